Source: an optimization exercise on an open RTL-to-GDS flow (aim: small area). Production flows keep margins and buffers that such runs may drop. In this exercise RTL edits were held to simulation tests only and were not proved equivalent to the original. Order is by start time. A run may have started before the one above it ended, and the first run may already hold edits. The series may have gaps, and a smaller design here may also do less where the tests do not look. Power and IR drop assume default switching activity.

<file path="flow/run.sh">
#!/bin/bash
# synth_recipe.tcl (not shown) runs the flow's synth.tcl, then flattens the netlist and writes it again
# the make line also repeats each setting of config.mk as NAME=value (left out here)
make -C /OpenROAD-flow-scripts/flow DESIGN_CONFIG=/design/flow/config.mk WORK_HOME=/design/flow/orfs CLKGATE_MAP_FILE= SYNTH_SCRIPT=/design/flow/synth_recipe.tcl finish
</file>
<file path="flow/config.mk">
export PLATFORM = sky130hd
export DESIGN_NAME = register_file
export DESIGN_NICKNAME = register_file
export VERILOG_FILES = /design/flow/design.v
export SDC_FILE = /design/flow/constraint.sdc
export NUM_CORES = 4
export LEC_CHECK = 0
export CAP_MARGIN = 20
export CORE_MARGIN = 2
export CORE_UTILIZATION = 40
export SLEW_MARGIN = 20
</file>
<file path="flow/constraint.sdc">
create_clock -name core_clock -period 6.5 [get_ports {clk}]
set_input_delay 1.3000 -clock core_clock [delete_from_list [all_inputs] [get_ports {clk}]]
set_output_delay 1.3000 -clock core_clock [all_outputs]
set_load 0.01 [all_outputs]
</file>
<file path="flow/design.v">
module register_file #(
    parameter int unsigned XLEN  = 32,
    parameter int unsigned NREG  = 32,
    parameter int unsigned CNT_W = 32
) (
    input  logic                     clk,
    input  logic                     rst,
    input  logic                     RegWriteW,
    input  logic [$clog2(NREG)-1:0]  RdW,
    input  logic [XLEN-1:0]          ResultW,
    input  logic [$clog2(NREG)-1:0]  A1,
    input  logic [$clog2(NREG)-1:0]  A2,
    output logic [XLEN-1:0]          RD1,
    output logic [XLEN-1:0]          RD2,
    input  logic [$clog2(NREG)-1:0]  DbgA,
    output logic [XLEN-1:0]          DbgRD,
    output logic [CNT_W-1:0]         WriteCount
);
    localparam int unsigned AW = $clog2(NREG);
    logic [XLEN-1:0]  regs [NREG];
    logic [CNT_W-1:0] write_count;
    logic             write_fire;
    always_comb begin
        write_fire = RegWriteW && (RdW != '0);
    end
    always_ff @(posedge clk) begin
        if (rst) begin
            for (int unsigned i = 0; i < NREG; i++) begin
                regs[i] <= '0;
            end
            write_count <= '0;
        end else if (write_fire) begin
            regs[RdW]   <= ResultW;
            write_count <= write_count + CNT_W'(1);
        end
    end
    always_comb begin
        RD1 = regs[A1];
        RD2 = regs[A2];
        if (A1 == AW'(0)) begin
            RD1 = '0;
        end
        if (A2 == AW'(0)) begin
            RD2 = '0;
        end
    end
    always_comb begin
        DbgRD = regs[DbgA];
        if (DbgA == AW'(0)) begin
            DbgRD = '0;
        end
    end
    always_comb begin
        WriteCount = write_count;
    end
endmodule
</file>
==> impl_results.md, run 1 <==
- Reg2reg end: write_count[23]$_SDFFE_PP0P_
- Fin. max-slew vios: 0
- Routed WL: 255000 um
- Critical path class: input pin to output port
- RSZ-0062 raised after global routing: no
- Final Wtd Congestion: 0.923
- Worst rel slew slack: 0.220
- CP Launch Type: input pin
- Post-CTS setup buffer count: 0
- Clock Tree Root: clkbuf_16
- CP Max Fanout: 46
- CTS tree: done
- Number of synthesized flops with an enable pin: 1024
- Synth Instances: 4486
- Initial antenna violation count: 25
- Highest ir drop seen on vdd: 264 uV
- Most used DFF post-synth: edfxtp_1
- Total CTS buffers: 117
- GRT overflow: 0
- Final hold violation count: 0
- WP buf/inv: 3
- CTS clk-pin slew, worst paths: 0.06 ns
- Clk_skew: 0.00829 ns
- DR iter-0 viols: 7218
- Async set or reset register ratio after synthesis: 0
- Most frequent cells in the layout: edfxtp_1, and2_1, mux4_2
- Die extent in y: 406 um
- Slowest cell on crit path: a31oi_1
- Share of the yosys chip area belonging to registers: 0.487
- Adder-cell share of the synthesized area: 0.000194
- Worst reg2reg startpoint: write_count[3]$_SDFFE_PP0P_
- Syn avg cell area: 14.4 sq um
- CTS Buffer Depth: 3
- Routed Antenna Nets: 0
- # IOs: 183
- Layout Cells excl Fill: 6776
- Pleak: 25.3 nW
- Critical path arrival: 4.52 ns
- Seq cells post-synth: 1056
- Yosys warns: 1
- Cell variety after synth: 57
- Fin nets: 4575
- DP Wirelength: 156000 um
- First-pass GRT wire length: 354000 um
- Actual slew at the worst max-slew pin: 1.17 ns
- Fillers: 14000
- Area Growth Syn to Fin: 13.1%
- Reg2reg path depth: 4
- Hold WC Path Type: flop to flop
- Die Area: 165000 sq um
- First-pass DRT Iterations: 8
- Initial Util: 0.402
- Crit-path leading delay family: buffers and inverters
- Inst Count DP: 6560
- GRT Overall Usage: 0.308
- Fmax: 0.172 GHz
- Port Buf Inserts: 182
- Largest family of logic cells by synthesized area: multiplexers
- Post-synthesis mux area share: 0.301
- Num rows: 147
- Worst path max stage delay: 0.80 ns
- Share of cells above drive strength 1: 0.258
- Setup TNS: 0 ns
- Worst R2R Setup Slack: 4.26 ns
- Clock sinks: 1056
- Pwr dens: 247 nW/um^2
- Worst Hold End: write_count[26]$_SDFFE_PP0P_
- Hold path start: write_count[26]$_SDFFE_PP0P_
- Max Cap Violations: 0
- DR vias: 45700
- Worst skew pair latency: 0.74 ns
- Syn Std Cell Area: 64500 sq um
- Post-synthesis xor/xnor area fraction: 0.000679
- Status: no timing/DRC/antenna violations
- WP data required: 5.20 ns
- Post-cts repair resize count: 0
- Hold-fix buffers, CTS: 0
- Simple-gate share of the synthesized area: 0.122
- Hold Path Cell Cnt: 2
- Via density: 6.74
- Final number of setup-violating endpoints: 0
- Number of global-route vias before repair: 45000
- CP Capture Type: output port
- Crit path cell chain: clkbuf_8 > nor2_4 > buf_4 > a221oi_1 > o21ai_0 > a31oi_1 > clkdlybuf4s50_1
- Compound-Gate Fraction of Synth Area: 0.0536
- Die W: 406 um
- # H-tree levels: 3
- Final period util: 0.895
- Commonest non-fill, non-tap cell in the layout: edfxtp_1
- Core area: 160000 sq um
- # DRC: 0
- DR WL/cell: 37.6 um
- Crit path time final: 5.82 ns
- Largest net degree at the start of global routing: 57
[cell type report]
cell class                      instances  area (sq um)  area share
Sequential cell                      1056         31400       0.430
Multi-Input combinational cell       2947         31300       0.429
Timing Repair Buffer                  392          3760      0.0515
Clock buffer                          139          3020      0.0414
Tap cell                             2160          2700      0.0370
Clock inverter                         73           797      0.0109
Inverter                                5          26.3    0.000360
Antenna cell                            4          10.0    0.000137
[report_power, final]
part | switching [mW] | internal, mW | leakage, nW
combinational | 1.74 | 1.30 | 13.4
sequential | 0.284 | 7.84 | 10.0
clock | 2.92 | 3.93 | 1.86
total | 4.94 | 13.1 | 25.3
[worst max-delay path by stage]
stage,start,end,slack (ns),cells after the start
2_1_floorplan,DbgA[0],DbgRD[12],2.22,7
3_3_place_gp,DbgA[0],DbgRD[24],0.91,8
3_5_place_dp,DbgA[0],DbgRD[1],0.90,7
4_1_cts,DbgA[0],DbgRD[1],0.88,7
5_1_grt,DbgA[0],DbgRD[1],0.64,7
6_report,A2[2],RD2[6],0.68,7
[sequential cells by signal (all words and copies together), names as in the netlist]
signal       flops
regs          1024
write_count     32
[worst register-to-register path, delay by kind of cell, from the launching register on]
kind / cells / cell delay, ns
compound gates: 2 / 0.68
flops: 1 / 0.46
simple gates: 2 / 1.02
[cell usage after synthesis (all sizes together) (2+ instances only)]
library cell,n,area (sq um)
a221oi,59,517
o21ai,66,330
and3b,3,26.3
edfxtp,1024,30700
nand3,27,135
a31oi,96,601
nor3,11,55.1
clkinv,2,7.51
or3,8,52.6
o31ai,18,135
a21oi,32,160
o211ai,2,15.0
a21o,12,90.1
a2bb2oi,6,52.6
inv,3,11.3
mux4,652,14700
buf,181,985
nand4,19,125
nor2b,13,81.3
and3,3,18.8
mux2,39,439
nand2,133,499
clkbuf,326,1230
o2111ai,14,140
nand2b,2,12.5
dfxtp,32,641
a22oi,61,458
or2,38,238
nor2,39,146
a221o,96,961
mux2i,431,4310
and2,997,6240
nand3b,5,37.5
or4,19,146
and4,6,53.8
xor2,5,43.8
[routing by layer]
layer / track usage / part of all wire / routed length (um) / vias up
li1: - / - / - / 17800
met1: 0.413 / 0.37 / 94900 / 23500
met2: 0.455 / 0.44 / 112000 / 3666
met3: 0.0823 / 0.13 / 32300 / 678
met4: 0.166 / 0.062 / 15900 / 10
met5: 0 / 0.00032 / 81 / -
[cell families after synthesis]
family / Yosys count
xor+xnor: 5
mux: 1122
buf+inv: 514
simple gates: 1325
compound gates: 462
other cells: 1
flops: 1056
fa+ha+maj: 1
[stage by stage]
stage	worst slack, ns	cell area (sq um)	util	total power, mW	hold slack, ns
floorplan	2.22	64600	-	9.88	0.501
global placement	0.911	69200	0.431	11.2	0.475
detailed placement	0.901	69200	0.431	11.2	0.482
CTS	0.885	73000	0.455	18.0	0.494
global route	0.638	73000	0.455	18.4	0.515
finish	0.682	73000	0.455	18.0	0.490
==> run 2: changes to the inputs <==
==> flow/design.v (replaced) <==
module rf_hold (input logic en, input logic en_n, input logic d, input logic q, output logic y);
    assign y = (en & d) | (en_n & q);
endmodule
module rf_oa22n (input logic a1, input logic a2, input logic b1, input logic b2, output logic y);
    assign y = ~((a1 | a2) & (b1 | b2));
endmodule
module rf_or2n (input logic a, input logic b, output logic y);
    assign y = ~(a | b);
endmodule
module rf_or16 (input logic [15:0] a, output logic y);
    assign y = |a;
endmodule
module rf_rdbit #(
    parameter int unsigned NROW = 31
) (
    input  logic [NROW:1] s,       
    input  logic [NROW:1] sel_n,   
    output logic          y
);
    logic [15:0] l1;
    for (genvar k = 0; k < 15; k++) begin : g_l1
        rf_oa22n u (.a1(s[2*k+1]), .a2(sel_n[2*k+1]), .b1(s[2*k+2]), .b2(sel_n[2*k+2]), .y(l1[k]));
    end
    rf_or2n u_last (.a(s[31]), .b(sel_n[31]), .y(l1[15]));
    rf_or16 u_out (.a(l1), .y(y));
endmodule
module register_file #(
    parameter int unsigned XLEN  = 32,
    parameter int unsigned NREG  = 32,
    parameter int unsigned CNT_W = 32
) (
    input  logic                     clk,
    input  logic                     rst,
    input  logic                     RegWriteW,
    input  logic [$clog2(NREG)-1:0]  RdW,
    input  logic [XLEN-1:0]          ResultW,
    input  logic [$clog2(NREG)-1:0]  A1,
    input  logic [$clog2(NREG)-1:0]  A2,
    output logic [XLEN-1:0]          RD1,
    output logic [XLEN-1:0]          RD2,
    input  logic [$clog2(NREG)-1:0]  DbgA,
    output logic [XLEN-1:0]          DbgRD,
    output logic [CNT_W-1:0]         WriteCount
);
    localparam int unsigned AW = $clog2(NREG);
    logic [NREG-1:1]  regs_n [XLEN];
    logic [NREG-1:1]  regs_d [XLEN];
    logic [CNT_W-1:0] write_count;
    logic             write_fire;
    logic [XLEN-1:0]  wdata_n;
    logic [NREG-1:1]  wen, wen_n;
    logic [NREG-1:1]  sel1_n, sel2_n, seld_n;
    assign write_fire = RegWriteW && (RdW != '0);
    assign wdata_n = ~(ResultW & {XLEN{~rst}});
    always_comb begin
        for (int unsigned i = 1; i < NREG; i++) begin
            wen[i]    = rst || (write_fire && (RdW == AW'(i)));
            wen_n[i]  = ~wen[i];
            sel1_n[i] = (A1 != AW'(i));
            sel2_n[i] = (A2 != AW'(i));
            seld_n[i] = (DbgA != AW'(i));
        end
    end
    for (genvar j = 0; j < XLEN; j++) begin : g_bit
        for (genvar i = 1; i < NREG; i++) begin : g_row
            rf_hold u_hold (.en(wen[i]), .en_n(wen_n[i]), .d(wdata_n[j]), .q(regs_n[j][i]), .y(regs_d[j][i]));
        end
        always_ff @(posedge clk) begin
            regs_n[j] <= regs_d[j];
        end
        rf_rdbit u_rd1 (.s(regs_n[j]), .sel_n(sel1_n), .y(RD1[j]));
        rf_rdbit u_rd2 (.s(regs_n[j]), .sel_n(sel2_n), .y(RD2[j]));
        rf_rdbit u_rdd (.s(regs_n[j]), .sel_n(seld_n), .y(DbgRD[j]));
    end
    always_ff @(posedge clk) begin
        if (rst) write_count <= '0;
        else     write_count <= write_count + CNT_W'(write_fire);
    end
    assign WriteCount = write_count;
endmodule
--- a/flow/config.mk
+++ b/flow/config.mk
@@ -9,3 +9,4 @@
 export CORE_MARGIN = 2
 export CORE_UTILIZATION = 40
 export SLEW_MARGIN = 20
+export SYNTH_HIERARCHICAL = 1
==> impl_results.md, run 2 <==
- Initial antenna violation count: 8
- Die Area: 112000 sq um
- Cell variety after synth: 37
- CP Capture Type: output port
- Share of the yosys chip area belonging to registers: 0.469
- Final WS setup: -0.151 ns
- Worst skew pair latency: 0.71 ns
- Top cell type's share of synthesized area: 0.469
- Total CTS buffers: 110
- Fin nets: 5048
- # DRC: 0
- Finished layout cell area: 54300 sq um
- Pleak: 20.8 nW
- Met1 usage: 0.558
- Max Cap Violations: 0
- Setup TNS: -0.151 ns
- Worst rel slew slack: 0.131
- Worst reg2reg startpoint: write_count[0]$_SDFF_PP0_
- M2 GR Usage: 0.566
- Routed WL: 258000 um
- Seq cells post-synth: 1024
- Post-CTS setup buffer count: 0
- Core area: 109000 sq um
- Syn avg cell area: 9.85 sq um
- Area Growth Syn to Fin: 24.1%
- Fin. max-slew vios: 0
- CP Launch Type: input pin
- GRT Overall Usage: 0.438
- Pwr dens: 310 nW/um^2
- Fmax: 0.150 GHz
- RSZ-0062 raised after global routing: no
- Most numerous cell in the Yosys netlist: o22ai_1
- Share of cells above drive strength 1: 0.117
- Met3 Track Usage GR: 0.221
- Hold-fix buffers, CTS: 0
- Crit path time final: 6.65 ns
- CTS tree: done
- Final hold slack: 0.500 ns
- Final hold violation count: 0
- Critical Path Start: DbgA[3]
- Port Buf Inserts: 182
- Layout violations: setup timing
- DR WL/cell: 39.7 um
- Clk_skew: 0.0118 ns
- Top reg by flops: regs_n
- Slowest cell on crit path: nor4_1
- Routed Antenna Nets: 0
- First-pass GRT wire length: 356000 um
- Clock Tree Root: clkbuf_16
- Post-cts repair resize count: 0
- DR iter-0 viols: 11400
- Inst Count DP: 6291
- Cell mode on critical path: clkdlybuf4s50_1
- Most frequent cells in the layout: o22ai_1, dfxtp_1, a22o_1
- Cell taking the most area after synthesis: dfxtp_1
- Number of global-route vias before repair: 48200
- WP data required: 5.20 ns
- Total chip power: 16.8 mW
- # H-tree levels: 3
- Top cells by area, synth: dfxtp_1, o22ai_1, a22o_1
- Via density: 8.23
- DR vias: 53500
- Initial Util: 0.402
- Critical path class: input pin to output port
- First-pass DRT Iterations: 12
- Worst path max stage delay: 0.99 ns
- Clock sinks: 1024
- Max reg flops: 992
- CTS Buffer Depth: 3
- Dpl cell area: 50500 sq um
- Final number of setup-violating endpoints: 1
- Layout Cells excl Fill: 6502
- Largest net degree at the start of global routing: 50
- CP Max Fanout: 18
- Most used DFF post-synth: dfxtp_1
- Biggest regs: regs_n x992, write_count x32
- Async set or reset register ratio after synthesis: 0
- DP Wirelength: 150000 um
- Syn Std Cell Area: 43800 sq um
- Yosys warns: 10
- Fillers: 9944
- Post-Route Utilization: 0.499
- Crit path cell chain: clkdlybuf4s50_1 > and2_1 > nand3_2 > buf_12 > o22ai_1 > nor4_1 > nand4_1 > clkdlybuf4s50_1
- Hold WC Path Type: flop to flop
- Num rows: 121
- Post-synth top cells: o22ai_1, dfxtp_1, a22o_1
- Highest ir drop seen on vdd: 242 uV
- # IOs: 183
- Setup slack at placement: 0.460 ns
- CTS clk-pin slew, worst paths: 0.05 ns
- Final period util: 1.02
- Number of synthesized flops with an enable pin: 0
- Die extent in y: 335 um
- Die W: 335 um
- Synth Instances: 4443
- GRT busiest layer: met2
- Status: finished with violations
- Actual slew at the worst max-slew pin: 1.30 ns
- Commonest non-fill, non-tap cell in the layout: o22ai_1
- Final Wtd Congestion: 1.02
- Hold path start: write_count[13]$_SDFF_PP0_
- GRT overflow: 0
- Critical path arrival: 5.35 ns
## run 2: changes by cell type after synthesis, sizes merged, moves of 79 or more
cell,before,now
o22ai,0,1440
edfxtp,1024,0
and2,997,4
a22o,0,992
dfxtp,32,1024
mux4,652,0
mux2i,431,0
nor4,1,388
clkbuf,326,25
buf,181,6
a221o,96,0
a31oi,96,0
nand4,19,103
nor2,39,118
## run 2: final timing paths
kind | to | slack, ns | cells past startpoint
max | DbgRD[30] | -0.15 | 8
min | write_count[13]$_SDFF_PP0_ | 0.50 | 2
max reg2reg | write_count[24]$_SDFF_PP0_ | 3.92 | 6
min reg2reg | write_count[13]$_SDFF_PP0_ | 0.50 | 2
## run 2: cell type report
cell class,count,area (sq um),area share
sequential,1024,20500,0.378
multi-input combinational,3352,23300,0.429
clock buffer,151,3150,0.0580
inverter,36,138,0.00254
clock inverter,51,607,0.0112
tap,1414,1770,0.0326
antenna,7,17.5,0.000323
timing repair buffer,467,4800,0.0884
## run 2: critical path: cells and delay by family
kind                   cells  cell delay [ns]
AO/OA/AOI/OAI              1             0.13
buffers and inverters      3             1.46
AND/OR/NAND/NOR            4             2.40
## run 2: per-layer routing
metal | up-vias | part of all wire
li1 | 20700 | -
met1 | 24800 | 0.35
met2 | 6248 | 0.36
met3 | 1771 | 0.19
met4 | 12 | 0.092
met5 | - | 0.0012
## run 2: where the power goes
group	total [mW]	internal (mW)	switching, mW
Sequential	7.60	6.91	0.686
Combinational	2.53	1.06	1.46
Clock	6.68	3.86	2.82
Total	16.8	11.8	4.97
## run 2: kinds of logic (layout without fill, tap and decap cells)
family	count (synthesis)	in the layout	synth area share
xor gates and xnor gates	10	10	0.00200
muxes	1	1	0.000257
and+or+nand+nor	837	837	0.108
DFF	1024	1024	0.469
buffers and inverters	67	705	0.00595
adders and majority gates	2	2	0.000572
other	0	7	0
AOI/OAI and AO/OA	2502	2502	0.415
## run 2: per-module statistics from Yosys (local to each module, per instance), a selection
module	cells inside	flops+latches	times used	area [sq um]
register_file	1435	1024	1	22700
rf_or16	5	0	96	31.3
rf_hold	1	0	992	8.76
rf_oa22n	1	0	1440	6.26
rf_or2n	1	0	96	3.75
==> run 3: changes to the inputs <==
==> flow/flow/run.sh (new file) <==
#!/bin/bash
# Standard ORFS layout with three changes: ports buffered with the smallest
# buffer, a clock tree built from small clock buffers, and no dummy loads.
set -euo pipefail
W=$(pwd)
cat > "$W/own_config.mk" <<EOT
include $W/config.mk
export BUFFER_PORTS_ARGS = -buffer_cell sky130_fd_sc_hd__buf_1
export CTS_ARGS = -sink_clustering_enable -repair_clock_nets -dont_use_dummy_load -sink_clustering_size 20 -buf_list {sky130_fd_sc_hd__clkbuf_4 sky130_fd_sc_hd__clkbuf_8}
EOT
sed "s#DESIGN_CONFIG=[^ ]*#DESIGN_CONFIG=$W/own_config.mk#" standard.sh > own_standard.sh
bash own_standard.sh finish > "$W/orfs_make.log" 2>&1
==> flow/standard.sh (new file) <==
#!/bin/bash
# synth_recipe.tcl (not shown) runs the flow's synth.tcl, then flattens the netlist and writes it again
# the make line also repeats each setting of config.mk as NAME=value (left out here)
make -C /OpenROAD-flow-scripts/flow DESIGN_CONFIG=/design/flow/config.mk WORK_HOME=/design/flow/orfs CLKGATE_MAP_FILE= SYNTH_SCRIPT=/design/flow/synth_recipe.tcl "${@:-finish}"
==> flow/config.mk (replaced) <==
export PLATFORM = sky130hd
export DESIGN_NAME = register_file
export DESIGN_NICKNAME = register_file
export VERILOG_FILES = /design/flow/design.v
export SDC_FILE = /design/flow/constraint.sdc
export NUM_CORES = 4
export LEC_CHECK = 0
export CAP_MARGIN = 10
export CORE_MARGIN = 2
export CORE_UTILIZATION = 55
export SETUP_SLACK_MARGIN = 0.2
export SLEW_MARGIN = 10
export SYNTH_HIERARCHICAL = 1
removed: flow/run.sh
==> impl_results.md, run 3 <==
- Status: finished with violations
- Layout violations: capacitance limit, slew limit, setup timing
- # DRC: 0
- Share of cells above drive strength 1: 0.115
- CP Max Fanout: 17
- Post-synth top cells: o22ai_1, dfxtp_1, a22o_1
- DR WL/cell: 43.6 um
- Simple-gate share of the synthesized area: 0.108
- Clock sinks: 1024
- WP data required: 5.20 ns
- RSZ-0062 raised after global routing: no
- Clk_skew: 0.0416 ns
- Most frequent cells in the layout: o22ai_1, dfxtp_1, a22o_1
- Dpl cell area: 48100 sq um
- Routed Antenna Nets: 0
- Core area: 78900 sq um
- Cell variety after synth: 37
- Hold-fix buffers, CTS: 0
- Hold WC Path Type: flop to flop
- Total CTS buffers: 170
- Initial Util: 0.555
- Adder-cell share of the synthesized area: 0.000572
- Synth Instances: 4443
- Post-cts repair resize count: 0
- Die Area: 81800 sq um
- # H-tree levels: 4
- Num rows: 103
- Syn avg cell area: 9.85 sq um
- Fmax: 0.154 GHz
- Post-synthesis mux area share: 0.000257
- Compound-Gate Fraction of Synth Area: 0.415
- Final number of setup-violating endpoints: 2
- Share of the yosys chip area belonging to registers: 0.469
- Fin nets: 5071
- # IOs: 183
- Die W: 286 um
- Post-synthesis xor/xnor area fraction: 0.00200
- Initial antenna violation count: 21
- Clock Tree Root: clkbuf_8
- Final hold violation count: 0
- Pleak: 19.2 nW
- Number of synthesized flops with an enable pin: 0
- Syn Std Cell Area: 43800 sq um
- Final Wtd Congestion: 1.06
- Max reg flops: 992
- Post-Route Utilization: 0.640
- Number of global-route vias before repair: 49900
- Pwr dens: 292 nW/um^2
- Highest ir drop seen on vdd: 218 uV
- Final period util: 1.00
- Largest net degree at the start of global routing: 54
- Actual slew at the worst max-slew pin: 1.71 ns
- Die extent in y: 286 um
- Area Growth Syn to Fin: 15.4%
- Routed WL: 265000 um
- Final WS setup: -0.0125 ns
- Max Cap Violations: 3
- Port Buf Inserts: 182
- CTS Buffer Depth: 3
- Fin. max-slew vios: 5
- Commonest non-fill, non-tap cell in the layout: o22ai_1
- DR iter-0 viols: 12600
- Via density: 9.11
- Setup TNS: -0.0189 ns
- CTS tree: done
- Setup slack at placement: 0.818 ns
- Cell taking the most area after synthesis: dfxtp_1
- Top reg by flops: regs_n
- GRT Overall Usage: 0.616
- Most used DFF post-synth: dfxtp_1
- GRT overflow: 0
- First-pass GRT wire length: 362000 um
- Most numerous cell in the Yosys netlist: o22ai_1
- Post-CTS setup buffer count: 0
- First-pass DRT Iterations: 17
- Final hold slack: 0.503 ns
- Yosys warns: 10
- Worst rel slew slack: -0.150
- Layout Cells excl Fill: 6083
- DR vias: 55400
- Crit path time final: 6.51 ns
- DP Wirelength: 154000 um
- Biggest regs: regs_n x992, write_count x32
- Finished layout cell area: 50500 sq um
- Top cells by area, synth: dfxtp_1, o22ai_1, a22o_1
- Critical path arrival: 5.21 ns
- Top cell type's share of synthesized area: 0.469
- CTS clk-pin slew, worst paths: 0.06 ns
- CP Capture Type: output port
- Worst skew pair latency: 0.88 ns
- Async set or reset register ratio after synthesis: 0
- CP Launch Type: input pin
- Critical path class: input pin to output port
- Seq cells post-synth: 1024
- Inst Count DP: 5892
- Total chip power: 14.8 mW
- Largest family of logic cells by synthesized area: compound AO/OA/AOI/OAI gates
run 3: routing by layer:
metal	track usage	vias to the layer above	wire [um]
met4	0.463	40	28600
met3	0.448	2374	56300
met1	0.714	25500	87500
met5	0.0837	-	888
li1	-	20600	-
met2	0.753	6955	92100
run 3: modules after synthesis, one instance, submodules excluded, a selection:
module / times used / cells inside
register_file: 1 / 1435
rf_or16: 96 / 5
rf_hold: 992 / 1
rf_oa22n: 1440 / 1
rf_or2n: 96 / 1
run 3: kinds of logic after synthesis:
logic type | count (synthesis)
fa+ha+maj | 2
buf+inv | 67
compound gates | 2502
mux | 1
simple gates | 837
flops | 1024
xor+xnor | 10
run 3: power by group:
group          switching (mW)  leakage, nW  internal, mW  total, mW
sequential              0.689         8.63          6.92       7.61
combinational            1.51         9.39         0.847       2.36
clock                    2.50         1.22          2.29       4.80
total                    4.70         19.2          10.1       14.8
run 3: final timing paths:
check / from / endpoint / slack, ns / cells after the start
setup / recovery: A1[1] / RD1[18] / -0.01 / 7
hold / removal: write_count[23]$_SDFF_PP0_ / write_count[23]$_SDFF_PP0_ / 0.50 / 2
setup reg to reg: write_count[0]$_SDFF_PP0_ / write_count[22]$_SDFF_PP0_ / 3.93 / 6
hold reg to reg: write_count[23]$_SDFF_PP0_ / write_count[23]$_SDFF_PP0_ / 0.50 / 2
run 3: critical path, cell delays in order:
cell and delay [ns]:
buf_1 0.63, nor2b_1 0.23, nand2_2 0.72, o22ai_1 0.21
nor4_1 1.43, nand4_1 0.43, buf_1 0.25
run 3: final cells by class:
class / count / area (sq um)
inverters: 36 / 135
multi-input cells: 3352 / 23300
fillers: 6838 / 28400
diodes: 21 / 52.6
flip-flops and latches: 1024 / 20500
well taps: 1050 / 1310
clock buffers: 170 / 2340
repair buffers: 430 / 2790
==> run 4: changes to the inputs <==
==> flow/design.v (replaced) <==
module rf_hold (input logic en, input logic en_n, input logic d, input logic q, output logic y);
    assign y = (en & d) | (en_n & q);
endmodule
module rf_ao222n (
    input  logic a1, input logic a2,
    input  logic b1, input logic b2,
    input  logic c1, input logic c2,
    output logic y
);
    assign y = ~((a1 & a2) | (b1 & b2) | (c1 & c2));
endmodule
module rf_and2n (input logic a, input logic b, output logic y);
    assign y = ~(a & b);
endmodule
module rf_and3n (input logic [2:0] a, output logic y);
    assign y = ~(&a);
endmodule
module rf_and4n (input logic [3:0] a, output logic y);
    assign y = ~(&a);
endmodule
module rf_or2n (input logic a, input logic b, output logic y);
    assign y = ~(a | b);
endmodule
module rf_or3 (input logic [2:0] a, output logic y);
    assign y = |a;
endmodule
module rf_and2 (input logic a, input logic b, output logic y);
    assign y = a & b;
endmodule
module rf_inv (input logic a, output logic y);
    assign y = ~a;
endmodule
module rf_xnor_or_n (input logic a, input logic b, input logic c, output logic y);
    assign y = ~(c | ~(a ^ b));
endmodule
module rf_predec (
    input  logic [4:0] a,
    output logic [3:0] lo_n,
    output logic [7:0] hi_n
);
    for (genvar k = 0; k < 4; k++) begin : g_lo
        assign lo_n[k] = (a[1:0] != 2'(k));
    end
    for (genvar k = 0; k < 8; k++) begin : g_hi
        assign hi_n[k] = (a[4:2] != 3'(k));
    end
endmodule
module rf_dec (
    input  logic [3:0]  lo_n,
    input  logic [7:0]  hi_n,
    output logic [31:1] sel
);
    for (genvar i = 1; i < 32; i++) begin : g
        rf_or2n u (.a(lo_n[i % 4]), .b(hi_n[i / 4]), .y(sel[i]));
    end
endmodule
module rf_rdbit (
    input  logic [31:1] s,     
    input  logic [31:1] sel,   
    output logic        y
);
    logic [10:0] l1;
    logic [2:0]  l2;
    for (genvar k = 0; k < 10; k++) begin : g_l1
        rf_ao222n u (.a1(s[3*k+1]), .a2(sel[3*k+1]), .b1(s[3*k+2]), .b2(sel[3*k+2]),
                     .c1(s[3*k+3]), .c2(sel[3*k+3]), .y(l1[k]));
    end
    rf_and2n u_last (.a(s[31]), .b(sel[31]), .y(l1[10]));
    rf_and4n u_l2a (.a(l1[3:0]), .y(l2[0]));
    rf_and4n u_l2b (.a(l1[7:4]), .y(l2[1]));
    rf_and3n u_l2c (.a(l1[10:8]), .y(l2[2]));
    rf_or3   u_out (.a(l2), .y(y));
endmodule
module register_file #(
    parameter int unsigned XLEN  = 32,
    parameter int unsigned NREG  = 32,
    parameter int unsigned CNT_W = 32
) (
    input  logic                     clk,
    input  logic                     rst,
    input  logic                     RegWriteW,
    input  logic [$clog2(NREG)-1:0]  RdW,
    input  logic [XLEN-1:0]          ResultW,
    input  logic [$clog2(NREG)-1:0]  A1,
    input  logic [$clog2(NREG)-1:0]  A2,
    output logic [XLEN-1:0]          RD1,
    output logic [XLEN-1:0]          RD2,
    input  logic [$clog2(NREG)-1:0]  DbgA,
    output logic [XLEN-1:0]          DbgRD,
    output logic [CNT_W-1:0]         WriteCount
);
    logic [31:1]      regs [XLEN];
    logic [31:1]      regs_d [XLEN];
    logic [CNT_W-1:0] write_count;
    logic [CNT_W-1:0] count_d;
    logic [CNT_W:0]   carry;
    logic             write_fire;
    logic             rst_n;
    logic [XLEN-1:0]  wdata [2];
    logic [31:1]      wen [2];
    logic [31:1]      wen_n [2];
    logic [31:1]      sel1 [2];
    logic [31:1]      sel2 [2];
    logic [31:1]      seld [2];
    logic [3:0]       wlo_n, lo1_n, lo2_n, lod_n;
    logic [7:0]       whi_n, hi1_n, hi2_n, hid_n;
    logic [3:0]       wlo_rn;
    logic [7:0]       whi_rn;
    assign write_fire = RegWriteW && (RdW != '0);
    assign rst_n = ~rst;
    rf_predec u_pw (.a(RdW),  .lo_n(wlo_n), .hi_n(whi_n));
    rf_predec u_p1 (.a(A1),   .lo_n(lo1_n), .hi_n(hi1_n));
    rf_predec u_p2 (.a(A2),   .lo_n(lo2_n), .hi_n(hi2_n));
    rf_predec u_pd (.a(DbgA), .lo_n(lod_n), .hi_n(hid_n));
    assign wlo_rn = (wlo_n | {4{~RegWriteW}}) & {4{rst_n}};
    assign whi_rn = whi_n & {8{rst_n}};
    for (genvar h = 0; h < 2; h++) begin : g_half
        rf_dec u_d1 (.lo_n(lo1_n), .hi_n(hi1_n), .sel(sel1[h]));
        rf_dec u_d2 (.lo_n(lo2_n), .hi_n(hi2_n), .sel(sel2[h]));
        rf_dec u_dd (.lo_n(lod_n), .hi_n(hid_n), .sel(seld[h]));
        rf_dec u_dw (.lo_n(wlo_rn), .hi_n(whi_rn), .sel(wen[h]));
        for (genvar i = 1; i < 32; i++) begin : g_wen
            rf_inv u_n (.a(wen[h][i]), .y(wen_n[h][i]));
        end
        for (genvar j = 0; j < XLEN; j++) begin : g_wd
            rf_and2 u_wd (.a(ResultW[j]), .b(rst_n), .y(wdata[h][j]));
        end
    end
    for (genvar j = 0; j < XLEN; j++) begin : g_bit
        localparam int H = (j < XLEN / 2) ? 0 : 1;
        for (genvar i = 1; i < 32; i++) begin : g_row
            rf_hold u_hold (.en(wen[H][i]), .en_n(wen_n[H][i]), .d(wdata[(i < 16) ? 0 : 1][j]),
                            .q(regs[j][i]), .y(regs_d[j][i]));
        end
        always_ff @(posedge clk) begin
            regs[j] <= regs_d[j];
        end
        rf_rdbit u_rd1 (.s(regs[j]), .sel(sel1[H]), .y(RD1[j]));
        rf_rdbit u_rd2 (.s(regs[j]), .sel(sel2[H]), .y(RD2[j]));
        rf_rdbit u_rdd (.s(regs[j]), .sel(seld[H]), .y(DbgRD[j]));
    end
    assign carry[0] = write_fire;
    for (genvar b = 0; b < CNT_W; b++) begin : g_cnt
        rf_and2      u_c (.a(carry[b]), .b(write_count[b]), .y(carry[b+1]));
        rf_xnor_or_n u_d (.a(carry[b]), .b(write_count[b]), .c(rst), .y(count_d[b]));
    end
    always_ff @(posedge clk) begin
        write_count <= count_d;
    end
    assign WriteCount = write_count;
endmodule
==> flow/flow/run.sh (replaced) <==
#!/bin/bash
# Standard ORFS layout (standard.sh) with two changes: ports are
# buffered with the smallest buffer, and the clock tree is built from
# mid-size clock buffers in larger sink clusters, without dummy loads.
set -euo pipefail
W=$(pwd)
cat > "$W/own_config.mk" <<EOT
include $W/config.mk
export BUFFER_PORTS_ARGS = -buffer_cell sky130_fd_sc_hd__buf_1
export CTS_ARGS = -sink_clustering_enable -repair_clock_nets -dont_use_dummy_load -sink_clustering_size 30 -sink_clustering_max_diameter 100 -buf_list {sky130_fd_sc_hd__clkbuf_8 sky130_fd_sc_hd__clkbuf_16}
EOT
sed "s#DESIGN_CONFIG=[^ ]*#DESIGN_CONFIG=$W/own_config.mk#" standard.sh > own_standard.sh
bash own_standard.sh finish > "$W/orfs_make.log" 2>&1
--- a/flow/config.mk
+++ b/flow/config.mk
@@ -7,7 +7,7 @@
 export LEC_CHECK = 0
 export CAP_MARGIN = 10
 export CORE_MARGIN = 2
-export CORE_UTILIZATION = 55
+export CORE_UTILIZATION = 45
 export SETUP_SLACK_MARGIN = 0.2
 export SLEW_MARGIN = 10
 export SYNTH_HIERARCHICAL = 1
==> impl_results.md, run 4 <==
- Worst path max stage delay: 0.51 ns
- Fmax: 0.152 GHz
- Worst R2R Setup Slack: 1.26 ns
- RSZ-0062 raised after global routing: yes
- First-pass DRT Iterations: 15
- Top reg by flops: regs
- Yosys warns: 16
- Die Area: 100000 sq um
- Syn avg cell area: 11.0 sq um
- Fillers: 8872
- # H-tree levels: 2
- Share of cells above drive strength 1: 0.0779
- Multi-input gate area: 23400 sq um
- WP data required: 7.03 ns
- Reg area: 20500 sq um
- DR vias: 46100
- Status: finished with violations
- Final hold violation count: 0
- Number of global-route vias before repair: 40300
- CTS clk-pin slew, worst paths: 0.11 ns
- Worst rel slew slack: 0.101
- Largest net degree at the start of global routing: 65
- Area Growth Syn to Fin: 12.3%
- DP Wirelength: 140000 um
- Post-Route Utilization: 0.511
- Most numerous cell in the Yosys netlist: dfxtp_1
- Clock sinks: 1024
- Via density: 8.02
- Final period util: 1.01
- Seq cells post-synth: 1024
- Actual slew at the worst max-slew pin: 1.34 ns
- Final Wtd Congestion: 0.982
- Die W: 317 um
- Async set or reset register ratio after synthesis: 0
- CP Capture Type: flop
- Pwr dens: 266 nW/um^2
- Max reg flops: 992
- Crit-path leading delay family: simple AND/OR/NAND/NOR gates
- Clk_skew: 0.0265 ns
- Hold WC Path Type: flop to flop
- Cell variety after synth: 20
- DR WL/cell: 34.9 um
- DR iter-0 viols: 12200
- Fin nets: 4522
- # DRC: 0
- Initial antenna violation count: 13
- Initial Util: 0.455
- GRT overflow: 0
- Fin. max-slew vios: 0
- Cell taking the most area after synthesis: dfxtp_1
- Dpl cell area: 48200 sq um
- Synth Instances: 3993
- WP buf/inv: 2
- Routed WL: 201000 um
- Die extent in y: 317 um
- Top cell type's share of synthesized area: 0.466
- Commonest non-fill, non-tap cell in the layout: dfxtp_1
- Num rows: 114
- Pleak: 18.7 nW
- Worst skew pair latency: 0.65 ns
- Setup TNS: -0.108 ns
- Layout violations: setup timing
- Share of the yosys chip area belonging to registers: 0.466
- Crit path time final: 6.58 ns
- Most frequent cells in the layout: dfxtp_1, a22o_1, a222oi_1
- Final WS setup: -0.0788 ns
- Biggest regs: regs x992, write_count x32
- Syn Std Cell Area: 44000 sq um
- Critical path arrival: 7.11 ns
- Top cells by area, synth: dfxtp_1, a222oi_1, a22o_1
- Highest ir drop seen on vdd: 165 uV
- # IOs: 183
- CTS tree: done
- Cell mode on critical path: and2_4
- Critical path class: input pin to flop
- Max Cap Violations: 0
- Total chip power: 13.2 mW
- Slowest cell on crit path: or4_4
- Number of synthesized flops with an enable pin: 0
- Port Buf Inserts: 182
- Final number of setup-violating endpoints: 2
- CTS Buffer Depth: 3
- CP Max Fanout: 2
- Clock Tree Root: clkbuf_16
- Finished layout cell area: 49400 sq um
- Setup slack at placement: -0.804 ns
- GRT Overall Usage: 0.376
- Post-synth top cells: dfxtp_1, a22o_1, a222oi_1
- First-pass GRT wire length: 285000 um
- Routed Antenna Nets: 0
- CP Launch Type: input pin
- Most used DFF post-synth: dfxtp_1
- Core area: 96900 sq um
- Total CTS buffers: 43
[run 4: logic make-up after synthesis]
kind of cell / synth area share
flops: 0.466
buf+inv: 0.00580
xor+xnor: 0.00636
compound gates: 0.416
simple gates: 0.106
[run 4: tightest hold or removal path: cells and delay by family, from the launching register on]
family	cells	cell delay (ns)
and+or+nand+nor	1	0.03
DFF	1	0.35
xor gates and xnor gates	1	0.12
[run 4: power by group]
part,total [mW],switching (mW),internal [mW]
combinational,2.11,1.31,0.794
clock,3.24,2.04,1.20
sequential,7.82,0.801,7.02
total,13.2,4.16,9.01
[run 4: per-module statistics from Yosys (local to each module, per instance), a selection]
module	cells	area (sq um)	times used	flip-flops and latches
rf_predec	12	82.6	4	0
rf_or3	1	6.26	96	0
rf_and2	1	6.26	95	0
rf_and3n	1	5.00	96	0
rf_and2n	1	3.75	96	0
rf_hold	1	8.76	992	0
rf_xnor_or_n	2	12.5	32	0
rf_inv	1	3.75	62	0
rf_and4n	1	6.26	192	0
rf_ao222n	1	10.0	960	0
register_file	1044	20600	1	1024
[run 4: final timing paths]
| check | start | end | cells past startpoint |
|---|---|---|---|
| worst max register to register | write_count[0]$_DFF_P_ | write_count[31]$_DFF_P_ | 33 |
| worst max-delay path | RdW[1] | write_count[31]$_DFF_P_ | 37 |
| worst min-delay path | write_count[31]$_DFF_P_ | write_count[31]$_DFF_P_ | 2 |
| worst min register to register | write_count[31]$_DFF_P_ | write_count[31]$_DFF_P_ | 2 |
[run 4: what timing repair did]
action / in CTS / in global routing
resized for setup: 4 / 6
setup buffers: 9 / 8
pin swaps: 5 / 5
hold endpoints to repair: 0 / 0
setup endpoints to repair: 3 / 4
hold buffers: 0 / 0
[run 4: area by class of cell]
type | count | share of cell area
inverters | 67 | 0.00509
diodes | 6 | 0.000304
flip-flops and latches | 1024 | 0.415
repair buffers | 430 | 0.0520
multi-input cells | 2901 | 0.474
clock buffers | 43 | 0.0218
well taps | 1276 | 0.0323
[run 4: layer usage]
layer	vias up	global-route usage	routed length [um]	share of wire
met1	22500	0.542	81300	0.41
li1	19400	-	-	-
met4	10	0.0688	4730	0.024
met3	351	0.158	34400	0.17
met5	-	0	69	0.00034
met2	3778	0.523	80200	0.40
[run 4: per-stage QoR]
step | instances | hold WS (ns)
finish | 5747 | 0.528
global route | 5741 | 0.543
CTS | 5731 | 0.531
detailed placement | 5679 | 0.503
global placement | 5679 | 0.499
floorplan | 3993 | 0.484
==> run 5: changes to the inputs <==
--- a/flow/config.mk
+++ b/flow/config.mk
@@ -8,6 +8,7 @@
 export CAP_MARGIN = 10
 export CORE_MARGIN = 2
 export CORE_UTILIZATION = 45
+export GPL_TIMING_DRIVEN = 0
 export SETUP_SLACK_MARGIN = 0.2
 export SLEW_MARGIN = 10
 export SYNTH_HIERARCHICAL = 1
==> impl_results.md, run 5 <==
- Fillers: 8804
- DR WL/cell: 35.7 um
- Fin. max-slew vios: 0
- CTS tree: done
- Largest net degree at the start of global routing: 37
- Pleak: 18.1 nW
- Slowest cell on crit path: or4_4
- Final number of setup-violating endpoints: 3
- Crit path time final: 6.57 ns
- Via density: 8.16
- Cell mode on critical path: and2_4
- Post-synth top cells: dfxtp_1, a22o_1, a222oi_1
- Die Area: 100000 sq um
- Adder-cell share of the synthesized area: 0
- Reg area: 20500 sq um
- DP Wirelength: 145000 um
- Layout violations: setup timing
- Status: finished with violations
- First-pass DRT Iterations: 15
- Final WS setup: -0.0720 ns
- Post-synthesis mux area share: 0
- Port Buf Inserts: 182
- Setup TNS: -0.142 ns
- RSZ-0062 raised after global routing: yes
- Async set or reset register ratio after synthesis: 0
- Top reg by flops: regs
- Max reg flops: 992
- Cell taking the most area after synthesis: dfxtp_1
- Final hold violation count: 0
- Post-synthesis xor/xnor area fraction: 0.00636
- Clock sinks: 1024
- Top cells by area, synth: dfxtp_1, a222oi_1, a22o_1
- Worst path max stage delay: 0.52 ns
- Largest family of logic cells by synthesized area: compound AO/OA/AOI/OAI gates
- Share of cells above drive strength 1: 0.0814
- Dpl cell area: 47600 sq um
- Final hold slack: 0.525 ns
- Commonest non-fill, non-tap cell in the layout: dfxtp_1
- WP data required: 7.01 ns
- Multi-input gate area: 23800 sq um
- Syn avg cell area: 11.0 sq um
- Most frequent cells in the layout: dfxtp_1, a22o_1, a222oi_1
- Most used DFF post-synth: dfxtp_1
- Syn Std Cell Area: 44000 sq um
- Hold-fix buffers, CTS: 0
- Worst rel slew slack: 0.0363
- Fmax: 0.152 GHz
- GRT Overall Usage: 0.378
- Yosys warns: 16
- Max Cap Violations: 0
- Initial Util: 0.455
- Seq cells post-synth: 1024
- First-pass GRT wire length: 286000 um
- CP Launch Type: input pin
- Number of global-route vias before repair: 40900
- Clk_skew: 0.0405 ns
- Critical path class: input pin to flop
- Highest ir drop seen on vdd: 152 uV
- # DRC: 0
- Top cell type's share of synthesized area: 0.466
- Number of synthesized flops with an enable pin: 0
- Critical path arrival: 7.09 ns
- Finished layout cell area: 49200 sq um
- Fin nets: 4392
- Simple-gate share of the synthesized area: 0.106
- Num rows: 114
- Final Wtd Congestion: 0.985
- Reg2reg path depth: 33
- DR iter-0 viols: 12200
- Routed Antenna Nets: 0
- Actual slew at the worst max-slew pin: 1.45 ns
- Final period util: 1.01
- DR vias: 45900
- Die W: 317 um
- Clock Tree Root: clkbuf_16
- Pwr dens: 268 nW/um^2
- # H-tree levels: 2
- Routed WL: 201000 um
- Cell variety after synth: 20
- Compound-Gate Fraction of Synth Area: 0.416
- # IOs: 183
- Area Growth Syn to Fin: 11.7%
- Total CTS buffers: 42
- CTS clk-pin slew, worst paths: 0.11 ns
- Synth Instances: 3993
- Worst skew pair latency: 0.67 ns
- Initial antenna violation count: 12
- Core area: 96900 sq um
- Most numerous cell in the Yosys netlist: dfxtp_1
- CTS Buffer Depth: 3
- CP Capture Type: flop
- Hold WC Path Type: flop to flop
- CP Max Fanout: 4
- Share of the yosys chip area belonging to registers: 0.466
- GRT overflow: 0
- Biggest regs: regs x992, write_count x32
- Die extent in y: 317 um
- Hold Path Cell Cnt: 2
## run 5: modules after synthesis (local to each module, per instance), excerpt
module	copies in the design	area, sq um	cells inside
register_file	1	20600	1044
rf_predec	4	82.6	12
rf_ao222n	960	10.0	1
rf_hold	992	8.76	1
rf_or3	96	6.26	1
rf_and3n	96	5.00	1
rf_or2n	248	3.75	1
rf_and2n	96	3.75	1
## run 5: power by group
group / switching, mW / internal [mW] / total [mW]
Sequential: 0.804 / 7.02 / 7.83
Clock: 2.05 / 1.17 / 3.22
Combinational: 1.33 / 0.783 / 2.11
Total: 4.18 / 8.98 / 13.2
## run 5: critical path: cells and delay by family
kind,cells,cell delay [ns]
AND/OR/NAND/NOR,33,5.27
buffers and inverters,1,0.10
AO/OA/AOI/OAI,1,0.28
XOR/XNOR,1,0.13
## run 5: metal layers
layer  GRT usage  part of all wire
met1       0.528              0.40
met2       0.546              0.41
met5     0.00331           0.00021
met3       0.140              0.16
met4      0.0987             0.033
## run 5: timing repair
action                     in CTS  in global routing
setup buffers                  26                 17
pin swaps                       5                  5
gates cloned                    0                  0
resized for setup              12                  9
setup endpoints to repair       5                  8
hold endpoints to repair        0                  0
## run 5: worst paths after layout
kind	slack, ns	from	endpoint
max	-0.07	RdW[0]	write_count[31]$_DFF_P_
min reg2reg	0.52	write_count[31]$_DFF_P_	write_count[31]$_DFF_P_
min	0.52	write_count[31]$_DFF_P_	write_count[31]$_DFF_P_
max reg2reg	1.15	write_count[0]$_DFF_P_	write_count[31]$_DFF_P_
## run 5: per-stage QoR
step | worst slack, ns | cells | total power [mW] | utilization
2_1_floorplan | -0.490 | 3993 | 8.94 | -
3_3_place_gp | -1.21 | 5451 | 9.78 | 0.479
3_5_place_dp | -1.18 | 5522 | 9.91 | 0.492
4_1_cts | -0.0128 | 5590 | 13.0 | 0.505
5_1_grt | -0.215 | 5611 | 13.6 | 0.508
6_report | -0.0720 | 5617 | 13.2 | 0.508
## run 5: cells by family (layout without fill, tap and decap cells)
| logic type | Yosys count | after routing |
|---|---|---|
| other | 0 | 6 |
| and+or+nand+nor | 912 | 912 |
| AOI/OAI and AO/OA | 1957 | 1957 |
| xor gates and xnor gates | 32 | 32 |
| DFF | 1024 | 1024 |
| buffers and inverters | 68 | 410 |
## run 5: area by class of cell
class                           count  share of cell area
Tap cell                         1276              0.0325
Timing Repair Buffer              300              0.0401
Clock buffer                       42              0.0214
Multi-Input combinational cell   2901               0.484
Inverter                           67             0.00511
Buffer                              1           0.0000763
Sequential cell                  1024               0.417
Antenna cell                        6            0.000305
==> run 6: changes to the inputs <==
--- a/flow/design.v
+++ b/flow/design.v
@@ -26,6 +26,12 @@
 endmodule
 module rf_and2 (input logic a, input logic b, output logic y);
     assign y = a & b;
+endmodule
+module rf_and3 (input logic [2:0] a, output logic y);
+    assign y = &a;
+endmodule
+module rf_and4 (input logic [3:0] a, output logic y);
+    assign y = &a;
 endmodule
 module rf_inv (input logic a, output logic y);
     assign y = ~a;
@@ -139,9 +145,16 @@
         rf_rdbit u_rd2 (.s(regs[j]), .sel(sel2[H]), .y(RD2[j]));
         rf_rdbit u_rdd (.s(regs[j]), .sel(seld[H]), .y(DbgRD[j]));
     end
+    logic [CNT_W/4-1:0] grp_ones;
     assign carry[0] = write_fire;
+    for (genvar g = 0; g < CNT_W / 4; g++) begin : g_grp
+        rf_and4 u_p  (.a(write_count[4*g +: 4]), .y(grp_ones[g]));
+        rf_and2 u_c1 (.a(carry[4*g]), .b(write_count[4*g]), .y(carry[4*g+1]));
+        rf_and3 u_c2 (.a({carry[4*g], write_count[4*g +: 2]}), .y(carry[4*g+2]));
+        rf_and4 u_c3 (.a({carry[4*g], write_count[4*g +: 3]}), .y(carry[4*g+3]));
+        rf_and2 u_c4 (.a(carry[4*g]), .b(grp_ones[g]), .y(carry[4*g+4]));
+    end
     for (genvar b = 0; b < CNT_W; b++) begin : g_cnt
-        rf_and2      u_c (.a(carry[b]), .b(write_count[b]), .y(carry[b+1]));
         rf_xnor_or_n u_d (.a(carry[b]), .b(write_count[b]), .c(rst), .y(count_d[b]));
     end
     always_ff @(posedge clk) begin
--- a/flow/config.mk
+++ b/flow/config.mk
@@ -5,10 +5,10 @@
 export SDC_FILE = /design/flow/constraint.sdc
 export NUM_CORES = 4
 export LEC_CHECK = 0
-export CAP_MARGIN = 10
+export CAP_MARGIN = 20
 export CORE_MARGIN = 2
 export CORE_UTILIZATION = 45
 export GPL_TIMING_DRIVEN = 0
 export SETUP_SLACK_MARGIN = 0.2
-export SLEW_MARGIN = 10
+export SLEW_MARGIN = 20
 export SYNTH_HIERARCHICAL = 1
==> impl_results.md, run 6 <==
- Status: no timing/DRC/antenna violations
- Share of the yosys chip area belonging to registers: 0.465
- Final number of setup-violating endpoints: 0
- Clock Tree Root: clkbuf_16
- Adder-cell share of the synthesized area: 0
- Largest family of logic cells by synthesized area: compound AO/OA/AOI/OAI gates
- Most frequent cells in the layout: dfxtp_1, a22o_1, a222oi_1
- Most numerous cell in the Yosys netlist: dfxtp_1
- Core area: 97000 sq um
- Pleak: 17.8 nW
- Largest net degree at the start of global routing: 34
- Worst rel slew slack: 0.183
- Actual slew at the worst max-slew pin: 1.22 ns
- GRT overflow: 0
- Async set or reset register ratio after synthesis: 0
- # H-tree levels: 2
- CTS clk-pin slew, worst paths: 0.07 ns
- CP Capture Type: output port
- Critical path class: input pin to output port
- Hold-fix buffers, CTS: 0
- Num rows: 114
- DR WL/cell: 38.7 um
- Routed Antenna Nets: 0
- Highest ir drop seen on vdd: 172 uV
- Dpl cell area: 47800 sq um
- Seq cells post-synth: 1024
- Layout Cells excl Fill: 5588
- Initial Util: 0.455
- Die Area: 101000 sq um
- Max Cap Violations: 0
- Post-Route Utilization: 0.506
- Compound-Gate Fraction of Synth Area: 0.415
- Number of synthesized flops with an enable pin: 0
- Final Wtd Congestion: 1.01
- Share of cells above drive strength 1: 0.0887
- Yosys warns: 16
- Routed WL: 216000 um
- Total chip power: 13.3 mW
- Top cells by area, synth: dfxtp_1, a222oi_1, a22o_1
- DP Wirelength: 150000 um
- Max reg flops: 992
- RSZ-0062 raised after global routing: no
- Top reg by flops: regs
- Die extent in y: 317 um
- Fillers: 8930
- Post-cts repair resize count: 0
- Biggest regs: regs x992, write_count x32
- CTS Buffer Depth: 3
- Syn avg cell area: 11.0 sq um
- Inst Count DP: 5527
- Synth Instances: 4000
- CTS tree: done
- DR vias: 47700
- CP Max Fanout: 16
- Post-synth top cells: dfxtp_1, a22o_1, a222oi_1
- Top cell type's share of synthesized area: 0.465
- First-pass DRT Iterations: 22
- Fin nets: 4354
- # DRC: 0
- # IOs: 183
- Via density: 8.53
- Crit path time final: 6.25 ns
- Cell taking the most area after synthesis: dfxtp_1
- Finished layout cell area: 49100 sq um
- Initial antenna violation count: 31
- Post-synthesis xor/xnor area fraction: 0.00635
- DR iter-0 viols: 13700
- Die W: 317 um
- Fin. max-slew vios: 0
- Clock sinks: 1024
- Total CTS buffers: 42
- Simple-gate share of the synthesized area: 0.108
- Commonest non-fill, non-tap cell in the layout: dfxtp_1
- Final hold violation count: 0
- Pwr dens: 270 nW/um^2
- Worst skew pair latency: 0.66 ns
- Number of global-route vias before repair: 42000
- GRT Overall Usage: 0.407
- Post-CTS setup buffer count: 0
- Cell variety after synth: 22
- WP data required: 5.20 ns
- Most used DFF post-synth: dfxtp_1
- Clk_skew: 0.0308 ns
- Critical path arrival: 4.95 ns
- Final period util: 0.961
- Area Growth Syn to Fin: 11.3%
- Hold WC Path Type: flop to flop
- Post-synthesis mux area share: 0
- CP Launch Type: input pin
- Syn Std Cell Area: 44100 sq um
- First-pass GRT wire length: 305000 um
- Fmax: 0.160 GHz
- Port Buf Inserts: 182
==> run 6: cell types whose count changed after synthesis, sizes merged <==
cell / delta
and2: -16
and3: +8
and4: +15
==> run 6: layout make-up <==
cell class	instances	area, sq um	area share
Multi-Input combinational cell	2908	24000	0.490
Sequential cell	1024	20500	0.417
Timing Repair Buffer	255	1620	0.0329
Tap cell	1276	1600	0.0325
Clock buffer	42	1050	0.0214
Inverter	67	251	0.00512
Antenna cell	15	37.5	0.000764
Buffer	1	3.75	0.0000764
==> run 6: worst paths after layout <==
kind                                              start                      end  slack [ns]  cells past startpoint
worst max register to register   write_count[0]$_DFF_P_  write_count[31]$_DFF_P_        3.72                     11
worst max-delay path                              A1[1]                  RD1[13]        0.25                      7
worst min-delay path            write_count[31]$_DFF_P_  write_count[31]$_DFF_P_        0.53                      2
worst min register to register  write_count[31]$_DFF_P_  write_count[31]$_DFF_P_        0.53                      2
==> run 6: routing by layer <==
metal	part of all wire	vias up	GRT usage
met4	0.081	26	0.254
met1	0.36	23200	0.526
met3	0.14	839	0.117
met2	0.42	4474	0.598
li1	-	19200	-
met5	0.0011	-	0.00521
==> run 6: critical path, stage by stage <==
cell and delay, ns:
buf_1 0.27, nand2b_2 0.92, nor2_2 0.40, a222oi_1 0.90, nand4_1 0.49, or3_1 0.50, buf_1 0.14
==> run 6: metrics by stage <==
stage	hold slack (ns)	TNS (ns)	setup slack, ns
2_1_floorplan	0.484	0	2.41
3_3_place_gp	0.500	-223.40	-0.812
3_5_place_dp	0.504	0	0.663
4_1_cts	0.530	0	0.662
5_1_grt	0.545	0	0.335
6_report	0.533	0	0.252
==> run 6: power breakdown <==
| group | internal (mW) | leakage (nW) | switching (mW) |
|---|---|---|---|
| Sequential | 7.02 | 8.49 | 0.819 |
| Clock | 1.17 | 0.518 | 2.08 |
| Combinational | 0.785 | 8.83 | 1.38 |
| Total | 8.98 | 17.8 | 4.28 |
==> run 6: cells by family after synthesis <==
logic type      count (synthesis)
buf+inv                        68
compound gates               1957
flops                        1024
xor+xnor                       32
simple gates                  919
==> run 6: per-module statistics from Yosys, one instance, submodules excluded, a selection <==
module	copies in the design	cells
rf_hold	992	1
rf_and2n	96	1
rf_and4	15	1
rf_predec	4	12
rf_inv	62	1
register_file	1	1044
rf_ao222n	960	1
==> run 7: changes to the inputs <==
==> flow/flow/run.sh (replaced) <==
#!/bin/bash
# Standard ORFS layout (standard.sh) with two changes: ports are
# buffered with the smallest buffer, and the clock tree is built from
# mid-size clock buffers in larger sink clusters, without dummy loads.
set -euo pipefail
W=$(pwd)
cat > "$W/own_config.mk" <<EOT
include $W/config.mk
export BUFFER_PORTS_ARGS = -buffer_cell sky130_fd_sc_hd__buf_1
export CTS_ARGS = -sink_clustering_enable -repair_clock_nets -dont_use_dummy_load -sink_clustering_size 30 -sink_clustering_max_diameter 80 -buf_list {sky130_fd_sc_hd__clkbuf_8 sky130_fd_sc_hd__clkbuf_16}
EOT
sed "s#DESIGN_CONFIG=[^ ]*#DESIGN_CONFIG=$W/own_config.mk#" standard.sh > own_standard.sh
bash own_standard.sh finish > "$W/orfs_make.log" 2>&1
--- a/flow/config.mk
+++ b/flow/config.mk
@@ -9,6 +9,7 @@
 export CORE_MARGIN = 2
 export CORE_UTILIZATION = 45
 export GPL_TIMING_DRIVEN = 0
-export SETUP_SLACK_MARGIN = 0.2
+export PLACE_DENSITY = 0.75
+export SETUP_SLACK_MARGIN = 0.4
 export SLEW_MARGIN = 20
 export SYNTH_HIERARCHICAL = 1
==> impl_results.md, run 7 <==
- Port Buf Inserts: 182
- Async set or reset register ratio after synthesis: 0
- WP data required: 5.20 ns
- Post-synthesis mux area share: 0
- Worst R2R Setup Slack: 3.73 ns
- Slowest cell on crit path: nor2_1
- Share of the yosys chip area belonging to registers: 0.465
- Final hold violation count: 0
- Die extent in y: 317 um
- Post-synthesis xor/xnor area fraction: 0.00635
- Finished layout cell area: 48800 sq um
- Pwr dens: 273 nW/um^2
- Reg2reg end: write_count[31]$_DFF_P_
- Syn Std Cell Area: 44100 sq um
- Worst reg2reg startpoint: write_count[0]$_DFF_P_
- Final WS setup: 0.585 ns
- First-pass DRT Iterations: 15
- RSZ-0062 raised after global routing: no
- Routed Antenna Nets: 0
- Status: no timing/DRC/antenna violations
- Hold WC Path Type: flop to flop
- Initial antenna violation count: 18
- Crit path cell chain: buf_1 > nand3b_1 > nor2_1 > a222oi_1 > nand4_1 > or3_1 > buf_1
- Largest family of logic cells by synthesized area: compound AO/OA/AOI/OAI gates
- Top cell type's share of synthesized area: 0.465
- Top reg by flops: regs
- Die Area: 101000 sq um
- Inst Count DP: 5493
- CTS Buffer Depth: 3
- Worst Hold End: write_count[31]$_DFF_P_
- Critical path class: input pin to output port
- Number of synthesized flops with an enable pin: 0
- Total CTS buffers: 49
- Most frequent cells in the layout: dfxtp_1, a22o_1, a222oi_1
- Switching Power: 4.16 mW
- Routed WL: 190000 um
- Max reg flops: 992
- Hold Path Cell Cnt: 2
- Reg power frac: 0.589
- Yosys warns: 16
- Seq cells post-synth: 1024
- Fin nets: 4329
- Die W: 317 um
- Multi-input gate area: 24000 sq um
- Final number of setup-violating endpoints: 0
- CP Launch Type: input pin
- GRT Overall Usage: 0.355
- Clock Tree Root: clkbuf_16
- Clock sinks: 1024
- Adder-cell share of the synthesized area: 0
- DR WL/cell: 34.3 um
- Reg area: 20500 sq um
- Syn avg cell area: 11.0 sq um
- Area Growth Syn to Fin: 10.6%
- # DRC: 0
- Post-cts repair resize count: 0
- Num rows: 114
- Switching part of the total: 0.313
- Initial Util: 0.455
- Simple-gate share of the synthesized area: 0.108
- WP buf/inv: 2
- DR iter-0 viols: 13800
- Layout Cells excl Fill: 5552
- Fillers: 8748
- Final period util: 0.910
- Largest net degree at the start of global routing: 37
- Worst skew pair latency: 0.64 ns
- Cell mode on critical path: buf_1
- Clock power share: 0.255
- Fin. max-slew vios: 0
- Clk_skew: 0.0317 ns
- Crit-path leading delay family: simple AND/OR/NAND/NOR gates
- Hold-fix buffers, CTS: 0
- Crit path time final: 5.92 ns
- Worst rel slew slack: 0.184
- Actual slew at the worst max-slew pin: 1.22 ns
- Cell variety after synth: 22
- # H-tree levels: 2
- Combinational power share: 0.156
- Post-CTS setup buffer count: 0
- DR vias: 46200
- Fmax: 0.169 GHz
- Reg2reg path depth: 11
- Hold path start: write_count[31]$_DFF_P_
- DP Wirelength: 134000 um
- Critical path arrival: 4.62 ns
- Internal Power: 9.14 mW
- Final hold slack: 0.529 ns
- Biggest regs: regs x992, write_count x32
- GRT overflow: 0
- Share of cells above drive strength 1: 0.0782
- Max Cap Violations: 0
- CP Capture Type: output port
- CTS clk-pin slew, worst paths: 0.06 ns
- Post-synth top cells: dfxtp_1, a22o_1, a222oi_1
- Most used DFF post-synth: dfxtp_1
- Synth Instances: 4000
- Cell taking the most area after synthesis: dfxtp_1
- Dpl cell area: 47400 sq um
- Worst path max stage delay: 1.11 ns
- Final Wtd Congestion: 1.00
- Pleak: 17.7 nW
- Highest ir drop seen on vdd: 209 uV
- Setup TNS: 0 ns
- Commonest non-fill, non-tap cell in the layout: dfxtp_1
- CP Max Fanout: 16
- Compound-Gate Fraction of Synth Area: 0.415
- First-pass GRT wire length: 275000 um
- CTS tree: done
- # IOs: 183
- Top cells by area, synth: dfxtp_1, a222oi_1, a22o_1
- Via density: 8.33
- Core area: 97000 sq um
- Number of global-route vias before repair: 41100
- Post-Route Utilization: 0.503
- Setup slack at placement: 0.530 ns
- Most numerous cell in the Yosys netlist: dfxtp_1
- Total chip power: 13.3 mW
[run 7: kinds of logic (layout without fill, tap and decap cells)]
group / count (synthesis) / after routing
and+or+nand+nor: 919 / 919
AOI/OAI and AO/OA: 1957 / 1957
other: 0 / 4
buffers and inverters: 68 / 340
DFF: 1024 / 1024
xor gates and xnor gates: 32 / 32
[run 7: how the worst max path moves through the flow]
stage                     startpoint  cells past startpoint  slack [ns]                   end
after floorplan              DbgA[4]                      5        2.41              DbgRD[0]
after global placement           rst                      6        0.06  regs[10][26]$_DFF_P_
after detailed placement       A1[1]                      7        0.53                RD1[2]
after CTS                      A1[1]                      7        0.54                RD1[2]
after global routing           A1[2]                      7        0.65                RD1[2]
final                          A1[2]                      7        0.58               RD1[10]
[run 7: worst reg2reg max path: stages, from the launching register on]
cell     delay (ns)
dfxtp_1        0.41
and4_1         0.19
and2_1         0.22
and2_1         0.24
and2_1         0.24
and2_1         0.24
and2_1         0.25
and2_1         0.22
and2_1         0.21
and4_1         0.22
xnor2_1        0.12
nor2_1         0.05
[run 7: power by group through the flow]
stage | combinational [mW] | clock, mW | sequential, mW
finish | 2.08 | 3.39 | 7.83
global route | 2.16 | 3.60 | 7.92
CTS | 1.97 | 3.40 | 7.78
detailed placement | 1.97 | 0 | 7.90
global placement | 1.86 | 0 | 7.86
floorplan | 1.22 | 0 | 7.72
[run 7: cell type report]
cell class,count,area share
Multi-Input combinational cell,2908,0.492
Sequential cell,1024,0.420
Tap cell,1276,0.0327
Timing Repair Buffer,223,0.0252
Clock buffer,49,0.0251
Inverter,67,0.00515
Antenna cell,4,0.000205
Buffer,1,0.0000769
[run 7: routing by layer]
layer	up-vias	track usage	wire length [um]
met1	22300	0.475	70200
met4	18	0.107	7520
li1	19100	-	-
met5	-	0	145
met3	618	0.148	33500
met2	4153	0.520	78900
[run 7: modules after synthesis, one instance, submodules excluded, a selection]
module,area (sq um),cells inside
rf_xnor_or_n,12.5,2
rf_and4,8.76,1
rf_and2n,3.75,1
rf_ao222n,10.0,1
rf_or3,6.26,1
rf_or2n,3.75,1
register_file,20600,1044
rf_inv,3.75,1
rf_hold,8.76,1
rf_and3,6.26,1
rf_and2,6.26,1
==> run 8: changes to the inputs <==
==> flow/flow/run.sh (replaced) <==
#!/bin/bash
# Standard ORFS layout (standard.sh) with two changes: ports are
# buffered with the smallest buffer, and the clock tree is built from
# mid-size clock buffers in larger sink clusters, without dummy loads.
set -euo pipefail
W=$(pwd)
cat > "$W/own_config.mk" <<EOT
include $W/config.mk
export BUFFER_PORTS_ARGS = -buffer_cell sky130_fd_sc_hd__buf_1
export CTS_ARGS = -sink_clustering_enable -repair_clock_nets -dont_use_dummy_load -sink_clustering_size 25 -sink_clustering_max_diameter 80 -buf_list {sky130_fd_sc_hd__clkbuf_8 sky130_fd_sc_hd__clkbuf_16}
EOT
sed "s#DESIGN_CONFIG=[^ ]*#DESIGN_CONFIG=$W/own_config.mk#" standard.sh > own_standard.sh
bash own_standard.sh finish > "$W/orfs_make.log" 2>&1
--- a/flow/config.mk
+++ b/flow/config.mk
@@ -7,7 +7,7 @@
 export LEC_CHECK = 0
 export CAP_MARGIN = 20
 export CORE_MARGIN = 2
-export CORE_UTILIZATION = 45
+export CORE_UTILIZATION = 50
 export GPL_TIMING_DRIVEN = 0
 export PLACE_DENSITY = 0.75
 export SETUP_SLACK_MARGIN = 0.4
==> impl_results.md, run 8 <==
- # DRC: 0
- Slowest cell on crit path: a222oi_1
- Number of synthesized flops with an enable pin: 0
- Critical path class: input pin to output port
- GRT Overall Usage: 0.423
- Initial Util: 0.506
- # IOs: 183
- Reg area: 20500 sq um
- Die Area: 90600 sq um
- Core area: 87200 sq um
- Biggest regs: regs x992, write_count x32
- Most numerous cell in the Yosys netlist: dfxtp_1
- Share of the yosys chip area belonging to registers: 0.465
- Hold-fix buffers, CTS: 0
- Routed WL: 203000 um
- Port Buf Inserts: 182
- Pleak: 17.7 nW
- Final period util: 0.945
- Die W: 301 um
- CTS Buffer Depth: 3
- Critical path arrival: 4.85 ns
- DR vias: 47800
- # H-tree levels: 2
- Initial antenna violation count: 29
- CP Capture Type: output port
- Async set or reset register ratio after synthesis: 0
- RSZ-0062 raised after global routing: no
- Area Growth Syn to Fin: 10.3%
- Worst R2R Setup Slack: 3.69 ns
- Pwr dens: 277 nW/um^2
- Post-synth top cells: dfxtp_1, a22o_1, a222oi_1
- Routed Antenna Nets: 0
- Setup TNS: 0 ns
- DR iter-0 viols: 15000
- Reg2reg end: write_count[31]$_DFF_P_
- Worst skew pair latency: 0.70 ns
- Reg2reg path depth: 11
- Worst rel slew slack: 0.150
- Post-Route Utilization: 0.558
- Crit path time final: 6.15 ns
- Max reg flops: 992
- Syn avg cell area: 11.0 sq um
- Critical Path Start: A2[1]
- First-pass GRT wire length: 291000 um
- Cell mode on critical path: buf_1
- Top Layer Used: met5
- Die extent in y: 301 um
- Yosys warns: 16
- Total CTS buffers: 52
- Top cells by area, synth: dfxtp_1, a222oi_1, a22o_1
- Num rows: 108
- Commonest non-fill, non-tap cell in the layout: dfxtp_1
- Seq cells post-synth: 1024
- CP Max Fanout: 16
- Top cell type's share of synthesized area: 0.465
- Final number of setup-violating endpoints: 0
- Most frequent cells in the layout: dfxtp_1, a22o_1, a222oi_1
- Status: no timing/DRC/antenna violations
- Clock Tree Root: clkbuf_16
- Clk_skew: 0.0578 ns
- Final hold violation count: 0
- Setup slack at placement: 0.863 ns
- Hold path start: regs[10][31]$_DFF_P_
- CTS clk-pin slew, worst paths: 0.10 ns
- Final Wtd Congestion: 1.00
- Crit path cell chain: buf_1 > or2_2 > nor2_2 > a222oi_1 > nand4_1 > or3_1 > buf_1
- Number of global-route vias before repair: 42400
- Fmax: 0.163 GHz
- Clock sinks: 1024
- Cell variety after synth: 22
- Layout Cells excl Fill: 5437
- Cell taking the most area after synthesis: dfxtp_1
- Syn Std Cell Area: 44100 sq um
- GRT overflow: 0
- DR WL/cell: 37.4 um
- Most used DFF post-synth: dfxtp_1
- Fin. max-slew vios: 0
- Top reg by flops: regs
- Highest ir drop seen on vdd: 279 uV
- Hold WC Path Type: flop to flop
- WP data required: 5.20 ns
- Actual slew at the worst max-slew pin: 1.27 ns
- CP Launch Type: input pin
- Total chip power: 13.5 mW
- End of the critical path: RD2[29]
- Worst path max stage delay: 0.99 ns
- Length of routed met2 wiring: 81600 um
- Fillers: 7551
- Max Cap Violations: 0
- DP Wirelength: 137000 um
- Inst Count DP: 5363
- CTS tree: done
- Worst reg2reg startpoint: write_count[0]$_DFF_P_
- Final WS setup: 0.355 ns
- Share of cells above drive strength 1: 0.0785
- Fin nets: 4324
- Via density: 8.79
- Met1 Routed Length: 71000 um
- Synth Instances: 4000
- Largest net degree at the start of global routing: 37
- First-pass DRT Iterations: 19
- Met3 wire len: 33200 um
- Multi-input gate area: 24000 sq um
-- run 8: report_power, final --
group          internal [mW]  leakage (nW)  total [mW]  switching (mW)
clock                   1.42         0.641        3.52            2.09
combinational          0.770          8.57        2.13            1.36
sequential              7.02          8.49        7.83           0.811
total                   9.22          17.7        13.5            4.26
-- run 8: layout make-up --
class / instances / area share
tap: 1155 / 0.0297
buffer: 1 / 0.0000771
timing repair buffer: 215 / 0.0231
sequential: 1024 / 0.421
clock buffer: 52 / 0.0267
antenna: 15 / 0.000771
inverter: 67 / 0.00517
multi-input combinational: 2908 / 0.493
-- run 8: worst min path at each step --
stage,end,cells after the start
3_5_place_dp,regs[29][7]$_DFF_P_,1
5_1_grt,regs[20][26]$_DFF_P_,1
6_report,regs[10][31]$_DFF_P_,1
2_1_floorplan,regs[0][10]$_DFF_P_,1
4_1_cts,regs[30][31]$_DFF_P_,1
3_3_place_gp,regs[3][28]$_DFF_P_,1
-- run 8: timing repair --
action / in CTS / in global routing
endpoints found under the hold margin: 0 / 0
setup buffers: 0 / 3
setup endpoints to repair: 0 / 1
gates resized for setup: 0 / 1
-- run 8: per-module statistics from Yosys (local to each module, per instance), excerpt --
module         area, sq um  flops+latches  times used  cells inside
rf_and3               6.26              0           8             1
rf_and4n              6.26              0         192             1
register_file        20600           1024           1          1044
rf_and3n              5.00              0          96             1
rf_predec             82.6              0           4            12
rf_xnor_or_n          12.5              0          32             2
-- run 8: critical path: cells and delay by family --
family,cells,cell delay (ns)
AOI/OAI and AO/OA,1,0.99
buffers and inverters,2,0.37
and+or+nand+nor,4,2.17
-- run 8: routing by layer --
layer / vias up / track usage
met3: 1029 / 0.150
met5: - / 0.00106
li1: 19100 / -
met1: 22800 / 0.543
met2: 4861 / 0.603
met4: 30 / 0.265
-- run 8: metrics by stage --
stage / cell area [sq um] / hold slack (ns)
6_report: 48700 / 0.532
4_1_cts: 48400 / 0.530
2_1_floorplan: 44100 / 0.484
3_3_place_gp: 46200 / 0.498
3_5_place_dp: 47100 / 0.504
5_1_grt: 48600 / 0.542
-- run 8: kinds of logic (layout without fill, tap and decap cells) --
logic type | Yosys count | count (layout) | share of synthesized area
AO/OA/AOI/OAI | 1957 | 1957 | 0.415
XOR/XNOR | 32 | 32 | 0.00635
buffers and inverters | 68 | 335 | 0.00579
flip-flops | 1024 | 1024 | 0.465
other | 0 | 15 | 0
AND/OR/NAND/NOR | 919 | 919 | 0.108
==> run 9: changes to the inputs <==
==> flow/flow/run.sh (replaced) <==
#!/bin/bash
# Standard ORFS layout (standard.sh) with two changes: ports are
# buffered with the smallest buffer, and the clock tree is built from
# mid-size clock buffers in larger sink clusters, without dummy loads.
set -euo pipefail
W=$(pwd)
cat > "$W/own_config.mk" <<EOT
include $W/config.mk
export BUFFER_PORTS_ARGS = -buffer_cell sky130_fd_sc_hd__buf_1
export CTS_ARGS = -sink_clustering_enable -repair_clock_nets -dont_use_dummy_load -sink_clustering_size 22 -sink_clustering_max_diameter 80 -buf_list {sky130_fd_sc_hd__clkbuf_8 sky130_fd_sc_hd__clkbuf_16}
EOT
sed "s#DESIGN_CONFIG=[^ ]*#DESIGN_CONFIG=$W/own_config.mk#" standard.sh > own_standard.sh
bash own_standard.sh finish > "$W/orfs_make.log" 2>&1
--- a/flow/config.mk
+++ b/flow/config.mk
@@ -7,7 +7,7 @@
 export LEC_CHECK = 0
 export CAP_MARGIN = 20
 export CORE_MARGIN = 2
-export CORE_UTILIZATION = 50
+export CORE_UTILIZATION = 45
 export GPL_TIMING_DRIVEN = 0
 export PLACE_DENSITY = 0.75
 export SETUP_SLACK_MARGIN = 0.4
==> impl_results.md, run 9 <==
- Status: no timing/DRC/antenna violations
- Reg2reg end: write_count[31]$_DFF_P_
- WP buf/inv: 2
- Post-Route Utilization: 0.505
- Worst rel slew slack: 0.162
- Setup slack at placement: 0.530 ns
- Total chip power: 13.5 mW
- Num rows: 114
- Final WS setup: 0.611 ns
- First-pass GRT wire length: 275000 um
- Clock Tree Root: clkbuf_16
- Initial Util: 0.455
- # DRC: 0
- Worst path max stage delay: 1.12 ns
- GRT Overall Usage: 0.356
- Clk_skew: 0.0487 ns
- Highest ir drop seen on vdd: 211 uV
- Port Buf Inserts: 182
- Most frequent cells in the layout: dfxtp_1, a22o_1, a222oi_1
- Core area: 97000 sq um
- WP data required: 5.20 ns
- End of the critical path: RD1[2]
- CTS clk-pin slew, worst paths: 0.09 ns
- Critical path arrival: 4.59 ns
- Max reg flops: 992
- Critical path depth in cells: 7
- Slowest cell on crit path: nor2_1
- Post-synth top cells: dfxtp_1, a22o_1, a222oi_1
- Die Area: 101000 sq um
- Routed WL: 191000 um
- # IOs: 183
- Syn avg cell area: 11.0 sq um
- Crit path time final: 5.89 ns
- Die extent in y: 317 um
- Worst R2R Setup Slack: 3.75 ns
- Total CTS buffers: 55
- Async set or reset register ratio after synthesis: 0
- Pleak: 17.8 nW
- Commonest non-fill, non-tap cell in the layout: dfxtp_1
- CP Launch Type: input pin
- Critical path class: input pin to output port
- Hold Path Cell Cnt: 1
- Fin. max-slew vios: 0
- Cell mode on critical path: buf_1
- Actual slew at the worst max-slew pin: 1.25 ns
- Seq cells post-synth: 1024
- Cell variety after synth: 22
- Syn Std Cell Area: 44100 sq um
- Finished layout cell area: 49000 sq um
- CP Max Fanout: 16
- Reg2reg path depth: 11
- Post-CTS setup buffer count: 0
- Fin nets: 4335
- Final hold slack: 0.532 ns
- First-pass DRT Iterations: 17
- Cell taking the most area after synthesis: dfxtp_1
- Most numerous cell in the Yosys netlist: dfxtp_1
- DP Wirelength: 134000 um
- GRT overflow: 0
- Initial antenna violation count: 16
- Pwr dens: 276 nW/um^2
- Post-cts repair resize count: 0
- Crit-path leading delay family: simple AND/OR/NAND/NOR gates
- CTS tree: done
- Max Cap Violations: 0
- Final hold violation count: 0
- Synth Instances: 4000
- Hold-fix buffers, CTS: 0
- Yosys warns: 16
- Final number of setup-violating endpoints: 0
- Fmax: 0.170 GHz
- Hold WC Path Type: flop to flop
- Number of global-route vias before repair: 41000
- Setup TNS: 0 ns
- Clock sinks: 1024
- Biggest regs: regs x992, write_count x32
- DR WL/cell: 34.4 um
- Share of cells above drive strength 1: 0.0797
- Via density: 8.33
- DR vias: 46300
- Worst skew pair latency: 0.69 ns
- Crit path cell chain: buf_1 > nand3b_1 > nor2_1 > a222oi_1 > nand4_1 > or3_1 > buf_1
- Largest net degree at the start of global routing: 37
- Top reg by flops: regs
- Share of the yosys chip area belonging to registers: 0.465
- Critical Path Start: A1[2]
- Routed Antenna Nets: 0
- Final Wtd Congestion: 1.00
- # H-tree levels: 2
- Final period util: 0.906
- Layout Cells excl Fill: 5560
- Inst Count DP: 5493
- Dpl cell area: 47400 sq um
- Worst reg2reg startpoint: write_count[0]$_DFF_P_
- CP Capture Type: output port
- Area Growth Syn to Fin: 11.0%
- Die W: 317 um
- Top cell type's share of synthesized area: 0.465
- DR iter-0 viols: 13300
- Number of synthesized flops with an enable pin: 0
- Top cells by area, synth: dfxtp_1, a222oi_1, a22o_1
- CTS Buffer Depth: 3
- Most used DFF post-synth: dfxtp_1
- RSZ-0062 raised after global routing: no
-- run 9: cell counts after synthesis --
No cell type changed its count.
-- run 9: area by class of cell --
type                       count  area (sq um)
antenna                        6          15.0
inverter                      67           251
sequential                  1024         20500
timing repair buffer         223          1230
fill                        8736         48000
tap                         1276          1600
multi-input combinational   2908         24000
clock buffer                  55          1380
buffer                         1          3.75
-- run 9: cell families after synthesis --
kind of cell,count (synthesis),share of synthesized area
AO/OA/AOI/OAI,1957,0.415
flip-flops,1024,0.465
AND/OR/NAND/NOR,919,0.108
buffers and inverters,68,0.00579
XOR/XNOR,32,0.00635
-- run 9: how the worst min path moves through the flow --
| stage | start | endpoint | slack (ns) |
|---|---|---|---|
| final | regs[9][31]$_DFF_P_ | regs[9][31]$_DFF_P_ | 0.53 |
| after global routing | regs[21][19]$_DFF_P_ | regs[21][19]$_DFF_P_ | 0.55 |
| after CTS | regs[6][7]$_DFF_P_ | regs[6][7]$_DFF_P_ | 0.53 |
| after detailed placement | regs[4][31]$_DFF_P_ | regs[4][31]$_DFF_P_ | 0.50 |
| after global placement | regs[12][7]$_DFF_P_ | regs[12][7]$_DFF_P_ | 0.50 |
| after floorplan | regs[0][10]$_DFF_P_ | regs[0][10]$_DFF_P_ | 0.48 |
-- run 9: worst reg2reg max path: stages, from the launching register on --
cell     delay [ns]
dfxtp_1        0.41
and4_1         0.19
and2_1         0.22
and2_1         0.24
and2_1         0.25
and2_1         0.24
and2_1         0.25
and2_1         0.22
and2_1         0.21
and4_1         0.22
xnor2_1        0.12
nor2_1         0.05
-- run 9: routing by layer --
metal,up-vias,global-route usage,part of all wire
met3,603,0.143,0.18
met1,22300,0.477,0.37
li1,19100,-,-
met2,4257,0.523,0.41
met4,14,0.110,0.040
met5,-,0,0.00040
-- run 9: Yosys stat by module, one instance, submodules excluded, a selection --
module,copies in the design,cell area [sq um]
rf_xnor_or_n,32,12.5
rf_inv,62,3.75
rf_or3,96,6.26
rf_and4,15,8.76
rf_and2,79,6.26
rf_ao222n,960,10.0
rf_hold,992,8.76
rf_predec,4,82.6
rf_and3,8,6.26
rf_and2n,96,3.75
rf_and4n,192,6.26
register_file,1,20600
-- run 9: power breakdown --
group	internal [mW]	total [mW]	switching [mW]
Sequential	7.02	7.83	0.812
Clock	1.50	3.60	2.10
Combinational	0.773	2.08	1.31

static timing again, ports no longer ideal:
In the flow no input, the clock included, has a driving cell. The finished layouts below were timed again as built, in two steps. Step 1: set_driving_cell puts a clkbuf_16 on clk and a buf_2 on each other input, an assumption about the parent block. Step 2, shift: input delay + t, output delay - t, t = (earliest + latest rising clock arrival at the registers) / 2. This alone moves slack from input paths to output paths. a / b / c = ideal ports / drivers / drivers and shift; a / b = the first two.
run | t, ns | slack for setup (ns) | clock arrival spread, ns | worst data-port slew with drivers (ns) | pins driven straight from the clock port
run 1 | 0.833 | 0.682 / 0.621 / 0.621 | 0.042 / 0.042 | 0.18 | 1
run 2 | 0.802 | -0.151 / -0.179 / -0.179 | 0.038 / 0.038 | 0.28 | 1
run 3 | 0.940 | -0.013 / -0.143 / -0.143 | 0.096 / 0.096 | 0.13 | 1
run 4 | 0.713 | -0.079 / -0.042 / -0.754 | 0.053 / 0.053 | 0.05 | 1
run 5 | 0.720 | -0.072 / -0.094 / -0.762 | 0.042 / 0.042 | 0.06 | 1
run 6 | 0.736 | 0.252 / 0.169 / 0.169 | 0.067 / 0.067 | 0.17 | 1
run 7 | 0.713 | 0.585 / 0.540 / 0.540 | 0.097 / 0.097 | 0.13 | 1
run 8 | 0.750 | 0.355 / 0.230 / 0.230 | 0.065 / 0.065 | 0.18 | 1
run 9 | 0.744 | 0.611 / 0.562 / 0.562 | 0.081 / 0.081 | 0.13 | 1
For run 5, which loses most, drivers alone change the setup slack by -0.022 ns; drivers and shift together by -0.690 ns.
